From an optimization exercise on the open Yosys and OpenROAD flow, aimed at small area; shortcuts taken in it are not production practice.
Only simulation tests tie the RTL to the original design; equivalence was not proved.
Order is by start time. A run may have started before the one above it ended, and the first run may already hold edits.
The series may have gaps, and a smaller design here may also do less where the tests do not look.
In runs 9 to 14 the design's own scripts or RTL, not TritonCTS, make the clock network.
No driver is modelled on the clock port, so clock power and skew are understated where the tree is cut down; a real chip needs a root buffer or a tree.
Power is estimated from default activity; no workload was simulated.

### config.mk
export PLATFORM = sky130hd
export DESIGN_NAME = vga_top
export DESIGN_NICKNAME = vga_top
export VERILOG_FILES = /design/flow/design.v
export SDC_FILE = /design/flow/constraint.sdc
export NUM_CORES = 4
export LEC_CHECK = 0
export CAP_MARGIN = 20
export CORE_MARGIN = 2
export CORE_UTILIZATION = 40
export SLEW_MARGIN = 20
### constraint.sdc
create_clock -name core_clock -period 15.0 [get_ports {pixelclk}]
set_input_delay 3.0000 -clock core_clock [delete_from_list [all_inputs] [get_ports {pixelclk}]]
set_output_delay 3.0000 -clock core_clock [all_outputs]
set_load 0.01 [all_outputs]
### design.v
`timescale 1ns/1ps
`default_nettype none
module vga_timing (
    input  wire logic               pixelclk,
    input  wire logic               rst,
    output logic signed [11:0]      pos_x,
    output logic signed [11:0]      pos_y,
    output logic                    sync_hsync,      
    output logic                    sync_vsync,      
    output logic                    sync_active,     
    output logic                    frame_end
);
    localparam logic [1:0] ACTIVE = 2'd0;
    localparam logic [1:0] FRONT  = 2'd1;
    localparam logic [1:0] SYNC   = 2'd2;
    localparam logic [1:0] BACK   = 2'd3;
    logic signed [11:0] h_count;
    logic signed [11:0] v_count;
    logic signed [11:0] v_next;
    logic [1:0]         region;
    logic [1:0]         region_next;
    logic               line_end;
    logic               hsync_q;
    logic               vsync_q;
    logic               v_active_q;      
    assign line_end = (h_count == 12'(1328 - 1));
    assign v_next   = !line_end ? v_count :
                      (v_count == 12'(806 - 1)) ? 12'sd0 : v_count + 12'sd1;
    always_comb begin
        region_next = region;
        case (region)
            ACTIVE: if (h_count == 12'(1024 - 1))
                region_next = FRONT;
            FRONT: if (h_count == 12'(1048 - 1))
                region_next = SYNC;
            SYNC: if (h_count == 12'(1184 - 1))
                region_next = BACK;
            BACK: if (line_end)
                region_next = ACTIVE;
            default: region_next = ACTIVE;
        endcase
    end
    always_ff @(posedge pixelclk) begin
        if (rst) begin
            h_count    <= 12'sd0;
            v_count    <= 12'sd0;
            region     <= ACTIVE;
            hsync_q    <= 1'b1;
            vsync_q    <= 1'b1;
            v_active_q <= 1'b1;
        end else begin
            h_count    <= line_end ? 12'sd0 : h_count + 12'sd1;
            v_count    <= v_next;
            region     <= region_next;
            hsync_q    <= (region_next != SYNC);
            vsync_q    <= !(v_next >= 12'sd770 && v_next < 12'sd776);
            v_active_q <= (v_next < 12'sd768);
        end
    end
    assign pos_x       = h_count;
    assign pos_y       = v_count;
    assign sync_hsync  = hsync_q;
    assign sync_vsync  = vsync_q;
    assign sync_active = (region == ACTIVE) && v_active_q;
    assign frame_end   = line_end && (v_count == 12'(768 - 1));    
endmodule
`default_nettype wire
`timescale 1ns/1ps
`default_nettype none
module ball_motion (
    input  wire logic                       pixelclk,
    input  wire logic                       rst,
    input  wire logic                       frame_end,
    output logic [3*34-1:0]        balls,
    output logic [1:0]                      border_sel
);
    localparam logic [1:0] SEL_WHITE = 2'd3;
    localparam logic [3*34-1:0] BALL_INIT = {
        12'(940), 12'(684), 5'(4), 5'(4),
        12'(110), 12'(300), 5'(-3), 5'(-3),
        12'(940), 12'(695), 5'(2), 5'(2)
    };
    logic [3*34-1:0]   balls_q;
    logic [3*34-1:0]   balls_next;
    logic [1:0]                 sel_q;
    logic [1:0]                 sel_next;
    always_comb begin
        logic signed [11:0] bx;
        logic signed [11:0] by;
        logic signed [4:0]  vx;
        logic signed [4:0]  vy;
        logic signed [11:0] nx;
        logic signed [11:0] ny;
        logic               bounce_x;
        logic               bounce_y;
        balls_next = balls_q;
        sel_next   = sel_q;      
        for (int i = 0; i < 3; i++) begin
            bx       = balls_q[i*34+22 +: 12];
            by       = balls_q[i*34+10 +: 12];
            vx       = balls_q[i*34+5  +: 5];
            vy       = balls_q[i*34    +: 5];
            nx       = bx + 12'(vx);
            ny       = by + 12'(vy);
            bounce_x = (nx < 12'sd50) || (nx > 12'sd964);    
            bounce_y = (ny < 12'sd261) || (ny > 12'sd708);
            balls_next[i*34+22 +: 12] = nx;
            balls_next[i*34+10 +: 12] = ny;
            if (bounce_x)
                balls_next[i*34+5 +: 5] = -vx;
            if (bounce_y)
                balls_next[i*34   +: 5] = -vy;
            if (bounce_x || bounce_y)
                sel_next = 2'(i);      
        end
    end
    always_ff @(posedge pixelclk) begin
        if (rst) begin
            balls_q <= BALL_INIT;
            sel_q   <= SEL_WHITE;
        end else if (frame_end) begin
            balls_q <= balls_next;
            sel_q   <= sel_next;
        end
    end
    assign balls      = balls_q;
    assign border_sel = sel_q;
endmodule
`default_nettype wire
`timescale 1ns/1ps
`default_nettype none
module pixel_renderer (
    input  wire logic                       pixelclk,
    input  wire logic                       rst,
    input  wire logic signed [11:0]         pos_x,
    input  wire logic signed [11:0]         pos_y,
    input  wire logic                       sync_hsync,
    input  wire logic                       sync_vsync,
    input  wire logic                       sync_active,
    input  wire logic [3*34-1:0]   balls,
    input  wire logic [1:0]                 border_sel,
    output logic [2:0]                      rgb,         
    output logic                            hsync,
    output logic                            vsync
);
    logic [3-1:0]  hit_q;
    logic                   border_q;
    logic                   hsync_q;
    logic                   vsync_q;
    logic                   active_q;
    logic [2:0]             color;
    function automatic logic in_ball(logic signed [11:0] px, logic signed [11:0] py,
                                     logic signed [11:0] bx, logic signed [11:0] by);
        logic signed [26:0] dx;
        logic signed [26:0] dy;
        dx = 27'(px) - 27'(bx);
        dy = 27'(py) - 27'(by);
        in_ball = (dx * dx + dy * dy) < 27'(50 * 50);
    endfunction
    function automatic logic on_border(logic signed [11:0] px, logic signed [11:0] py);
        logic in_frame;
        logic in_band;
        in_frame = (px < 12'sd1024) && (py >= 12'sd200)
                   && (py < 12'sd768);
        in_band  = (py < 12'(200 + 10))
                   || (py >= 12'(768 - 10))
                   || (px < 12'sd10)
                   || (px >= 12'(1024 - 10));
        on_border = in_frame && in_band;
    endfunction
    function automatic logic [2:0] sel_rgb(logic [1:0] sel);
        case (sel)
            2'd0:    sel_rgb = 3'b100;   
            2'd1:    sel_rgb = 3'b010;   
            2'd2:    sel_rgb = 3'b001;   
            default: sel_rgb = 3'b111;   
        endcase
    endfunction
    always_ff @(posedge pixelclk) begin
        for (int i = 0; i < 3; i++)
            hit_q[i] <= in_ball(pos_x, pos_y, balls[i*34+22 +: 12], balls[i*34+10 +: 12]);
        border_q <= on_border(pos_x, pos_y);
    end
    always_ff @(posedge pixelclk) begin
        if (rst) begin
            hsync_q  <= 1'b1;
            vsync_q  <= 1'b1;
            active_q <= 1'b0;
        end else begin
            hsync_q  <= sync_hsync;
            vsync_q  <= sync_vsync;
            active_q <= sync_active;
        end
    end
    always_comb begin
        color = 3'b000;
        if (border_q)
            color = sel_rgb(border_sel);
        for (int i = 3 - 1; i >= 0; i--)
            if (hit_q[i])
                color = sel_rgb(2'(i));
        if (!active_q)
            color = 3'b000;
    end
    always_ff @(posedge pixelclk) begin
        if (rst) begin
            rgb   <= 3'b000;
            hsync <= 1'b1;
            vsync <= 1'b1;
        end else begin
            rgb   <= color;
            hsync <= hsync_q;    
            vsync <= vsync_q;
        end
    end
endmodule
`default_nettype wire
`timescale 1ns/1ps
`default_nettype none
module vga_top (
    input  wire logic   pixelclk,
    input  wire logic   rst,
    output logic [2:0]  rgb,         
    output logic        hsync,
    output logic        vsync
);
    logic signed [11:0]         pos_x;
    logic signed [11:0]         pos_y;
    logic                       sync_hsync;
    logic                       sync_vsync;
    logic                       sync_active;
    logic                       frame_end;
    logic [3*34-1:0]   balls;
    logic [1:0]                 border_sel;
    vga_timing u_timing (
        .pixelclk    (pixelclk),
        .rst         (rst),
        .pos_x       (pos_x),
        .pos_y       (pos_y),
        .sync_hsync  (sync_hsync),
        .sync_vsync  (sync_vsync),
        .sync_active (sync_active),
        .frame_end   (frame_end)
    );
    ball_motion u_motion (
        .pixelclk   (pixelclk),
        .rst        (rst),
        .frame_end  (frame_end),
        .balls      (balls),
        .border_sel (border_sel)
    );
    pixel_renderer u_renderer (
        .pixelclk    (pixelclk),
        .rst         (rst),
        .pos_x       (pos_x),
        .pos_y       (pos_y),
        .sync_hsync  (sync_hsync),
        .sync_vsync  (sync_vsync),
        .sync_active (sync_active),
        .balls       (balls),
        .border_sel  (border_sel),
        .rgb         (rgb),
        .hsync       (hsync),
        .vsync       (vsync)
    );
endmodule
`default_nettype wire
### run.sh
#!/bin/bash
# synth_recipe.tcl (not shown) runs the flow's synth.tcl, then flattens the netlist and writes it again
# the make line also repeats each setting of config.mk as NAME=value (left out here)
make -C /OpenROAD-flow-scripts/flow DESIGN_CONFIG=/design/flow/config.mk WORK_HOME=/design/flow/orfs CLKGATE_MAP_FILE= SYNTH_SCRIPT=/design/flow/synth_recipe.tcl finish
==> results of run 1 <==
cell type report:
cell class / instances / area share, %
multi-input combinational: 3663 / 78.5
tap: 1524 / 3.84
timing repair buffer: 64 / 0.982
inverter: 1372 / 10.4
clock inverter: 15 / 0.305
sequential: 129 / 5.20
clock buffer: 17 / 0.856
worst paths after layout:
check	depth (start not counted)	end
setup / recovery	37	u_renderer.hit_q[0]
hold reg to reg	1	u_renderer.vsync
setup reg to reg	37	u_renderer.hit_q[0]
hold / removal	1	u_renderer.vsync
synth_stat cells, types with 34 or more instances:
master and n:
o211ai_1 42, and2_1 34, inv_1 1332, o21ai_0 102, nor2_1 442, a21o_1 34
fa_1 1047, a21oi_1 177, xor2_1 72, nand2_1 427, nand3_1 52, nand2b_1 50
clkbuf_1 98, nor3_1 78, ha_1 473, xnor2_1 153, dfxtp_1 129
critical path: cells and delay by family, from the launching register on:
| family | cells | cell delay [ns] |
|---|---|---|
| compound gates | 11 | 3.11 |
| fa+ha+maj | 9 | 4.33 |
| buf+inv | 11 | 1.83 |
| flops | 1 | 0.44 |
| simple gates | 6 | 1.29 |
metrics by stage:
stage	setup slack (ns)	instances
after floorplan	5.50	5276
after global placement	3.63	6751
after detailed placement	3.56	6752
after CTS	3.55	6784
after global routing	3.03	6784
final	3.82	6784
cell usage in the layout, fill, tap and decap left out, types with 34 or more instances in the layout:
master       n
o21ai_0    102
xor2_1      72
o211ai_1    42
a21oi_1    177
nand3_1     52
buf_4       57
nand2b_1    50
nor3_1      78
nand2_1    427
xnor2_1    151
and2_1      34
a21o_1      34
nor2_1     441
inv_1     1332
fa_1      1047
dfxtp_1    129
ha_1       473
cell families (layout without fill, tap and decap cells):
| family | after synthesis | after routing | synth area share [%] |
|---|---|---|---|
| adders and majority gates | 1520 | 1520 | 57.1 |
| and+or+nand+nor | 1276 | 1276 | 12.3 |
| xor gates and xnor gates | 225 | 225 | 4.19 |
| DFF | 129 | 129 | 5.49 |
| muxes | 12 | 12 | 0.266 |
| other | 2 | 10 | 0.0160 |
| buffers and inverters | 1484 | 1468 | 11.9 |
| AOI/OAI and AO/OA | 620 | 620 | 8.73 |
state kept, by name (all words and copies together), names as in the netlist:
register             cells
u_timing.hsync_q         1
u_timing.vsync_q         1
u_renderer.border_q      1
u_timing.region          2
u_timing.v_count        12
u_renderer.hsync_q       1
u_motion.sel_q           2
u_timing.h_count        12
u_renderer.vsync_q       1
u_renderer.active_q      1
u_renderer.vsync         1
u_renderer.hit_q         3
u_motion.balls_q        86
u_renderer.rgb           3
u_timing.v_active_q      1
u_renderer.hsync         1
routing by layer:
layer | global-route usage [%] | vias up
met1 | 28.9 | 17500
met4 | 5.03 | 0
met3 | 2.12 | 151
li1 | - | 16100
met5 | 0 | -
met2 | 35.2 | 911
==> flow_summary.json, run 1 <==
{
  "setup_viol_count_final": 0,
  "period_minus_slack_ns": 11.18,
  "synthArstFlopShare_pct": 0,
  "hold_viol": 0,
  "grt_overflow_total": 0,
  "cap_violations": 0,
  "drt_pass1_iterations": 6,
  "ant_nets": 0,
  "gp_congestion": 0.910,
  "clkSlewWorstSetupHoldPaths_ns": 0.09,
  "core_region_area_um2": 117000,
  "grt_pass1_vias": 37100,
  "grt_max_degree": 59,
  "cts_setup_buffers": 0,
  "rsz0062_at_grt": "false",
  "grt_pass1_wl_mm": 200,
  "grt.total_usage_pct": 20.9,
  "yosys-top-cells-area": "fa_1 (45%), ha_1 (13%), inv_1 (11%), dfxtp_1 (5.5%), nor2_1 (3.5%)",
  "netlist_instances": 5268,
  "worstSetupStartpointType": "flop",
  "antenna_found_initial": 0,
  "n_fill_cell": 11600,
  "synth-seq-area-share_pct": 5.49,
  "route.met2.wl_mm": 56.9,
  "die_x_um": 347,
  "wl_met1_mm": 52.9,
  "regToRegSetupSlack_ns": 3.82,
  "die_h_um": 347,
  "slew_viol_final": 0,
  "cp_slowest_cell": "o41ai_1",
  "min_period_over_period_pct": 74.5,
  "min_path_type": "reg -> reg",
  "arrival_ns": 11.45,
  "numCtsBuffers": 17,
  "critical_path_class": "reg -> reg",
  "initial_core_util_pct": 40.4,
  "synth.cell_area_um2": 47100,
  "synth_top_area_share_pct": 44.5,
  "r2r_start": "u_timing.v_count[1]",
  "wirelength_mm": 119,
  "io_buffers": 6,
  "slew_headroom_pct": 24.4,
  "clock_sinks": 129,
  "fin_hold_ws_ns": 0.407,
  "fin_util_pct": 42.6,
  "cts_root_buffer": "clkbuf_16",
  "multi_input_comb_area_um2": 39000,
  "drcViolationCount": 0,
  "tightestPinTransition_ns": 1.13,
  "vias": 34700,
  "postCtsHoldBufs": 0,
  "cts_tree": "built",
  "htree_levels": 4,
  "clock.fmax_ghz": 0.0894,
  "regArea_um2": 2580,
  "yosys_most_used_dff": "dfxtp_1",
  "die_area_um2": 120000,
  "postSynthAreaPerCell_um2": 8.94,
  "wl_per_cell_um": 17.6,
  "wl_met3_mm": 6.30,
  "skew_ns": 0.0284,
  "final_nets": 6769,
  "antenna_cells": 0,
  "place_area_um2": 49100,
  "final_layout_size_suffix_gt1_share_pct": 3.38,
  "postLayoutCellArea_um2": 49700,
  "yosys_warnings": 3,
  "cts_buffer_depth": 2,
  "cts_resized": 0,
  "min_from": "u_renderer.vsync_q",
  "via_per_inst": 5.11,
  "status": "timing/DRC/antenna clean",
  "top_layer": "met4",
  "clock_latency_ns": 0.46,
  "ioPinCount": 7,
  "netlist-cell-type-count": 94,
  "worstPathRequired_ns": 15.27,
  "synth_area_leader_cell": "fa_1",
  "crit_path_end_kind": "flop",
  "crit_top_cell": "inv_1",
  "first_iter_violations": 2128,
  "synth_edf_count": 0,
  "area_growth_pct": 5.53,
  "rows": 125,
  "max_stage_delay_ns": 0.80,
  "ys_ff_latch": 129,
  "cp-startpoint": "u_timing.v_count[1]",
  "crit_fanout": 18,
  "finalSetupTns_ns": 0,
  "place_hpwl_mm": 103
}
Power of run 1 is left out: the tool's default activity adds up to more than one toggle a clock period on the data nets, which glitch-free logic cannot reach.
==> inputs of run 2 (changes only) <==
==> design.v (replaced) <==
`timescale 1ns/1ps
`default_nettype none
module vga_top (
    input  wire logic   pixelclk,
    input  wire logic   rst,
    output logic [2:0]  rgb,         
    output logic        hsync,
    output logic        vsync
);
    logic [10:0] xc;     
    logic [9:0]  yc;     
    wire line_end = (xc == 11'd1327);
    always_ff @(posedge pixelclk) begin
        if (rst) begin
            xc <= 11'd1327;
            yc <= 10'd805;
        end else begin
            xc <= line_end ? 11'd0 : xc + 11'd1;
            if (line_end)
                yc <= (yc == 10'd805) ? 10'd0 : yc + 10'd1;
        end
    end
    logic [8:0] sx0, sy0;
    logic [9:0] sx1, sy1;
    logic [7:0] sx2, sy2;
    logic [5:0] dir;         
    logic [1:0] sel;
    wire frame_end = line_end && (yc == 10'd767);
    wire [8:0] nx0 = dir[0] ? sx0 - 9'd1 : sx0 + 9'd1;
    wire [8:0] ny0 = dir[1] ? sy0 - 9'd1 : sy0 + 9'd1;
    wire [9:0] nx1 = dir[2] ? sx1 - 10'd3 : sx1 + 10'd3;
    wire [9:0] ny1 = dir[3] ? sy1 - 10'd3 : sy1 + 10'd3;
    wire [7:0] nx2 = dir[4] ? sx2 - 8'd1 : sx2 + 8'd1;
    wire [7:0] ny2 = dir[5] ? sy2 - 8'd1 : sy2 + 8'd1;
    wire [5:0] bnc;
    assign bnc[0] = (nx0 < 9'd25)   || (nx0 > 9'd482);
    assign bnc[1] = (ny0 < 9'd130)  || (ny0 > 9'd353);
    assign bnc[2] = (nx1 < 10'd50)  || (nx1 > 10'd964);
    assign bnc[3] = (ny1 < 10'd261) || (ny1 > 10'd708);
    assign bnc[4] = (nx2 < 8'd13)   || (nx2 > 8'd241);
    assign bnc[5] = (ny2 < 8'd66)   || (ny2 > 8'd177);
    always_ff @(posedge pixelclk) begin
        if (rst) begin
            sx0 <= 9'd470;  sy0 <= 9'd347;
            sx1 <= 10'd110; sy1 <= 10'd300;
            sx2 <= 8'd235;  sy2 <= 8'd171;
            dir <= 6'b001100;
            sel <= 2'd3;
        end else if (frame_end) begin
            sx0 <= nx0; sy0 <= ny0;
            sx1 <= nx1; sy1 <= ny1;
            sx2 <= nx2; sy2 <= ny2;
            dir <= dir ^ bnc;
            if (bnc[5:4] != 2'b00)      sel <= 2'd2;
            else if (bnc[3:2] != 2'b00) sel <= 2'd1;
            else if (bnc[1:0] != 2'b00) sel <= 2'd0;
        end
    end
    function automatic logic [5:0] span(logic [6:0] d);
        logic [6:0] k;
        k = d[6] ? {1'b0, d[5:0]} : 7'd64 - d;
        case (k)
            0,1,2,3,4,5,6,7,8,9: span = 6'd50;
            10,11,12,13:         span = 6'd49;
            14,15,16,17:         span = 6'd48;
            18,19:               span = 6'd47;
            20,21:               span = 6'd46;
            22,23:               span = 6'd45;
            24,25:               span = 6'd44;
            26,27:               span = 6'd43;
            28:                  span = 6'd42;
            29:                  span = 6'd41;
            30,31:               span = 6'd40;
            32:                  span = 6'd39;
            33:                  span = 6'd38;
            34:                  span = 6'd37;
            35:                  span = 6'd36;
            36:                  span = 6'd35;
            37:                  span = 6'd34;
            38:                  span = 6'd33;
            39:                  span = 6'd32;
            40:                  span = 6'd30;
            41:                  span = 6'd29;
            42:                  span = 6'd28;
            43:                  span = 6'd26;
            44:                  span = 6'd24;
            45:                  span = 6'd22;
            46:                  span = 6'd20;
            47:                  span = 6'd18;
            48:                  span = 6'd14;
            49:                  span = 6'd10;
            default:             span = 6'd0;
        endcase
    endfunction
    logic [9:0] by_sel;
    always_comb begin
        case (xc[1:0])
            2'd0:    by_sel = {sy0, 1'b1};
            2'd1:    by_sel = sy1;
            default: by_sel = {sy2, 2'b00};
        endcase
    end
    wire [10:0] dyo = {1'b0, yc} + 11'd65 - {1'b0, by_sel};     
    wire [5:0]  wv_new = (dyo[10:7] == 4'd0) ? span(dyo[6:0]) : 6'd0;
    logic [5:0] wv0, wv1, wv2;
    always_ff @(posedge pixelclk) begin
        if (xc[10] && xc[1:0] == 2'd0) wv0 <= wv_new;
        if (xc[10] && xc[1:0] == 2'd1) wv1 <= wv_new;
        if (xc[10] && xc[1:0] == 2'd2) wv2 <= wv_new;
    end
    function automatic logic in_span(logic [10:0] xo, logic [9:0] bx, logic [5:0] wv);
        logic [10:0] v;
        logic [5:0]  c;
        v = xo - {1'b0, bx};
        c = v[5:0] ^ {6{~v[6]}};
        in_span = (v[10:7] == 4'd0) && ({1'b0, c} + {6'd0, ~v[6]} < {1'b0, wv});
    endfunction
    wire [10:0] xo = xc + 11'd64;
    wire h0 = in_span(xo, {sx0, 1'b0}, wv0);
    wire h1 = in_span(xo, sx1, wv1);
    wire h2 = in_span(xo, {sx2, 2'b00}, wv2);
    wire in_frame = !xc[10] && (yc >= 10'd200) && (yc < 10'd768);
    wire in_band  = (yc < 10'd210) || (yc >= 10'd758) || (xc < 11'd10) || (xc >= 11'd1014);
    logic [2:0] color;
    always_comb begin
        color = 3'b000;
        if (in_frame) begin
            if (h0)           color = 3'b100;
            else if (h1)      color = 3'b010;
            else if (h2)      color = 3'b001;
            else if (in_band) color = (sel == 2'd0) ? 3'b100 : (sel == 2'd1) ? 3'b010 :
                                      (sel == 2'd2) ? 3'b001 : 3'b111;
        end
    end
    always_ff @(posedge pixelclk) begin
        if (rst) begin
            rgb   <= 3'b000;
            hsync <= 1'b1;
            vsync <= 1'b1;
        end else begin
            rgb   <= color;
            hsync <= !(xc >= 11'd1048 && xc < 11'd1184);
            vsync <= !(yc >= 10'd770 && yc < 10'd776);
        end
    end
endmodule
`default_nettype wire
==> run 2 against run 1 <==
Against the previous run:
- still clean on timing, DRC and antenna
- sequential share of layout area rose by 17 points
- non-clock buffer count fell by 53
- design area fell by 79%
- register-to-register slack improved by 6.2 ns
- final cell count fell by 77%
- synthesized cell count fell by 77%
- via count fell by 75%
- global-route usage fell by 2.1 points
- first-iteration DRC count fell by 73%
- clock skew fell by 0.015 ns
- synthesized area fell by 79%
==> flow_summary.json, run 2 <==
{
  "totalPowerFinal_uw": 2210,
  "grt_pass1_vias": 8014,
  "intPower_uw": 1090,
  "worstPathRequired_ns": 15.16,
  "swShare_pct": 50.5,
  "ant_nets": 0,
  "yosys_warnings": 1,
  "finalSetupTns_ns": 0,
  "slew_headroom_pct": 28.0,
  "path_buf_inv": 2,
  "crit_path_end_kind": "flop",
  "largest_register_ffs": 11,
  "postCtsHoldBufs": 0,
  "ioPinCount": 7,
  "regToRegSetupSlack_ns": 10.03,
  "final_cell_mix": "ha_1 (129), nand2_1 (109), inv_1 (98)",
  "slew_viol_final": 0,
  "clkSlewWorstSetupHoldPaths_ns": 0.08,
  "pwr-share-comb_pct": 71.3,
  "cts_root_buffer": "clkbuf_16",
  "power_frac_clock_pct": 10.8,
  "synthArstFlopShare_pct": 0,
  "wirelength_mm": 24.2,
  "crit_top_cell": "ha_1",
  "grt.total_usage_pct": 18.8,
  "yosysMostFrequentCell": "ha_1",
  "arrival_ns": 5.14,
  "antenna_found_initial": 0,
  "cts_buffer_depth": 2,
  "r2r_end": "wv0[1]",
  "die_x_um": 161,
  "yosys_most_used_dff": "dfxtp_1",
  "period_minus_slack_ns": 4.97,
  "p_sw_uw": 1110,
  "n_fill_cell": 2473,
  "first_iter_violations": 569,
  "synth_edf_count": 18,
  "min_path_type": "reg -> reg",
  "p_per_area_nw_per_um2": 209,
  "initial_core_util_pct": 40.8,
  "yosys-top-cells-area": "dfxtp_1 (18%), ha_1 (16%), edfxtp_1 (5.5%), a21oi_1 (4.8%), xnor2_1 (4.4%)",
  "path_cells": "inv_1 -> ha_1 -> nor2_1 -> a21oi_1 -> ha_1 -> ha_1 -> o21ai_0 -> nor3_1 -> o21a_1 -> a211oi_2 -> inv_1 -> ha_1 -> a2111oi_0 -> o21ai_0 -> a21oi_1",
  "die_h_um": 161,
  "skew_ns": 0.0135,
  "area_growth_pct": 6.68,
  "worstSetupStartpointType": "flop",
  "htree_levels": 3,
  "crit_fanout": 12,
  "regArea_um2": 2300,
  "hold_viol": 0,
  "cp-startpoint": "xc[1]",
  "multi_input_comb_area_um2": 7100,
  "rsz0062_at_grt": "false",
  "clock_latency_ns": 0.36,
  "synth-seq-area-share_pct": 23.2,
  "synth.cell_area_um2": 9910,
  "final_layout_size_suffix_gt1_share_pct": 4.28,
  "netlist_instances": 1222,
  "io_buffers": 6,
  "postSynthAreaPerCell_um2": 8.11,
  "cts_setup_buffers": 0,
  "core_region_area_um2": 24300,
  "critical_path_class": "reg -> reg",
  "ir_worst_vdd_uv": 296,
  "ys_ff_latch": 106,
  "max_stage_delay_ns": 0.54,
  "antenna_cells": 0,
  "die_area_um2": 26100,
  "r2r_start": "xc[1]",
  "numCtsBuffers": 9,
  "cellLeakagePower_uw": 0.00445,
  "synth_area_leader_cell": "dfxtp_1",
  "tightestPinTransition_ns": 1.08,
  "wl_per_cell_um": 15.7,
  "place_hpwl_mm": 18.8,
  "clock.fmax_ghz": 0.201,
  "final_common_cell": "ha_1",
  "grt_pass1_wl_mm": 40.1,
  "endpoint": "wv0[1]",
  "grt_max_degree": 53,
  "drcViolationCount": 0,
  "synthTopCellsByCount": "ha_1 (129), nand2_1 (109), inv_1 (98)",
  "postLayoutCellArea_um2": 10600,
  "clock_sinks": 106,
  "drt_pass1_iterations": 5,
  "gp_congestion": 0.865,
  "final_nets": 1350,
  "place_area_um2": 10300,
  "top_register": "xc",
  "vias": 8557,
  "seq_power_share_pct": 17.9,
  "cp_slowest_cell": "dfxtp_1",
  "setup_viol_count_final": 0,
  "path_depth": 15,
  "cts_resized": 0,
  "crit_family": "compound AO/OA/AOI/OAI gates",
  "ff2ff_path_depth": 15,
  "cap_violations": 0,
  "netlist-cell-type-count": 83,
  "rows": 57,
  "status": "timing/DRC/antenna clean",
  "synth_top_area_share_pct": 17.8,
  "via_per_inst": 5.56,
  "cts_tree": "built",
  "min_period_over_period_pct": 33.1,
  "grt_overflow_total": 0
}
==> run 2: changes by cell type after synthesis, sizes merged, moves of 100 or more <==
cell and delta:
fa -1037, ha -344, inv -1250, nand2 -319, nor2 -354, xnor2 -100
==> run 2: worst min-delay path by stage <==
stage            from  endpoint  slack, ns  cells after the start
3_5_place_dp   sx2[2]    sx2[2]       0.48                      2
3_3_place_gp   sy1[4]    sy1[4]       0.46                      2
4_1_cts        sy1[4]    sy1[4]       0.49                      2
2_1_floorplan  sy1[6]    sy1[6]       0.45                      2
6_report       sy1[4]    sy1[4]       0.49                      2
5_1_grt        sy2[4]    sy2[4]       0.52                      2
==> run 2: cell type report <==
type,instances,share of cell area (%)
clock buffer,9,2.13
clock inverter,7,0.663
inverter,99,3.51
multi-input combinational,982,67.2
sequential,106,21.8
tap,324,3.83
timing repair buffer,11,0.923
==> run 2: power groups by stage <==
stage,clock [µW],sequential (µW),combinational [µW]
floorplan,0,379,1270
global placement,0,403,1550
detailed placement,0,403,1560
CTS,245,396,1570
global route,256,403,1790
finish,238,396,1570
==> run 2: cell families after synthesis <==
group           after synthesis  share of synthesized area (%)
compound gates              341                           23.7
xor+xnor                     98                           8.96
fa+ha+maj                   139                           18.3
buf+inv                     134                           5.16
flops                       106                           23.2
mux                          11                           1.12
simple gates                393                           19.5
==> run 2: worst reg2reg max path: stages (launching register included) <==
cell       delay, ns
dfxtp_1         0.54
inv_1           0.23
ha_1            0.41
nor2_1          0.44
a21oi_1         0.18
ha_1            0.30
ha_1            0.36
o21ai_0         0.37
nor3_1          0.11
o21a_1          0.21
a211oi_2        0.45
inv_1           0.19
ha_1            0.30
a2111oi_0       0.32
o21ai_0         0.12
a21oi_1         0.27
==> run 2: per-stage QoR <==
stage | worst slack, ns | hold WS, ns | util, % | std cells
after floorplan | 10.69 | 0.449 | - | 1222
after global placement | 9.98 | 0.465 | 42.3 | 1522
after detailed placement | 9.95 | 0.476 | 42.3 | 1522
after CTS | 10.05 | 0.487 | 43.5 | 1538
after global routing | 9.36 | 0.519 | 43.5 | 1538
final | 10.03 | 0.486 | 43.5 | 1538
==> run 2: per-layer routing <==
layer / vias up / track usage, % / wire length [µm]
li1: 4414 / - / -
met3: 24 / 2.23 / 577
met1: 3992 / 25.1 / 11600
met2: 127 / 32.3 / 11500
met4: 0 / 4.87 / 456
met5: - / 0 / 0
==> inputs of run 3 (changes only) <==
==> design.v (replaced) <==
`timescale 1ns/1ps
`default_nettype none
module vga_top (
    input  wire logic   pixelclk,
    input  wire logic   rst,
    output logic [2:0]  rgb,         
    output logic        hsync,
    output logic        vsync
);
    logic [10:0] xo;
    logic [9:0]  yo;
    wire line_end = (xo == 11'd1392);
    always_ff @(posedge pixelclk) begin
        if (rst) begin
            xo <= 11'd1392;
            yo <= 10'd870;
        end else begin
            xo <= line_end ? 11'd65 : xo + 11'd1;
            if (line_end)
                yo <= (yo == 10'd870) ? 10'd65 : yo + 10'd1;
        end
    end
    wire hblank = (xo >= 11'd1089);                          
    logic [10:0] xr0, xr1, xr2;
    logic [10:0] yr0, yr1, yr2;
    logic [5:0]  wr0, wr1, wr2;      
    logic [1:0]  ph;
    logic        ini;                
    logic [1:0]  sel;
    logic        fb;                 
    wire pass_win = (xo[10:2] == 9'd16);                      
    wire upd      = pass_win && (yo == 10'd833);              
    wire ini_end  = pass_win && xo[1] && xo[0];
    function automatic logic [10:0] add11(logic [10:0] a, logic [10:0] b, logic ci);
        logic c;
        c = ci;
        for (int i = 0; i < 11; i++) begin
            add11[i] = a[i] ^ b[i] ^ c;
            c = (a[i] & b[i]) | (a[i] & c) | (b[i] & c);
        end
    endfunction
    logic [2:0] step;
    always_comb begin
        case (ph)
            2'd0:    step = 3'd2;
            2'd1:    step = 3'd3;
            default: step = 3'd4;
        endcase
    end
    wire [9:0] qx = xr0[9:0];
    wire [9:0] qy = yr0[9:0];
    wire [9:0] nqx = 10'(add11({1'b0, qx}, {11{~xr0[10]}} ^ {8'd0, step}, ~xr0[10]));
    wire [9:0] nqy = 10'(add11({1'b0, qy}, {11{~yr0[10]}} ^ {8'd0, step}, ~yr0[10]));
    wire bx = xr0[10] ? (nqx > 10'd973) : (nqx < 10'd59);
    wire by = yr0[10] ? (nqy > 10'd762) : (nqy < 10'd315);
    logic [10:0] xinit, yinit;
    always_comb begin
        case (ph)
            2'd0:    begin xinit = {1'b0, 10'd83};  yinit = {1'b0, 10'd328}; end
            2'd1:    begin xinit = {1'b1, 10'd913}; yinit = {1'b1, 10'd723}; end
            default: begin xinit = {1'b0, 10'd83};  yinit = {1'b0, 10'd339}; end
        endcase
    end
    function automatic logic [5:0] span_w(logic [5:0] k);
        case (k)
            6'd0: span_w = 6'd49;
            6'd1: span_w = 6'd49;
            6'd2: span_w = 6'd49;
            6'd3: span_w = 6'd49;
            6'd4: span_w = 6'd49;
            6'd5: span_w = 6'd49;
            6'd6: span_w = 6'd49;
            6'd7: span_w = 6'd49;
            6'd8: span_w = 6'd49;
            6'd9: span_w = 6'd49;
            6'd10: span_w = 6'd48;
            6'd11: span_w = 6'd48;
            6'd12: span_w = 6'd48;
            6'd13: span_w = 6'd48;
            6'd14: span_w = 6'd47;
            6'd15: span_w = 6'd47;
            6'd16: span_w = 6'd47;
            6'd17: span_w = 6'd47;
            6'd18: span_w = 6'd46;
            6'd19: span_w = 6'd46;
            6'd20: span_w = 6'd45;
            6'd21: span_w = 6'd45;
            6'd22: span_w = 6'd44;
            6'd23: span_w = 6'd44;
            6'd24: span_w = 6'd43;
            6'd25: span_w = 6'd43;
            6'd26: span_w = 6'd42;
            6'd27: span_w = 6'd42;
            6'd28: span_w = 6'd41;
            6'd29: span_w = 6'd40;
            6'd30: span_w = 6'd39;
            6'd31: span_w = 6'd39;
            6'd32: span_w = 6'd38;
            6'd33: span_w = 6'd37;
            6'd34: span_w = 6'd36;
            6'd35: span_w = 6'd35;
            6'd36: span_w = 6'd34;
            6'd37: span_w = 6'd33;
            6'd38: span_w = 6'd32;
            6'd39: span_w = 6'd31;
            6'd40: span_w = 6'd29;
            6'd41: span_w = 6'd28;
            6'd42: span_w = 6'd27;
            6'd43: span_w = 6'd25;
            6'd44: span_w = 6'd23;
            6'd45: span_w = 6'd21;
            6'd46: span_w = 6'd19;
            6'd47: span_w = 6'd17;
            6'd48: span_w = 6'd13;
            6'd49: span_w = 6'd9;
            6'd50: span_w = 6'd0;
            6'd51: span_w = 6'd0;
            6'd52: span_w = 6'd0;
            6'd53: span_w = 6'd0;
            6'd54: span_w = 6'd0;
            6'd55: span_w = 6'd0;
            6'd56: span_w = 6'd0;
            6'd57: span_w = 6'd0;
            6'd58: span_w = 6'd0;
            6'd59: span_w = 6'd0;
            6'd60: span_w = 6'd0;
            6'd61: span_w = 6'd0;
            6'd62: span_w = 6'd0;
            6'd63: span_w = 6'd0;
            default: span_w = 6'd0;
        endcase
    endfunction
    wire [10:0] dsum = add11({1'b0, yo}, {1'b0, qy}, hblank);    
    wire [5:0]  kabs = dsum[6] ? dsum[5:0] : 6'(7'd64 - {1'b0, dsum[5:0]});
    wire        dok  = dsum[10] && (dsum[9:7] == 3'd0) && (dsum[6] || dsum[5:0] != 6'd0);
    wire [5:0]  wnew = dok ? span_w(kabs) : 6'd0;
    always_ff @(posedge pixelclk) begin
        xr0 <= xr1;  xr1 <= xr2;
        yr0 <= yr1;  yr1 <= yr2;
        wr0 <= wr1;  wr1 <= wr2;
        wr2 <= wnew;
        if (ini) begin
            xr2 <= xinit;
            yr2 <= yinit;
        end else if (upd) begin
            xr2 <= {xr0[10] ^ bx, nqx};
            yr2 <= {yr0[10] ^ by, nqy};
        end else begin
            xr2 <= xr0;
            yr2 <= yr0;
        end
        if (rst) begin
            ph  <= 2'd0;
            ini <= 1'b1;
            sel <= 2'd3;
            fb  <= 1'b0;
        end else begin
            ph  <= (ph == 2'd2) ? 2'd0 : ph + 2'd1;
            if (ini_end)
                ini <= 1'b0;
            fb  <= upd && (fb || bx || by);
            if (upd && (bx || by) && (!fb || ph > sel))
                sel <= ph;
        end
    end
    function automatic logic in_span(logic [10:0] a, logic [9:0] q, logic [5:0] w);
        logic [10:0] s;
        logic [5:0]  c;
        logic        k;
        s = add11(a, {1'b0, q}, 1'b0);
        c = s[5:0] ^ {6{~s[6]}};
        k = s[6];        
        for (int i = 0; i < 6; i++)
            k = (w[i] & ~c[i]) | (w[i] & k) | (~c[i] & k);
        in_span = s[10] && (s[9:7] == 3'd0) && k && (w[5:3] != 3'd0);
    endfunction
    wire h0 = in_span(xo, xr0[9:0], wr0);
    wire h1 = in_span(xo, xr1[9:0], wr1);
    wire h2 = in_span(xo, xr2[9:0], wr2);
    logic b0, b1, b2;
    always_comb begin
        case (ph)
            2'd0:    begin b0 = h0; b1 = h1; b2 = h2; end
            2'd1:    begin b0 = h2; b1 = h0; b2 = h1; end
            default: begin b0 = h1; b1 = h2; b2 = h0; end
        endcase
    end
    wire in_frame = !hblank && (yo >= 10'd265) && (yo < 10'd833);
    wire in_band  = (yo < 10'd275) || (yo >= 10'd823) || (xo < 11'd75) || (xo >= 11'd1079);
    logic [2:0] color;
    always_comb begin
        color = 3'b000;
        if (in_frame) begin
            if (b0)           color = 3'b100;
            else if (b1)      color = 3'b010;
            else if (b2)      color = 3'b001;
            else if (in_band) color = (sel == 2'd0) ? 3'b100 : (sel == 2'd1) ? 3'b010 :
                                      (sel == 2'd2) ? 3'b001 : 3'b111;
        end
    end
    always_ff @(posedge pixelclk) begin
        if (rst) begin
            rgb   <= 3'b000;
            hsync <= 1'b1;
            vsync <= 1'b1;
        end else begin
            rgb   <= color;
            hsync <= !(xo >= 11'd1113 && xo < 11'd1249);
            vsync <= !(yo >= 10'd835 && yo < 10'd841);
        end
    end
endmodule
`default_nettype wire
==> run 3 against run 2 <==
Against the previous run:
- still clean
- clock skew down 0.0045 ns
- sequential share of layout area up 9.1 points
- critical path depth up 6
- largest cell class unchanged
==> flow_summary.json, run 3 <==
{
  "status": "timing/DRC/antenna clean",
  "clock_latency_ns": 0.42,
  "netlist-cell-type-count": 66,
  "drt_pass1_iterations": 5,
  "min_path_type": "reg -> reg",
  "die_h_um": 133,
  "arrival_ns": 6.62,
  "initial_core_util_pct": 40.6,
  "min_period_over_period_pct": 42.4,
  "vias": 5195,
  "regToRegSetupSlack_ns": 8.64,
  "grt.total_usage_pct": 19.3,
  "gp_congestion": 0.856,
  "r2r_start": "xo[1]",
  "core_region_area_um2": 16500,
  "grt_pass1_vias": 5119,
  "drcViolationCount": 0,
  "ant_nets": 0,
  "yosysMostFrequentCell": "dfxtp_1",
  "ff2ff_path_depth": 21,
  "critical_path_class": "reg -> reg",
  "synth_edf_count": 0,
  "clock.fmax_ghz": 0.157,
  "cts_resized": 0,
  "yosys_most_used_dff": "dfxtp_1",
  "die_area_um2": 17800,
  "place_hpwl_mm": 12.5,
  "path_cells": "inv_1 -> ha_1 -> nor3_1 -> a21oi_1 -> o21ai_0 -> fa_1 -> fa_1 -> fa_1 -> fa_1 -> fa_1 -> fa_1 -> inv_1 -> fa_1 -> o21ai_0 -> inv_1 -> ha_1 -> nand2_1 -> o211ai_1 -> o311a_1 -> a31oi_1 -> a211oi_1",
  "whs_endpoint": "yr0[5]",
  "period_minus_slack_ns": 6.36,
  "crit_path_end_kind": "flop",
  "postSynthAreaPerCell_um2": 9.34,
  "final_nets": 804,
  "cap_violations": 0,
  "crit_top_cell": "fa_1",
  "tightestPinTransition_ns": 0.946,
  "finalSetupTns_ns": 0,
  "min_from": "yr1[5]",
  "postCtsHoldBufs": 0,
  "synthArstFlopShare_pct": 0,
  "cts_buffer_depth": 2,
  "via_per_inst": 5.46,
  "numCtsBuffers": 17,
  "yosys_warnings": 1,
  "synth-seq-area-share_pct": 34.7,
  "slew_headroom_pct": 36.7,
  "clkSlewWorstSetupHoldPaths_ns": 0.06,
  "worstPathRequired_ns": 15.26,
  "setup_viol_count_final": 0,
  "synthTopCellsByCount": "dfxtp_1 (116), inv_1 (82), nand2_1 (61)",
  "final_cell_mix": "dfxtp_1 (116), inv_1 (82), nand2_1 (61)",
  "hold_viol": 0,
  "max_stage_delay_ns": 0.70,
  "die_x_um": 133,
  "cp_slowest_cell": "o21ai_0",
  "grt_pass1_wl_mm": 26.6,
  "antenna_found_initial": 0,
  "skew_ns": 0.00906,
  "cts_root_buffer": "clkbuf_16",
  "netlist_instances": 716,
  "grt_overflow_total": 0,
  "ioPinCount": 7,
  "cts_tree": "built",
  "slew_viol_final": 0,
  "yosys-top-cells-area": "dfxtp_1 (35%), fa_1 (16%), ha_1 (5.8%), inv_1 (4.6%), xnor2_1 (3.9%)",
  "htree_levels": 4,
  "final_common_cell": "dfxtp_1",
  "path_buf_inv": 3,
  "r2r_end": "wr2[2]",
  "whs_path_depth": 0,
  "synth_area_leader_cell": "dfxtp_1",
  "worstSetupStartpointType": "flop",
  "area_growth_pct": 12.6,
  "crit_family": "adder cells",
  "io_buffers": 6,
  "grt_max_degree": 21,
  "cts_setup_buffers": 0,
  "rows": 47,
  "wl_per_cell_um": 17.4,
  "synth.cell_area_um2": 6690,
  "wirelength_mm": 16.5,
  "clock_sinks": 116,
  "final_layout_size_suffix_gt1_share_pct": 6.57,
  "crit_fanout": 7,
  "antenna_cells": 0,
  "ys_ff_latch": 116,
  "synth_top_area_share_pct": 34.7,
  "first_iter_violations": 379,
  "rsz0062_at_grt": "false"
}
[run 3: metrics by stage]
stage | cell area (µm²) | worst slack, ns | hold WS [ns] | cells | util, %
floorplan | 6690 | 9.50 | 0.310 | 716 | -
detailed placement | 6920 | 8.73 | 0.312 | 919 | 42.0
global route | 7520 | 8.22 | 0.330 | 951 | 45.7
global placement | 6920 | 8.92 | 0.310 | 919 | 42.0
CTS | 7520 | 8.70 | 0.324 | 951 | 45.7
finish | 7520 | 8.64 | 0.320 | 951 | 45.7
[run 3: final cells by class]
type                    instances  area (µm²)
fillers                      1567        8940
clock buffers                  24         512
well taps                     220         275
multi-input cells             491        3930
clock inverters                 8        96.3
inverters                      83         312
flip-flops and latches        116        2320
repair buffers                  9        82.6
[run 3: metal layers]
metal | wire (µm) | vias up | part of all wire [%] | global-route usage (%)
li1 | - | 2485 | - | -
met1 | 7310 | 2538 | 44 | 23.8
met2 | 8020 | 130 | 48 | 32.0
met3 | 716 | 40 | 4.3 | 4.79
met4 | 444 | 2 | 2.7 | 8.45
met5 | 50 | - | 0.30 | 1.94
[run 3: cells by family (layout without fill, tap and decap cells)]
kind of cell,count (synthesis),in the layout,synth area share [%]
mux,1,1,0.150
xor+xnor,42,42,5.50
compound gates,160,160,16.1
flops,116,116,34.7
fa+ha+maj,84,84,21.7
buf+inv,109,124,6.55
simple gates,204,204,15.3
[run 3: worst max path at each step]
stage                from  cells past startpoint  slack (ns)     end
floorplan           xo[1]                     20        9.50  wr2[2]
global route        xo[1]                     21        8.22  wr2[2]
finish              xo[1]                     21        8.64  wr2[2]
CTS                 xo[1]                     20        8.70  wr2[2]
global placement    xo[1]                     21        8.92  wr2[2]
detailed placement  xo[1]                     21        8.73  wr2[2]
[run 3: worst reg2reg max path: stages (launching register included)]
cell and delay, ns:
dfxtp_1 0.36, inv_1 0.31, ha_1 0.25, nor3_1 0.06, a21oi_1 0.17, o21ai_0 0.17, fa_1 0.45, fa_1 0.40
fa_1 0.40, fa_1 0.39, fa_1 0.38, fa_1 0.36, inv_1 0.08, fa_1 0.53, o21ai_0 0.70, inv_1 0.29
ha_1 0.27, nand2_1 0.10, o211ai_1 0.11, o311a_1 0.16, a31oi_1 0.16, a211oi_1 0.10
Power of run 3 is not shown: the default activity estimate is doubtful for this run.
==> inputs of run 4 (changes only) <==
==> design.v (replaced) <==
`timescale 1ns/1ps
`default_nettype none
module vga_top (
    input  wire logic   pixelclk,
    input  wire logic   rst,
    output logic [2:0]  rgb,         
    output logic        hsync,
    output logic        vsync
);
    function automatic logic [10:0] add11(logic [10:0] a, logic [10:0] b, logic ci);
        logic c;
        c = ci;
        for (int i = 0; i < 11; i++) begin
            add11[i] = a[i] ^ b[i] ^ c;
            c = (a[i] & b[i]) | (a[i] & c) | (b[i] & c);
        end
    endfunction
    logic [10:0] xo;
    logic [9:0]  yo;
    wire [11:0] xinc = {1'b0, xo} + 12'd1;
    wire        line_end = (xo[9:0] == 10'h3ff) && !xo[10];     
    wire [10:0] yinc = {1'b0, yo} + {10'd0, line_end};
    always_ff @(posedge pixelclk) begin
        if (rst) begin
            xo <= 11'd1022;
            yo <= 10'd1023;
        end else begin
            xo <= xinc[10:0] | (xinc[11] ? 11'd720 : 11'd0);
            yo <= yinc[9:0]  | (yinc[10] ? 10'd218 : 10'd0);
        end
    end
    wire visible = xo[10];
    logic [10:0] xr0, xr1, xr2;
    logic [9:0]  yr0, yr1, yr2;
    logic        f2a, f2b, f1b;      
    logic [1:0]  ph;
    logic        ini;                
    logic [1:0]  sel;
    logic        fb;                 
    wire pass_win = (xo[10:2] == 9'd180);                     
    wire upd      = pass_win && !(xo[1] && xo[0]) && (yo == 10'd986);    
    wire ini_end  = pass_win && xo[1] && xo[0];
    logic [2:0] step;
    always_comb begin
        case (ph)
            2'd0:    step = 3'd2;
            2'd1:    step = 3'd3;
            default: step = 3'd4;
        endcase
    end
    wire [9:0] qx = xr0[9:0];
    wire [8:0] qy = yr0[8:0];
    wire [10:0] xadd = upd ? ({11{~xr0[10]}} ^ {8'd0, step}) : xo;
    wire [10:0] yadd = upd ? ({11{~yr0[9]}} ^ {8'd0, step}) : {1'b0, yo};
    wire        ycin = upd ? ~yr0[9] : !visible;
    wire        xcin = upd && ~xr0[10];
    logic [10:0] xinit;
    logic [9:0]  yinit;
    always_comb begin
        case (ph)
            2'd0:    begin xinit = {1'b0, 10'(-428)}; yinit = {1'b0, 9'd47};  end
            2'd1:    begin xinit = {1'b1, 10'd402};   yinit = {1'b1, 9'd442}; end
            default: begin xinit = {1'b0, 10'(-428)}; yinit = {1'b0, 9'd58};  end
        endcase
    end
    function automatic logic [5:0] span_w(logic [5:0] k);
        case (k)
            6'd0: span_w = 6'd49;
            6'd1: span_w = 6'd49;
            6'd2: span_w = 6'd49;
            6'd3: span_w = 6'd49;
            6'd4: span_w = 6'd49;
            6'd5: span_w = 6'd49;
            6'd6: span_w = 6'd49;
            6'd7: span_w = 6'd49;
            6'd8: span_w = 6'd49;
            6'd9: span_w = 6'd49;
            6'd10: span_w = 6'd48;
            6'd11: span_w = 6'd48;
            6'd12: span_w = 6'd48;
            6'd13: span_w = 6'd48;
            6'd14: span_w = 6'd47;
            6'd15: span_w = 6'd47;
            6'd16: span_w = 6'd47;
            6'd17: span_w = 6'd47;
            6'd18: span_w = 6'd46;
            6'd19: span_w = 6'd46;
            6'd20: span_w = 6'd45;
            6'd21: span_w = 6'd45;
            6'd22: span_w = 6'd44;
            6'd23: span_w = 6'd44;
            6'd24: span_w = 6'd43;
            6'd25: span_w = 6'd43;
            6'd26: span_w = 6'd42;
            6'd27: span_w = 6'd42;
            6'd28: span_w = 6'd41;
            6'd29: span_w = 6'd40;
            6'd30: span_w = 6'd39;
            6'd31: span_w = 6'd39;
            6'd32: span_w = 6'd38;
            6'd33: span_w = 6'd37;
            6'd34: span_w = 6'd36;
            6'd35: span_w = 6'd35;
            6'd36: span_w = 6'd34;
            6'd37: span_w = 6'd33;
            6'd38: span_w = 6'd32;
            6'd39: span_w = 6'd31;
            6'd40: span_w = 6'd29;
            6'd41: span_w = 6'd28;
            6'd42: span_w = 6'd27;
            6'd43: span_w = 6'd25;
            6'd44: span_w = 6'd23;
            6'd45: span_w = 6'd21;
            6'd46: span_w = 6'd19;
            6'd47: span_w = 6'd17;
            6'd48: span_w = 6'd13;
            6'd49: span_w = 6'd9;
            6'd50: span_w = 6'd9;
            6'd51: span_w = 6'd9;
            6'd52: span_w = 6'd9;
            6'd53: span_w = 6'd9;
            6'd54: span_w = 6'd9;
            6'd55: span_w = 6'd9;
            6'd56: span_w = 6'd9;
            6'd57: span_w = 6'd9;
            6'd58: span_w = 6'd9;
            6'd59: span_w = 6'd9;
            6'd60: span_w = 6'd9;
            6'd61: span_w = 6'd9;
            6'd62: span_w = 6'd9;
            6'd63: span_w = 6'd9;
            default: span_w = 6'd0;
        endcase
    endfunction
    wire [10:0] dsum = add11(yadd, {2'b0, qy}, ycin);
    wire [8:0]  nqy  = dsum[8:0];
    wire        bncy = yr0[9] ? (nqy > 9'd481) : (nqy < 9'd34);
    wire [5:0]  kabs = dsum[6] ? dsum[5:0] : 6'(7'd64 - {1'b0, dsum[5:0]});
    wire        dok  = (dsum[10:7] == 4'b0111) && (dsum[6] || dsum[5:0] != 6'd0) && (kabs < 6'd50);
    wire [5:0]  w    = span_w(kabs);
    wire [10:0] xsum = add11(xadd, {qx[9], qx}, xcin);
    wire [9:0]  nqx  = xsum[9:0];
    wire [9:0]  nqo  = {~nqx[9], nqx[8:0]};       
    wire        bncx = xr0[10] ? (nqo > 10'd974) : (nqo < 10'd60);
    wire        xok  = (xsum[10:6] == 5'b10111) || (xsum[10:6] == 5'b11000);
    wire [6:0]  v    = {xsum[10:6] == 5'b11000, xsum[5:0]};      
    wire [5:0]  c = xsum[5:0] ^ {6{~v[6]}};
    wire [10:0] e = add11({5'd0, w}, {5'd0, ~c}, v[6]);
    wire e64 = e[6];
    wire e65 = e[6] && (e[5:0] != 6'd0);
    wire e66 = e[6] && (e[5:1] != 5'd0);
    wire e63 = e[6] || (e[5:0] == 6'h3f);
    wire e62 = e[6] || (e[5:1] == 5'h1f);
    wire hok = dok && xok;
    wire h0  = hok && e64;
    wire h1  = hok && (v[6] ? e65 : e63);
    wire h2  = hok && (v[6] ? e66 : e62);
    always_ff @(posedge pixelclk) begin
        xr0 <= xr1;  xr1 <= xr2;
        yr0 <= yr1;  yr1 <= yr2;
        f2a <= h1;   f2b <= h2;  f1b <= f2b;
        if (ini) begin
            xr2 <= xinit;
            yr2 <= yinit;
        end else if (upd) begin
            xr2 <= {xr0[10] ^ bncx, nqx};
            yr2 <= {yr0[9] ^ bncy, nqy};
        end else begin
            xr2 <= xr0;
            yr2 <= yr0;
        end
        if (rst) begin
            ph  <= 2'd0;
            ini <= 1'b1;
            sel <= 2'd3;
            fb  <= 1'b0;
        end else begin
            ph  <= (ph == 2'd2) ? 2'd0 : ph + 2'd1;
            if (ini_end)
                ini <= 1'b0;
            fb  <= upd && (fb || bncx || bncy);
            if (upd && (bncx || bncy) && (!fb || ph > sel))
                sel <= ph;
        end
    end
    logic b0, b1, b2;
    always_comb begin
        case (ph)
            2'd0:    begin b0 = h0;  b1 = f1b; b2 = f2a; end
            2'd1:    begin b0 = f2a; b1 = h0;  b2 = f1b; end
            default: begin b0 = f1b; b1 = f2a; b2 = h0;  end
        endcase
    end
    wire in_frame = visible && (yo >= 10'd418) && (yo < 10'd986);
    wire in_band  = (yo < 10'd428) || (yo >= 10'd976) || (xo < 11'd1034) || (xo >= 11'd2038);
    always_comb begin
        rgb = 3'b000;
        if (in_frame) begin
            if (b0)           rgb = 3'b100;
            else if (b1)      rgb = 3'b010;
            else if (b2)      rgb = 3'b001;
            else if (in_band) rgb = (sel == 2'd0) ? 3'b100 : (sel == 2'd1) ? 3'b010 :
                                    (sel == 2'd2) ? 3'b001 : 3'b111;
        end
    end
    assign hsync = !(xo >= 11'd744 && xo < 11'd880);
    assign vsync = !(yo >= 10'd988 && yo < 10'd994);
endmodule
`default_nettype wire
==> run 4 against run 3 <==
Against the previous run:
- register-to-register slack worse by 3.4 ns
- critical path type is now reg -> out
- critical path depth up 10
- largest cell class unchanged
- wire length is 36% lower
- still clean on timing, DRC and antenna
==> flow_summary.json, run 4 <==
{
  "clock.fmax_ghz": 0.0758,
  "final_cell_mix": "dfxtp_1 (93), nand2_1 (65), nor2_1 (40)",
  "status": "timing/DRC/antenna clean",
  "regToRegSetupSlack_ns": 5.21,
  "rows": 40,
  "ioPinCount": 7,
  "ff2ff_path_depth": 31,
  "core_region_area_um2": 11900,
  "cts_resized": 0,
  "critical_path_class": "reg -> out",
  "cp-startpoint": "yo[6]",
  "period_minus_slack_ns": 13.19,
  "gp_congestion": 0.886,
  "postCtsHoldBufs": 0,
  "first_iter_violations": 259,
  "yosys-top-cells-area": "dfxtp_1 (38%), fa_1 (9.9%), ha_1 (5.9%), nand2_1 (5.0%), nor2_1 (3.1%)",
  "ys_ff_latch": 93,
  "initial_core_util_pct": 40.7,
  "netlist-cell-type-count": 65,
  "final_nets": 564,
  "finalSetupTns_ns": 0,
  "numCtsBuffers": 9,
  "setup_viol_count_final": 0,
  "max_stage_delay_ns": 0.60,
  "htree_levels": 3,
  "antenna_cells": 0,
  "yosys_most_used_dff": "dfxtp_1",
  "cellLeakagePower_uw": 0.00213,
  "synth_edf_count": 0,
  "min_period_over_period_pct": 87.9,
  "io_buffers": 6,
  "arrival_ns": 10.19,
  "synth_compound_area_share_pct": 14.8,
  "die_h_um": 114,
  "worstSetupStartpointType": "flop",
  "grt_pass1_vias": 3541,
  "grt_max_degree": 38,
  "synth-seq-area-share_pct": 38.4,
  "swShare_pct": 39.1,
  "crit_fanout": 37,
  "clock_latency_ns": 0.35,
  "yosys_warnings": 1,
  "antenna_found_initial": 0,
  "pwr-share-comb_pct": 42.3,
  "final_layout_size_suffix_gt1_share_pct": 6.73,
  "final_common_cell": "dfxtp_1",
  "min_path_type": "reg -> reg",
  "clkSlewWorstSetupHoldPaths_ns": 0.07,
  "cts_root_buffer": "clkbuf_16",
  "slew_headroom_pct": 31.2,
  "intPower_uw": 578,
  "area_growth_pct": 9.08,
  "p_sw_uw": 371,
  "slew_viol_final": 0,
  "synthMuxAreaShare_pct": 0.645,
  "worstPathRequired_ns": 12.00,
  "synthArstFlopShare_pct": 0,
  "fin_util_pct": 44.4,
  "yosysMostFrequentCell": "dfxtp_1",
  "regArea_um2": 1860,
  "drt_pass1_iterations": 5,
  "grt_pass1_wl_mm": 17.8,
  "multi_input_comb_area_um2": 2760,
  "netlist_instances": 521,
  "tightestPinTransition_ns": 1.03,
  "hold_viol": 0,
  "skew_ns": 0.0101,
  "vias": 3662,
  "synthAdderAreaFrac_pct": 15.8,
  "cts_tree": "built",
  "die_x_um": 114,
  "synth-simple-area-share_pct": 20.3,
  "cap_violations": 0,
  "power_frac_clock_pct": 24.7,
  "synth_area_leader_cell": "dfxtp_1",
  "ir_worst_vdd_uv": 70.9,
  "synthXorXnorAreaFrac_pct": 5.39,
  "ant_nets": 0,
  "wirelength_mm": 10.5,
  "n_fill_cell": 1178,
  "synth_comb_area_leader": "simple AND/OR/NAND/NOR gates",
  "drcViolationCount": 0,
  "crit_top_cell": "fa_1",
  "endpoint": "rgb[0]",
  "crit_path_end_kind": "primary output",
  "grt_overflow_total": 0,
  "p_per_area_nw_per_um2": 179,
  "grt.total_usage_pct": 17.4,
  "synthTopCellsByCount": "dfxtp_1 (93), nand2_1 (65), nor2_1 (40)",
  "synth_top_area_share_pct": 38.4,
  "clock_sinks": 93,
  "die_area_um2": 13000,
  "rsz0062_at_grt": "false",
  "postSynthAreaPerCell_um2": 9.31,
  "wl_per_cell_um": 15.8,
  "place_hpwl_mm": 7.83,
  "cts_setup_buffers": 0,
  "cts_buffer_depth": 2,
  "via_per_inst": 5.49,
  "r2r_end": "f2b",
  "seq_power_share_pct": 33.0,
  "synth.cell_area_um2": 4850,
  "r2r_start": "yo[6]",
  "cp_slowest_cell": "or2_2",
  "fin_hold_ws_ns": 0.326
}
## run 4: cell types whose count changed after synthesis, sizes merged, moves of 11 or more
| cell | before | now |
|---|---|---|
| o21ai | 33 | 22 |
| dfxtp | 116 | 93 |
| inv | 83 | 27 |
| xnor2 | 30 | 18 |
| a21oi | 36 | 22 |
| fa | 53 | 24 |
## run 4: worst min-delay path by stage
stage | from | end | cells after the start
2_1_floorplan | f2b | f1b | 0
6_report | yr2[4] | yr1[4] | 0
4_1_cts | xr1[4] | xr0[4] | 0
3_5_place_dp | xr1[4] | xr0[4] | 0
5_1_grt | yr1[5] | yr0[5] | 0
3_3_place_gp | yr2[0] | yr1[0] | 0
## run 4: cells by family (layout without fill, tap and decap cells)
group,Yosys count,after routing
compound gates,108,108
fa+ha+maj,47,47
flops,93,93
buf+inv,51,50
xor+xnor,29,29
mux,3,3
simple gates,190,190
## run 4: power groups by stage
stage	clock, µW	combinational, µW	sequential [µW]
after floorplan	0	321	302
after global placement	0	385	318
after detailed placement	0	396	318
after CTS	240	399	313
after global routing	251	454	319
final	234	401	314
## run 4: final cells by class
| type | instances | area share (%) |
|---|---|---|
| clock buffers | 9 | 4.26 |
| repair buffers | 7 | 1.28 |
| well taps | 147 | 3.48 |
| flip-flops and latches | 93 | 35.2 |
| inverters | 27 | 1.92 |
| clock inverters | 7 | 1.63 |
| multi-input cells | 377 | 52.2 |
## run 4: per-layer routing
layer / GRT usage (%) / vias up / share of wire, %
li1: - / 1781 / -
met1: 23.9 / 1766 / 48
met2: 27.5 / 102 / 46
met3: 3.39 / 13 / 4.7
met4: 6.26 / 0 / 1.5
met5: 0 / - / 0
## run 4: metrics by stage
| stage | cells | worst slack, ns | total power, µW | area [µm²] |
|---|---|---|---|---|
| after floorplan | 521 | 3.48 | 623 | 4850 |
| after global placement | 651 | 2.56 | 703 | 4980 |
| after detailed placement | 651 | 2.26 | 715 | 4980 |
| after CTS | 667 | 1.88 | 953 | 5290 |
| after global routing | 667 | 1.37 | 1020 | 5290 |
| final | 667 | 1.81 | 949 | 5290 |
## run 4: critical path: cells and delay by family, from the launching register on
kind            cells  cell delay, ns
simple gates        5            2.11
flops               1            0.47
buf+inv             7            0.97
fa+ha+maj          15            5.12
compound gates      3            0.93
xor+xnor            1            0.24
==> inputs of run 5 (changes only) <==
--- a/config.mk
+++ b/config.mk
@@ -9,3 +9,5 @@
 export CORE_MARGIN = 2
 export CORE_UTILIZATION = 40
+export CTS_BUF_LIST = sky130_fd_sc_hd__clkbuf_8
+export CTS_CLUSTER_SIZE = 20
 export SLEW_MARGIN = 20
==> run 5 against run 4 <==
Against the previous run:
- largest cell class unchanged
- synthesized area did not move
- core utilization down 0.85 points
- still clean
- sequential cell count is the same
- largest power group unchanged
- combinational power is essentially flat
==> flow_summary.json, run 5 <==
{
  "status": "timing/DRC/antenna clean",
  "final_nets": 564,
  "clock.fmax_ghz": 0.0758,
  "postCtsHoldBufs": 0,
  "antenna_found_initial": 0,
  "rsz0062_at_grt": "false",
  "die_x_um": 114,
  "cts_root_buffer": "clkbuf_8",
  "wirelength_mm": 10.5,
  "yosys_warnings": 1,
  "synthTopCellsByCount": "dfxtp_1 (93), nand2_1 (65), nor2_1 (40)",
  "clock_latency_ns": 0.37,
  "finalSetupTns_ns": 0,
  "rows": 40,
  "cp_slowest_cell": "or2_2",
  "tightestPinTransition_ns": 1.03,
  "whs_path_depth": 0,
  "cts_tree": "built",
  "die_area_um2": 13000,
  "via_per_inst": 5.46,
  "skew_ns": 0.0130,
  "grt_max_degree": 38,
  "slew_headroom_pct": 30.8,
  "clkSlewWorstSetupHoldPaths_ns": 0.10,
  "yosysMostFrequentCell": "dfxtp_1",
  "ff2ff_path_depth": 31,
  "multi_input_comb_area_um2": 2760,
  "cts_setup_buffers": 0,
  "critical_path_class": "reg -> out",
  "place_hpwl_mm": 7.83,
  "grt_overflow_total": 0,
  "slew_viol_final": 0,
  "min_period_over_period_pct": 88.0,
  "cts_buffer_depth": 2,
  "crit_path_end_kind": "primary output",
  "final_cell_mix": "dfxtp_1 (93), nand2_1 (65), nor2_1 (40)",
  "vias": 3644,
  "ir_worst_vdd_uv": 80.3,
  "cts_resized": 0,
  "crit_fanout": 37,
  "grt_pass1_wl_mm": 17.7,
  "drt_pass1_iterations": 4,
  "setup_viol_count_final": 0,
  "crit_top_cell": "fa_1",
  "synth_edf_count": 0,
  "htree_levels": 3,
  "gp_congestion": 0.886,
  "cellLeakagePower_uw": 0.00209,
  "core_region_area_um2": 11900,
  "yosys_most_used_dff": "dfxtp_1",
  "drcViolationCount": 0,
  "synthArstFlopShare_pct": 0,
  "worstSetupStartpointType": "flop",
  "grt.total_usage_pct": 17.3,
  "fin_hold_ws_ns": 0.327,
  "clock_sinks": 93,
  "postSynthAreaPerCell_um2": 9.31,
  "die_h_um": 114,
  "ioPinCount": 7,
  "max_stage_delay_ns": 0.60,
  "worstPathRequired_ns": 12.00,
  "initial_core_util_pct": 40.7,
  "synth_area_leader_cell": "dfxtp_1",
  "period_minus_slack_ns": 13.20,
  "io_buffers": 6,
  "min_path_type": "reg -> reg",
  "numCtsBuffers": 9,
  "ant_nets": 0,
  "first_iter_violations": 230,
  "antenna_cells": 0,
  "synth.cell_area_um2": 4850,
  "area_growth_pct": 6.99,
  "p_per_area_nw_per_um2": 172,
  "grt_pass1_vias": 3549,
  "cap_violations": 0,
  "final_layout_size_suffix_gt1_share_pct": 6.73,
  "netlist-cell-type-count": 65,
  "synth-seq-area-share_pct": 38.4,
  "netlist_instances": 521,
  "final_common_cell": "dfxtp_1",
  "ys_ff_latch": 93,
  "wl_per_cell_um": 15.7,
  "synth_top_area_share_pct": 38.4,
  "yosys-top-cells-area": "dfxtp_1 (38%), fa_1 (9.9%), ha_1 (5.9%), nand2_1 (5.0%), nor2_1 (3.1%)",
  "n_fill_cell": 1183,
  "hold_viol": 0,
  "arrival_ns": 10.20,
  "regArea_um2": 1860
}
## run 5: layout make-up
cell class,instances,area share [%]
inverters,27,1.95
well taps,147,3.55
multi-input cells,377,53.3
clock inverters,7,1.66
flip-flops and latches,93,35.9
clock buffers,9,2.39
repair buffers,7,1.30
## run 5: worst paths after layout
kind / from / endpoint / slack (ns)
hold / removal: yr2[4] / yr1[4] / 0.33
setup reg to reg: yo[6] / f2b / 5.23
setup / recovery: yo[6] / rgb[0] / 1.80
hold reg to reg: yr2[4] / yr1[4] / 0.33
## run 5: stage by stage
step,setup WS [ns],utilization [%],cell area (µm²),power [µW],std cells
6_report,1.80,43.6,5190,890,667
5_1_grt,1.32,43.6,5190,963,667
4_1_cts,1.84,43.6,5190,894,667
3_5_place_dp,2.26,41.8,4980,715,651
3_3_place_gp,2.56,41.8,4980,703,651
2_1_floorplan,3.48,-,4850,623,521
## run 5: logic make-up (layout without fill, tap and decap cells)
family	Yosys count	after routing	share of synthesized area (%)
fa+ha+maj	47	47	15.8
buf+inv	51	50	4.62
mux	3	3	0.645
simple gates	190	190	20.3
flops	93	93	38.4
xor+xnor	29	29	5.39
compound gates	108	108	14.8
## run 5: power breakdown
part / total (µW) / leakage, µW / switching, µW / internal, µW
Clock: 176 / 0.000110 / 94.2 / 81.4
Sequential: 313 / 0.000766 / 32.4 / 281
Combinational: 401 / 0.00121 / 238 / 163
Total: 890 / 0.00209 / 365 / 526
## run 5: layer usage
metal  routed length, µm  vias to the layer above  global-route usage [%]  share of wire (%)
met2                4780                       94                    27.1                 46
met5                   0                        -                       0                  0
li1                    -                     1776                       -                  -
met1                5030                     1757                    23.5                 48
met3                 473                       17                    3.97                4.5
met4                 198                        0                    6.34                1.9
## run 5: worst max-delay path: cells and delay by family (launching register included)
family	cells	cell delay (ns)
adders and majority gates	15	5.12
and+or+nand+nor	5	2.11
buffers and inverters	7	0.97
AOI/OAI and AO/OA	3	0.90
DFF	1	0.47
xor gates and xnor gates	1	0.24
==> inputs of run 6 (changes only) <==
==> flow/run.sh (new file) <==
#!/bin/bash
# Standard ORFS layout (standard.sh, standard synthesis unchanged) with:
#  - CTS: clkbuf_8 leaf buffers, larger sink clusters, no dummy loads
#  - power recovery (downsizing of non-critical gates) after global routing
#  - the smallest buffer on the ports
set -euo pipefail
cat >> config.mk <<'EOF'
export CTS_ARGS = -sink_clustering_enable -repair_clock_nets -dont_use_dummy_load -sink_clustering_size 24 -buf_list sky130_fd_sc_hd__clkbuf_8
export RECOVER_POWER = 100
export BUFFER_PORTS_ARGS = -buffer_cell sky130_fd_sc_hd__buf_1
EOF
bash standard.sh > standard.log 2>&1
==> standard.sh (new file) <==
#!/bin/bash
# synth_recipe.tcl (not shown) runs the flow's synth.tcl, then flattens the netlist and writes it again
# the make line also repeats each setting of config.mk as NAME=value (left out here)
make -C /OpenROAD-flow-scripts/flow DESIGN_CONFIG=/design/flow/config.mk WORK_HOME=/design/flow/orfs CLKGATE_MAP_FILE= SYNTH_SCRIPT=/design/flow/synth_recipe.tcl "${@:-finish}"
--- a/config.mk
+++ b/config.mk
@@ -9,5 +9,6 @@
 export CORE_MARGIN = 2
 export CORE_UTILIZATION = 40
-export CTS_BUF_LIST = sky130_fd_sc_hd__clkbuf_8
-export CTS_CLUSTER_SIZE = 20
 export SLEW_MARGIN = 20
+export CTS_ARGS = -sink_clustering_enable -repair_clock_nets -dont_use_dummy_load -sink_clustering_size 24 -buf_list sky130_fd_sc_hd__clkbuf_8
+export RECOVER_POWER = 100
+export BUFFER_PORTS_ARGS = -buffer_cell sky130_fd_sc_hd__buf_1
removed: run.sh
==> run 6 against run 5 <==
Against the previous run:
- global-route usage up 0.097 points
- synthesized area unchanged
- hold slack about the same
- combinational power up 1%
- worst setup slack better by 0.060 ns
- synthesized cell count unchanged
- non-clock buffer count up 1
- sequential power about the same
- final cell count down 0.90%
- register-to-register slack worse by 0.39 ns
==> flow_summary.json, run 6 <==
{
  "fin_hold_ws_ns": 0.327,
  "final_common_cell": "dfxtp_1",
  "worstSetupStartpointType": "flop",
  "finalSetupTns_ns": 0,
  "wirelength_mm": 10.5,
  "status": "timing/DRC/antenna clean",
  "final_cells": 661,
  "io_buffers": 6,
  "numCtsBuffers": 9,
  "drcViolationCount": 0,
  "synth_top_area_share_pct": 38.4,
  "setup_viol_count_final": 0,
  "synthXorXnorAreaFrac_pct": 5.39,
  "fin_util_pct": 42.5,
  "cts_setup_buffers": 0,
  "slew_viol_final": 0,
  "period_minus_slack_ns": 13.14,
  "core_region_area_um2": 11900,
  "clkSlewWorstSetupHoldPaths_ns": 0.08,
  "yosys-top-cells-area": "dfxtp_1 (38%), fa_1 (9.9%), ha_1 (5.9%), nand2_1 (5.0%), nor2_1 (3.1%)",
  "final_cell_mix": "dfxtp_1 (93), nand2_1 (65), nor2_1 (40)",
  "die_area_um2": 13000,
  "postCtsHoldBufs": 0,
  "hold_viol": 0,
  "netlist_instances": 521,
  "slew_headroom_pct": 30.8,
  "die_h_um": 114,
  "n_fill_cell": 1212,
  "crit_fanout": 24,
  "via_per_inst": 5.34,
  "worstPathRequired_ns": 12.00,
  "grt_max_degree": 38,
  "grt_overflow_total": 0,
  "vias": 3531,
  "netlist-cell-type-count": 65,
  "max_stage_delay_ns": 0.79,
  "cts_buffer_depth": 2,
  "ioPinCount": 7,
  "wl_met1_mm": 5.08,
  "top_layer": "met4",
  "cts_tree": "built",
  "yosysMostFrequentCell": "dfxtp_1",
  "htree_levels": 3,
  "min_period_over_period_pct": 87.6,
  "cap_violations": 0,
  "yosys_warnings": 1,
  "synthTopCellsByCount": "dfxtp_1 (93), nand2_1 (65), nor2_1 (40)",
  "die_x_um": 114,
  "final_nets": 565,
  "synthAdderAreaFrac_pct": 15.8,
  "synth-simple-area-share_pct": 20.3,
  "synth_edf_count": 0,
  "rsz0062_at_grt": "false",
  "clock.fmax_ghz": 0.0761,
  "p_per_area_nw_per_um2": 167,
  "antenna_cells": 0,
  "yosys_most_used_dff": "dfxtp_1",
  "cellLeakagePower_uw": 0.00202,
  "first_iter_violations": 193,
  "ys_ff_latch": 93,
  "antenna_found_initial": 0,
  "initial_core_util_pct": 40.7,
  "ant_nets": 0,
  "cts_root_buffer": "clkbuf_8",
  "grt_pass1_wl_mm": 17.8,
  "wl_met3_um": 462,
  "synth.cell_area_um2": 4850,
  "synth-seq-area-share_pct": 38.4,
  "route.met2.wl_mm": 4.87,
  "area_growth_pct": 4.39,
  "place_inst": 651,
  "cp_slowest_cell": "clkbuf_1",
  "clock_sinks": 93,
  "tightestPinTransition_ns": 1.04,
  "min_path_type": "reg -> reg",
  "synth_comb_area_leader": "simple AND/OR/NAND/NOR gates",
  "synth_area_leader_cell": "dfxtp_1",
  "rows": 40,
  "cts_resized": 0,
  "grt_pass1_vias": 3512,
  "crit_path_end_kind": "primary output",
  "clock_latency_ns": 0.36,
  "skew_ns": 0.0202,
  "synthArstFlopShare_pct": 0,
  "gp_congestion": 0.888,
  "synthMuxAreaShare_pct": 0.645,
  "critical_path_class": "reg -> out",
  "grt.total_usage_pct": 17.4,
  "arrival_ns": 10.14,
  "drt_pass1_iterations": 5,
  "postSynthAreaPerCell_um2": 9.31,
  "wl_per_cell_um": 15.9,
  "totalPowerFinal_uw": 845,
  "place_hpwl_mm": 7.65,
  "crit_top_cell": "fa_1",
  "final_layout_size_suffix_gt1_share_pct": 5.25,
  "ir_worst_vdd_uv": 58.1,
  "synth_compound_area_share_pct": 14.8
}
## run 6: cell types whose count changed in the layout (fill, tap and decap cells not counted), sizes merged
cell,delta
clkbuf,+2
bufinv,-1
clkdlybuf4s50,-6
inv,-5
clkinv,-1
buf,+5
## run 6: metrics by stage
stage,setup WS [ns],cell area (µm²)
floorplan,3.48,4850
global placement,2.85,4940
detailed placement,2.74,4940
CTS,2.32,5060
global route,1.15,5060
finish,1.86,5060
## run 6: logic make-up (layout without fill, tap and decap cells)
logic type,after synthesis,in the layout
XOR/XNOR,29,29
adder cells (fa/ha/maj),47,47
flip-flops,93,93
AO/OA/AOI/OAI,108,108
multiplexers,3,3
buffers and inverters,51,44
AND/OR/NAND/NOR,190,190
## run 6: worst max-delay path, delay by kind of cell, from the launching register on
family | cells | cell delay, ns
AO/OA/AOI/OAI | 5 | 1.88
AND/OR/NAND/NOR | 6 | 0.99
flip-flops | 1 | 0.48
buffers and inverters | 6 | 1.36
adder cells (fa/ha/maj) | 13 | 5.09
## run 6: cell type report
cell class                      count  area (µm²)  share of cell area (%)
Multi-Input combinational cell    377        2760                    54.5
Sequential cell                    93        1860                    36.8
Tap cell                          147         184                    3.63
Clock buffer                        9         124                    2.45
Inverter                           27         101                    2.00
Timing Repair Buffer                8        33.8                   0.667
## run 6: where the power goes
group	switching [µW]	leakage, µW	internal [µW]
registers	31.6	0.000766	281
clock network	74.0	0.0000647	53.8
logic	241	0.00119	164
total	346	0.00202	499
## run 6: final timing paths
check | start | end | slack (ns) | cells after the start
hold / removal | xr1[3] | xr0[3] | 0.33 | 0
hold reg to reg | xr1[3] | xr0[3] | 0.33 | 0
setup reg to reg | yo[4] | f2a | 4.84 | 30
setup / recovery | yo[4] | rgb[1] | 1.86 | 30
## run 6: routing by layer
| metal | GRT usage, % | vias up |
|---|---|---|
| met4 | 6.10 | 0 |
| met3 | 3.97 | 8 |
| li1 | - | 1774 |
| met1 | 23.6 | 1678 |
| met5 | 0 | - |
| met2 | 27.4 | 71 |
==> inputs of run 7 (changes only) <==
==> flow/run.sh (replaced) <==
#!/bin/bash
# Layout flow: the standard synthesis, then the combinational logic is
# re-mapped for area (flip-flops untouched), then the standard ORFS steps with
#  - CTS: clkbuf_8 buffers, larger sink clusters, no dummy loads
#  - power recovery (downsizing of non-critical gates) after global routing
#  - the smallest buffer on the ports
# Each tool's output goes to a log file in this folder.
set -euo pipefail
cat >> config.mk <<'EOF'
export CTS_ARGS = -sink_clustering_enable -repair_clock_nets -dont_use_dummy_load -sink_clustering_size 24 -buf_list sky130_fd_sc_hd__clkbuf_8
export RECOVER_POWER = 100
export BUFFER_PORTS_ARGS = -buffer_cell sky130_fd_sc_hd__buf_1
EOF
bash standard.sh synth > synth.log 2>&1
R=orfs/results/sky130hd/vga_top/base
cp $R/1_2_yosys.v std_1_2_yosys.v
export LIBFILE=$FLOW_HOME/platforms/sky130hd/lib/sky130_fd_sc_hd__tt_025C_1v80.lib
export FFCELLS=flow/ffcells.txt
export IN_V=std_1_2_yosys.v
export OUT_V=$R/1_2_yosys.v
export DONT_USE_ARGS="$(sed -n '/DONT_USE_CELLS/,/^$/p' $FLOW_HOME/platforms/sky130hd/config.mk | grep -o 'sky130_fd_sc_hd__[a-z0-9_]*' | sed 's/^/-dont_use /' | tr '\n' ' ')"
yosys -c flow/reabc.tcl > reabc.log 2>&1
rm -f $R/1_synth.odb $R/1_synth.sdc
bash standard.sh > finish.log 2>&1
==> flow/ffcells.txt (new file) <==
sky130_fd_sc_hd__dfbbn_1 sky130_fd_sc_hd__dfbbn_2 sky130_fd_sc_hd__dfbbp_1 sky130_fd_sc_hd__dfrbp_1 sky130_fd_sc_hd__dfrbp_2 sky130_fd_sc_hd__dfrtn_1 sky130_fd_sc_hd__dfrtp_1 sky130_fd_sc_hd__dfrtp_2 sky130_fd_sc_hd__dfrtp_4 sky130_fd_sc_hd__dfsbp_1 sky130_fd_sc_hd__dfsbp_2 sky130_fd_sc_hd__dfstp_1 sky130_fd_sc_hd__dfstp_2 sky130_fd_sc_hd__dfstp_4 sky130_fd_sc_hd__dfxbp_1 sky130_fd_sc_hd__dfxbp_2 sky130_fd_sc_hd__dfxtp_1 sky130_fd_sc_hd__dfxtp_2 sky130_fd_sc_hd__dfxtp_4 sky130_fd_sc_hd__dlclkp_1 sky130_fd_sc_hd__dlclkp_2 sky130_fd_sc_hd__dlclkp_4 sky130_fd_sc_hd__dlrbn_1 sky130_fd_sc_hd__dlrbn_2 sky130_fd_sc_hd__dlrbp_1 sky130_fd_sc_hd__dlrbp_2 sky130_fd_sc_hd__dlrtn_1 sky130_fd_sc_hd__dlrtn_2 sky130_fd_sc_hd__dlrtn_4 sky130_fd_sc_hd__dlrtp_1 sky130_fd_sc_hd__dlrtp_2 sky130_fd_sc_hd__dlrtp_4 sky130_fd_sc_hd__dlxbn_1 sky130_fd_sc_hd__dlxbn_2 sky130_fd_sc_hd__dlxbp_1 sky130_fd_sc_hd__dlxtn_1 sky130_fd_sc_hd__dlxtn_2 sky130_fd_sc_hd__dlxtn_4 sky130_fd_sc_hd__dlxtp_1 sky130_fd_sc_hd__dlygate4sd1_1 sky130_fd_sc_hd__dlygate4sd2_1 sky130_fd_sc_hd__dlygate4sd3_1 sky130_fd_sc_hd__dlymetal6s2s_1 sky130_fd_sc_hd__dlymetal6s4s_1 sky130_fd_sc_hd__dlymetal6s6s_1 sky130_fd_sc_hd__edfxbp_1 sky130_fd_sc_hd__edfxtp_1 sky130_fd_sc_hd__lpflow_inputisolatch_1 sky130_fd_sc_hd__sdfbbn_1 sky130_fd_sc_hd__sdfbbn_2 sky130_fd_sc_hd__sdfbbp_1 sky130_fd_sc_hd__sdfrbp_1 sky130_fd_sc_hd__sdfrbp_2 sky130_fd_sc_hd__sdfrtn_1 sky130_fd_sc_hd__sdfrtp_1 sky130_fd_sc_hd__sdfrtp_2 sky130_fd_sc_hd__sdfrtp_4 sky130_fd_sc_hd__sdfsbp_1 sky130_fd_sc_hd__sdfsbp_2 sky130_fd_sc_hd__sdfstp_1 sky130_fd_sc_hd__sdfstp_2 sky130_fd_sc_hd__sdfstp_4 sky130_fd_sc_hd__sdfxbp_1 sky130_fd_sc_hd__sdfxbp_2 sky130_fd_sc_hd__sdfxtp_1 sky130_fd_sc_hd__sdfxtp_2 sky130_fd_sc_hd__sdfxtp_4 sky130_fd_sc_hd__sdlclkp_1 sky130_fd_sc_hd__sdlclkp_2 sky130_fd_sc_hd__sdlclkp_4 sky130_fd_sc_hd__sedfxbp_1 sky130_fd_sc_hd__sedfxbp_2 sky130_fd_sc_hd__sedfxtp_1 sky130_fd_sc_hd__sedfxtp_2 sky130_fd_sc_hd__sedfxtp_4
==> flow/reabc.tcl (new file) <==
# Re-map the combinational logic of the standard synthesis netlist with ABC's
# default liberty flow (which comes out smaller than ORFS's delay-oriented
# script at this relaxed clock). Flip-flop instances, their names and cell
# types are kept exactly as the standard synthesis made them.
yosys -import
set lib $::env(LIBFILE)
read_liberty -ignore_miss_func $lib
foreach c [split [string trim [exec cat $::env(FFCELLS)]]] { blackbox $c }
read_verilog $::env(IN_V)
hierarchy -top vga_top
flatten
opt_clean -purge
techmap
opt -purge
abc -liberty $lib {*}$::env(DONT_USE_ARGS)
opt_clean -purge
hilomap -singleton -hicell sky130_fd_sc_hd__conb_1 HI -locell sky130_fd_sc_hd__conb_1 LO
splitnets
opt_clean -purge
insbuf -buf sky130_fd_sc_hd__buf_4 A X
stat -liberty $lib
write_verilog -noattr -nohex -nodec -selected $::env(OUT_V)
==> run 7 against run 6 <==
Against the previous run:
- still clean
- sequential share of layout area up 0.78 points
- critical path depth down 10
- wire length up 12%
- clock power about the same
- global-route usage increased by 2.3 points
- hold slack got worse by 0.0031 ns
- clock-buffer cell count unchanged
- total power decreased by 17%
- fmax grew 23%
- final cell count rose by 6.7%
- clock skew is 0.0086 ns lower
- critical endpoint is now rgb[0]
- largest power group is now sequential cells
- highest routed layer unchanged
==> flow_summary.json, run 7 <==
{
  "status": "timing/DRC/antenna clean",
  "arrival_ns": 7.65,
  "yosys_warnings": 1,
  "numCtsBuffers": 9,
  "cts_tree": "built",
  "crit_path_end_kind": "primary output",
  "place_area_um2": 4830,
  "p_per_area_nw_per_um2": 142,
  "grt_overflow_total": 0,
  "min_period_over_period_pct": 71.0,
  "worstSetupStartpointType": "flop",
  "slew_viol_final": 0,
  "cts_root_buffer": "clkbuf_8",
  "io_buffers": 6,
  "clock_latency_ns": 0.37,
  "clock_sinks": 93,
  "cap_violations": 0,
  "ant_nets": 0,
  "crit_fanout": 13,
  "finalSetupTns_ns": 0,
  "final_common_cell": "dfxtp_1",
  "ioPinCount": 7,
  "final_layout_size_suffix_gt1_share_pct": 2.14,
  "ir_worst_vdd_uv": 87.6,
  "antenna_cells": 0,
  "hold_viol": 0,
  "clkSlewWorstSetupHoldPaths_ns": 0.08,
  "critical_path_class": "reg -> out",
  "min_path_type": "reg -> reg",
  "setup_viol_count_final": 0,
  "postSynthAreaPerCell_um2": 8.47,
  "initial_core_util_pct": 40.7,
  "wirelength_mm": 11.7,
  "synth.cell_area_um2": 4610,
  "grt_pass1_wl_mm": 19.6,
  "cellLeakagePower_uw": 0.00185,
  "gp_congestion": 0.907,
  "grt_pass1_vias": 3926,
  "core_region_area_um2": 11300,
  "cts_resized": 0,
  "place_hpwl_mm": 8.62,
  "period_minus_slack_ns": 10.65,
  "antenna_found_initial": 0,
  "wl_per_cell_um": 16.6,
  "grt_max_degree": 21,
  "drt_pass1_iterations": 4,
  "die_x_um": 111,
  "drcViolationCount": 0,
  "area_growth_pct": 7.55,
  "skew_ns": 0.0116,
  "first_iter_violations": 242,
  "htree_levels": 3,
  "rsz0062_at_grt": "false",
  "place_inst": 696,
  "worstPathRequired_ns": 12.00,
  "clock.fmax_ghz": 0.0939,
  "cts_buffer_depth": 2,
  "netlist_instances": 544,
  "via_per_inst": 5.73,
  "final_cell_mix": "dfxtp_1 (93), nand2_1 (58), nor2_1 (57)",
  "grt.total_usage_pct": 19.7,
  "final_nets": 566,
  "vias": 4041,
  "fin_util_pct": 43.8,
  "cts_setup_buffers": 0,
  "postCtsHoldBufs": 0,
  "final_cells": 705,
  "die_h_um": 111,
  "rows": 39,
  "tightestPinTransition_ns": 0.940,
  "die_area_um2": 12400,
  "slew_headroom_pct": 37.3,
  "postLayoutCellArea_um2": 4960
}
==> run 7: per-stage QoR <==
step / total power (µW) / hold slack (ns) / setup WS [ns]
final: 704 / 0.324 / 4.35
after global routing: 754 / 0.336 / 3.64
after CTS: 705 / 0.322 / 4.51
after detailed placement: 573 / 0.312 / 4.97
after global placement: 569 / 0.310 / 5.34
after floorplan: 513 / 0.310 / 6.10
==> run 7: metal layers <==
metal  part of all wire, %  GRT usage (%)
met5                     0              0
met2                    48           31.5
met4                   1.0           6.67
met3                   3.8           5.28
met1                    47           25.8
==> run 7: report_power, final <==
group | leakage [µW] | internal, µW | total [µW] | switching, µW
logic | 0.00102 | 110 | 285 | 175
registers | 0.000766 | 266 | 290 | 23.3
clock network | 0.0000647 | 53.7 | 129 | 75.2
==> run 7: final cells by class <==
cell class	instances	area [µm²]
timing repair buffer	9	45.0
clock buffer	9	124
sequential	93	1860
fill	1124	6360
multi-input combinational	434	2680
tap	143	179
inverter	17	63.8
==> run 7: worst max-delay path, cell delays in order (launching register included) <==
cell and delay, ns:
dfxtp_1 0.43, a2111oi_0 0.54, and3_1 0.49, a31oi_1 0.22
maj3_1 0.42, o211ai_1 0.28, a311oi_1 0.17, o31a_1 0.30
xnor3_1 0.35, o21ai_0 0.15, xor2_1 0.67, and2_0 0.30
a32oi_1 0.11, o311ai_0 0.68, a21oi_1 0.24, o311ai_0 0.63
a311oi_1 0.22, o21bai_1 0.47, o311ai_0 0.22, and3b_1 0.25
buf_1 0.15
==> run 7: path summary, 6_finish.rpt <==
kind / from / endpoint / slack [ns] / cells after the start
worst max-delay path: yo[5] / rgb[0] / 4.35 / 20
worst min-delay path: yr2[5] / yr1[5] / 0.32 / 0
worst max register to register: yo[5] / f2a / 7.78 / 19
worst min register to register: yr2[5] / yr1[5] / 0.32 / 0
==> inputs of run 8 (changes only) <==
--- a/design.v
+++ b/design.v
@@ -32,13 +32,14 @@
     wire visible = xo[10];
     logic [10:0] xr0, xr1, xr2;
-    logic [9:0]  yr0, yr1, yr2;
+    logic [10:0] yr0, yr1, yr2;
     logic        f2a, f2b, f1b;      
     logic [1:0]  ph;
     logic        ini;                
     logic [1:0]  sel;
-    logic        fb;                 
-    wire pass_win = (xo[10:2] == 9'd180);                     
-    wire upd      = pass_win && !(xo[1] && xo[0]) && (yo == 10'd986);    
-    wire ini_end  = pass_win && xo[1] && xo[0];
+    wire [2:0] jph = xo[2:0] - {1'b0, ph};
+    wire win     = (xo[10:3] == 8'd90) && !jph[2] && !(jph[1] && jph[0]);
+    wire upd     = win && (yo == 10'd985);                      
+    wire wrap    = (yo == 10'd1023);                            
+    wire ini_end = visible && (xo[9:0] == 10'd3);
     logic [2:0] step;
     always_comb begin
@@ -49,19 +50,26 @@
         endcase
     end
-    wire [9:0] qx = xr0[9:0];
-    wire [8:0] qy = yr0[8:0];
-    wire [10:0] xadd = upd ? ({11{~xr0[10]}} ^ {8'd0, step}) : xo;
-    wire [10:0] yadd = upd ? ({11{~yr0[9]}} ^ {8'd0, step}) : {1'b0, yo};
-    wire        ycin = upd ? ~yr0[9] : !visible;
-    wire        xcin = upd && ~xr0[10];
-    logic [10:0] xinit;
-    logic [9:0]  yinit;
+    logic [10:0] xinit, yinit;
     always_comb begin
         case (ph)
-            2'd0:    begin xinit = {1'b0, 10'(-428)}; yinit = {1'b0, 9'd47};  end
-            2'd1:    begin xinit = {1'b1, 10'd402};   yinit = {1'b1, 9'd442}; end
-            default: begin xinit = {1'b0, 10'(-428)}; yinit = {1'b0, 9'd58};  end
-        endcase
-    end
+            2'd0:    begin xinit = {1'b0, 10'(-428)}; yinit = {1'b0, 10'd393}; end
+            2'd1:    begin xinit = {1'b1, 10'd402};   yinit = {1'b1, 10'd788}; end
+            default: begin xinit = {1'b0, 10'(-428)}; yinit = {1'b0, 10'd404}; end
+        endcase
+    end
+    wire [9:0]  dy  = yr0[9:0];
+    logic [9:0] dadd;
+    always_comb begin
+        if (!win)
+            dadd = 10'd0;
+        else if (wrap)
+            dadd = 10'd219;                          
+        else if (upd)
+            dadd = yr0[10] ? 10'd1 + {7'd0, step} : 10'd1 - {7'd0, step};
+        else
+            dadd = 10'd1;
+    end
+    wire [9:0] ndy  = 10'(add11({1'b0, dy}, {1'b0, dadd}, 1'b0));
+    wire       bncy = yr0[10] ? (ndy > 10'd571) : (ndy < 10'd124);    
     function automatic logic [5:0] span_w(logic [5:0] k);
         case (k)
@@ -130,17 +138,16 @@
             6'd62: span_w = 6'd9;
             6'd63: span_w = 6'd9;
-            default: span_w = 6'd0;
+            default: span_w = 6'd9;
         endcase
     endfunction
-    wire [10:0] dsum = add11(yadd, {2'b0, qy}, ycin);
-    wire [8:0]  nqy  = dsum[8:0];
-    wire        bncy = yr0[9] ? (nqy > 9'd481) : (nqy < 9'd34);
-    wire [5:0]  kabs = dsum[6] ? dsum[5:0] : 6'(7'd64 - {1'b0, dsum[5:0]});
-    wire        dok  = (dsum[10:7] == 4'b0111) && (dsum[6] || dsum[5:0] != 6'd0) && (kabs < 6'd50);
-    wire [5:0]  w    = span_w(kabs);
-    wire [10:0] xsum = add11(xadd, {qx[9], qx}, xcin);
+    wire [5:0] kabs = dy[6] ? dy[5:0] : 6'(7'd64 - {1'b0, dy[5:0]});
+    wire       dok  = (dy[9:7] == 3'd0) && (dy[6] || dy[5:0] != 6'd0) && (kabs < 6'd50);
+    wire [5:0] w    = span_w(kabs);
+    wire [9:0]  qx   = xr0[9:0];
+    wire [10:0] xadd = upd ? ({11{~xr0[10]}} ^ {8'd0, step}) : xo;
+    wire [10:0] xsum = add11(xadd, {qx[9], qx}, upd && !xr0[10]);
     wire [9:0]  nqx  = xsum[9:0];
     wire [9:0]  nqo  = {~nqx[9], nqx[8:0]};       
-    wire        bncx = xr0[10] ? (nqo > 10'd974) : (nqo < 10'd60);
+    wire        bncx = xr0[10] ? (nqo > 10'd974) : (nqo < 10'd60);      
     wire        xok  = (xsum[10:6] == 5'b10111) || (xsum[10:6] == 5'b11000);
     wire [6:0]  v    = {xsum[10:6] == 5'b11000, xsum[5:0]};      
@@ -163,10 +170,7 @@
             xr2 <= xinit;
             yr2 <= yinit;
-        end else if (upd) begin
-            xr2 <= {xr0[10] ^ bncx, nqx};
-            yr2 <= {yr0[9] ^ bncy, nqy};
         end else begin
-            xr2 <= xr0;
-            yr2 <= yr0;
+            xr2 <= upd ? {xr0[10] ^ bncx, nqx} : xr0;
+            yr2 <= {yr0[10] ^ (upd && bncy), ndy};
         end
         if (rst) begin
@@ -174,12 +178,10 @@
             ini <= 1'b1;
             sel <= 2'd3;
-            fb  <= 1'b0;
         end else begin
             ph  <= (ph == 2'd2) ? 2'd0 : ph + 2'd1;
             if (ini_end)
                 ini <= 1'b0;
-            fb  <= upd && (fb || bncx || bncy);
-            if (upd && (bncx || bncy) && (!fb || ph > sel))
-                sel <= ph;
+            if (upd && (bncx || bncy))
+                sel <= ph;       
         end
     end
==> run 8 against run 7 <==
Against the previous run:
- still clean on timing, DRC and antenna
- non-clock buffer count down 1
- register-to-register slack worse by 0.57 ns
- core utilization up 0.22 points
- clock skew up 0.019 ns
- critical path type unchanged
- largest cell class unchanged
==> flow_summary.json, run 8 <==
{
  "htree_levels": 3,
  "cts_setup_buffers": 0,
  "intPower_uw": 392,
  "final_layout_size_suffix_gt1_share_pct": 1.87,
  "wl_per_cell_um": 14.7,
  "endpoint": "rgb[0]",
  "path_buf_inv": 1,
  "numCtsBuffers": 9,
  "antenna_cells": 0,
  "postCtsHoldBufs": 0,
  "drt_pass1_iterations": 4,
  "r2r_end": "f2a",
  "rows": 38,
  "crit_fanout": 18,
  "place_area_um2": 4630,
  "grt_overflow_total": 0,
  "die_x_um": 109,
  "worstSetupStartpointType": "flop",
  "clock_latency_ns": 0.37,
  "grt.total_usage_pct": 18.0,
  "core_region_area_um2": 10800,
  "postLayoutCellArea_um2": 4750,
  "antenna_found_initial": 0,
  "period_minus_slack_ns": 11.62,
  "netlist_instances": 517,
  "cp_slowest_cell": "a2111oi_0",
  "arrival_ns": 8.62,
  "worstPathRequired_ns": 12.00,
  "place_hpwl_mm": 7.48,
  "ir_worst_vdd_uv": 86.0,
  "regToRegSetupSlack_ns": 7.21,
  "clkSlewWorstSetupHoldPaths_ns": 0.10,
  "r2r_start": "ph[1]",
  "die_area_um2": 11900,
  "tightestPinTransition_ns": 1.01,
  "area_growth_pct": 7.54,
  "cts_tree": "built",
  "crit_path_end_kind": "primary output",
  "ioPinCount": 7,
  "setup_viol_count_final": 0,
  "die_h_um": 109,
  "slew_viol_final": 0,
  "path_cells": "xor2_1 -> mux2i_1 -> nand4_1 -> nor2_1 -> a31o_1 -> a311oi_1 -> o311ai_0 -> a311o_1 -> a311oi_1 -> or4_1 -> a2111oi_0 -> o21ai_0 -> xnor2_1 -> nand2_1 -> a311oi_1 -> o31a_1 -> nor2_1 -> o211a_1 -> a222oi_1 -> nor4bb_1 -> buf_1",
  "grt_max_degree": 26,
  "grt_pass1_vias": 3409,
  "via_per_inst": 5.48,
  "p_sw_uw": 194,
  "wirelength_mm": 9.94,
  "clock.fmax_ghz": 0.0860,
  "io_buffers": 6,
  "drcViolationCount": 0,
  "postSynthAreaPerCell_um2": 8.54,
  "critical_path_class": "reg -> out",
  "gp_congestion": 0.853,
  "cap_violations": 0,
  "slew_headroom_pct": 30.8,
  "finalSetupTns_ns": 0,
  "hold_viol": 0,
  "cp-startpoint": "ph[1]",
  "swShare_pct": 33.1,
  "initial_core_util_pct": 40.9,
  "cts_resized": 0,
  "cts_root_buffer": "clkbuf_8",
  "power_frac_clock_pct": 21.8,
  "vias": 3691,
  "ant_nets": 0,
  "ff2ff_path_depth": 20,
  "final_cell_mix": "dfxtp_1 (95), nor2_1 (59), nand2_1 (59)",
  "min_period_over_period_pct": 77.5,
  "yosys_warnings": 1,
  "min_path_type": "reg -> reg",
  "max_stage_delay_ns": 0.91,
  "status": "timing/DRC/antenna clean",
  "final_common_cell": "dfxtp_1",
  "cts_buffer_depth": 2,
  "first_iter_violations": 242,
  "synth.cell_area_um2": 4420,
  "n_fill_cell": 1067,
  "cellLeakagePower_uw": 0.00184,
  "grt_pass1_wl_mm": 16.6,
  "skew_ns": 0.0302,
  "crit_family": "compound AO/OA/AOI/OAI gates",
  "seq_power_share_pct": 50.7,
  "p_per_area_nw_per_um2": 123,
  "clock_sinks": 95,
  "final_nets": 538,
  "rsz0062_at_grt": "false",
  "path_depth": 21,
  "pwr-share-comb_pct": 27.5,
  "crit_top_cell": "a311oi_1"
}
-- run 8: area by class of cell --
cell class	count	area (µm²)	share of cell area (%)
inverters	12	45.0	0.949
flip-flops and latches	95	1900	40.1
multi-input cells	410	2470	52.0
well taps	140	175	3.69
clock buffers	9	124	2.61
repair buffers	8	33.8	0.711
-- run 8: metrics by stage --
stage                     worst slack, ns  hold WS (ns)  utilization (%)  instances  power, µW
after floorplan                      5.24         0.310                -        517        425
after global placement               4.35         0.310             42.9        665        458
after detailed placement             3.82         0.313             42.9        665        462
after CTS                            3.42         0.315             44.0        674        589
after global routing                 2.36         0.322             44.0        674        624
final                                3.38         0.310             44.0        674        586
-- run 8: worst min-delay path by stage --
stage          depth (start not counted)   start  endpoint  slack (ns)
5_1_grt                                0  yr1[7]    yr0[7]        0.32
6_report                               0  yr1[7]    yr0[7]        0.31
3_5_place_dp                           0  xr2[6]    xr1[6]        0.31
3_3_place_gp                           0  xr2[3]    xr1[3]        0.31
4_1_cts                                0  yr1[7]    yr0[7]        0.32
2_1_floorplan                          0     f2b       f1b        0.31
-- run 8: worst reg2reg max path: cells and delay by family, from the launching register on --
family	cells	cell delay (ns)
and+or+nand+nor	5	2.27
AOI/OAI and AO/OA	10	3.62
muxes	1	0.29
xor gates and xnor gates	4	0.95
DFF	1	0.58
-- run 8: power by group through the flow --
stage	combinational (µW)	clock, µW	sequential (µW)
finish	161	128	297
global route	183	141	301
CTS	160	132	297
detailed placement	159	0	303
global placement	157	0	302
floorplan	129	0	295
-- run 8: per-layer routing --
| layer | part of all wire, % | global-route usage [%] | wire length (µm) |
|---|---|---|---|
| met5 | 0 | 0 | 0 |
| met3 | 3.4 | 3.41 | 341 |
| met4 | 2.3 | 7.05 | 233 |
| met2 | 44 | 28.1 | 4380 |
| met1 | 50 | 24.6 | 4980 |
==> inputs of run 9 (changes only) <==
==> flow/run.sh (replaced) <==
#!/bin/bash
# Layout flow:
#  1. the standard synthesis (standard.sh synth), unchanged;
#  2. the combinational logic of its netlist re-mapped for area with ABC's
#     default liberty flow (reabc.tcl); flip-flops, their names and cell types
#     are kept exactly as the standard synthesis made them;
#  3. standard ORFS floorplan and placement, with the smallest buffer on the
#     ports;
#  4. a flat clock tree (cts.tcl) instead of TritonCTS: the clock port drives
#     three clkbuf_16, each at the centre of a third of the flip-flops;
#  5. standard ORFS routing and finishing, with power recovery (downsizing of
#     non-critical gates) after global routing.
# Each tool's output goes to a log file in this folder.
set -euo pipefail
cat >> config.mk <<'EOF'
export RECOVER_POWER = 100
export BUFFER_PORTS_ARGS = -buffer_cell sky130_fd_sc_hd__buf_1
EOF
R=orfs/results/sky130hd/vga_top/base
bash standard.sh synth > synth.log 2>&1
cp $R/1_2_yosys.v std_1_2_yosys.v
export LIBFILE=$FLOW_HOME/platforms/sky130hd/lib/sky130_fd_sc_hd__tt_025C_1v80.lib
export FFCELLS=flow/ffcells.txt
export IN_V=std_1_2_yosys.v
export OUT_V=$R/1_2_yosys.v
export DONT_USE_ARGS="$(sed -n '/DONT_USE_CELLS/,/^$/p' $FLOW_HOME/platforms/sky130hd/config.mk | grep -o 'sky130_fd_sc_hd__[a-z0-9_]*' | sed 's/^/-dont_use /' | tr '\n' ' ')"
yosys -c flow/reabc.tcl > reabc.log 2>&1
rm -f $R/1_synth.odb $R/1_synth.sdc
bash standard.sh place > place.log 2>&1
IN_DB=$R/3_place.odb IN_SDC=$R/3_place.sdc OUT_DB=$R/4_1_cts.odb OUT_SDC=$R/4_cts.sdc \
  CTS_NBUF=3 CTS_BUFCELL=sky130_fd_sc_hd__clkbuf_16 \
  openroad -no_init -exit flow/cts.tcl > cts.log 2>&1
bash standard.sh finish > finish.log 2>&1
==> flow/cts.tcl (new file) <==
# Clock tree: the clock port drives NBUF clock buffers directly, each placed
# at the centre of a group of nearby flip-flops and driving that group's clock
# pins. Groups are made by splitting the flip-flops at the median x, then each
# half at the median y (and so on), so they are compact and equal in size.
set platform $::env(FLOW_HOME)/platforms/sky130hd
read_liberty $platform/lib/sky130_fd_sc_hd__tt_025C_1v80.lib
read_db $::env(IN_DB)
read_sdc $::env(IN_SDC)
source $platform/setRC.tcl

set nbuf $::env(CTS_NBUF)
set bufcell $::env(CTS_BUFCELL)
set block [ord::get_db_block]
set clknet [$block findNet pixelclk]
set sinks {}
foreach it [$clknet getITerms] {
  set inst [$it getInst]
  lappend sinks [list $it [lindex [$inst getLocation] 0] [lindex [$inst getLocation] 1]]
}
puts "clock sinks: [llength $sinks]"

proc split_groups {items n axis} {
  if {$n <= 1} { return [list $items] }
  set idx [expr {$axis == 0 ? 1 : 2}]
  set sorted [lsort -integer -index $idx $items]
  set n1 [expr {$n / 2}]
  set cut [expr {int(round([llength $sorted] * double($n1) / $n))}]
  set a [lrange $sorted 0 [expr {$cut - 1}]]
  set b [lrange $sorted $cut end]
  return [concat [split_groups $a $n1 [expr {1 - $axis}]] [split_groups $b [expr {$n - $n1}] [expr {1 - $axis}]]]
}

set groups [split_groups $sinks $nbuf 0]
set master [[ord::get_db] findMaster $bufcell]
set i 0
foreach g $groups {
  set sx 0; set sy 0
  foreach s $g { set sx [expr {$sx + [lindex $s 1]}]; set sy [expr {$sy + [lindex $s 2]}] }
  set cx [expr {int($sx / [llength $g])}]
  set cy [expr {int($sy / [llength $g])}]
  set inst [odb::dbInst_create $block $master "clkbuf_leaf_$i"]
  set net [odb::dbNet_create $block "clknet_leaf_$i"]
  $net setSigType CLOCK
  $inst setLocation $cx $cy
  $inst setPlacementStatus PLACED
  [$inst findITerm A] connect $clknet
  [$inst findITerm X] connect $net
  foreach s $g {
    set it [lindex $s 0]
    $it disconnect
    $it connect $net
  }
  puts "group $i: [llength $g] sinks at ($cx, $cy)"
  incr i
}

set_propagated_clock [all_clocks]
detailed_placement
estimate_parasitics -placement
report_clock_skew
report_worst_slack -min
report_worst_slack -max
repair_timing -hold -verbose
detailed_placement
check_placement -verbose
estimate_parasitics -placement
report_clock_skew
report_worst_slack -min
report_worst_slack -max
set worst 0
foreach pin [get_pins -hierarchical */CLK] { set s [get_property $pin slew_max]; if {$s > $worst} {set worst $s} }
puts "worst flip-flop clock pin slew (placement parasitics): $worst"
write_db $::env(OUT_DB)
write_sdc $::env(OUT_SDC)
==> config.mk (replaced) <==
export PLATFORM = sky130hd
export DESIGN_NAME = vga_top
export DESIGN_NICKNAME = vga_top
export VERILOG_FILES = /design/flow/design.v
export SDC_FILE = /design/flow/constraint.sdc
export NUM_CORES = 4
export LEC_CHECK = 0
export CAP_MARGIN = 20
export CORE_MARGIN = 2
export CORE_UTILIZATION = 60
export SLEW_MARGIN = 20
export RECOVER_POWER = 100
export BUFFER_PORTS_ARGS = -buffer_cell sky130_fd_sc_hd__buf_1
==> run 9 against run 8 <==
Against the previous run:
- hold slack improved by 0.00082 ns
- largest power group unchanged
- design area decreased by 2.2%
- sequential cell count unchanged
- synthesized area unchanged
==> flow_summary.json, run 9 <==
{
  "crit_path_end_kind": "primary output",
  "grt.total_usage_pct": 23.6,
  "grt_overflow_total": 0,
  "slew_headroom_pct": 20.6,
  "final_common_cell": "dfxtp_1",
  "initial_core_util_pct": 61.5,
  "io_buffers": 6,
  "wirelength_mm": 9.67,
  "final_layout_size_suffix_gt1_share_pct": 0.759,
  "final_cell_mix": "dfxtp_1 (95), nor2_1 (59), nand2_1 (59)",
  "setup_viol_count_final": 0,
  "first_iter_violations": 245,
  "max_stage_delay_ns": 0.92,
  "worstPathRequired_ns": 12.00,
  "drt_pass1_iterations": 5,
  "grt_pass1_vias": 3479,
  "final_cells": 626,
  "gp_congestion": 0.943,
  "antenna_cells": 0,
  "grt_pass1_wl_mm": 16.4,
  "ioPinCount": 7,
  "cellLeakagePower_uw": 0.00181,
  "ir_worst_vdd_uv": 127,
  "clock.fmax_ghz": 0.0872,
  "worstSetupStartpointType": "flop",
  "regToRegSetupSlack_ns": 7.10,
  "rsz0062_at_grt": "false",
  "cp-startpoint": "ph[1]",
  "wl_per_cell_um": 15.4,
  "place_hpwl_mm": 7.14,
  "critical_path_class": "reg -> out",
  "crit_top_cell": "a311oi_1",
  "slew_viol_final": 0,
  "synth.cell_area_um2": 4420,
  "crit_fanout": 18,
  "clock_latency_ns": 0.18,
  "die_h_um": 89.8,
  "path_buf_inv": 1,
  "drcViolationCount": 0,
  "die_area_um2": 8060,
  "r2r_start": "ph[1]",
  "antenna_found_initial": 0,
  "core_region_area_um2": 7180,
  "grt_max_degree": 33,
  "clkSlewWorstSetupHoldPaths_ns": 0.12,
  "place_area_um2": 4570,
  "crit_family": "compound AO/OA/AOI/OAI gates",
  "final_nets": 531,
  "postLayoutCellArea_um2": 4640,
  "p_per_area_nw_per_um2": 120,
  "postSynthAreaPerCell_um2": 8.54,
  "cap_violations": 0,
  "hold_viol": 0,
  "path_cells": "xor2_1 -> mux2i_1 -> nand4_1 -> nor2_1 -> a31o_1 -> a311oi_1 -> o311ai_0 -> a311o_1 -> a311oi_1 -> or4_1 -> a2111oi_0 -> o21ai_0 -> xnor2_1 -> o21bai_1 -> a311oi_1 -> o31a_1 -> nor2_1 -> o211a_1 -> a222oi_1 -> nor4bb_1 -> buf_1",
  "via_per_inst": 5.96,
  "place_inst": 623,
  "min_period_over_period_pct": 76.4,
  "fin_util_pct": 64.7,
  "rows": 31,
  "die_x_um": 89.8,
  "skew_ns": 0.0231,
  "arrival_ns": 8.46,
  "min_path_type": "reg -> reg",
  "tightestPinTransition_ns": 1.18,
  "status": "timing/DRC/antenna clean",
  "finalSetupTns_ns": 0,
  "yosys_warnings": 1,
  "cp_slowest_cell": "a2111oi_0",
  "vias": 3732,
  "netlist_instances": 517,
  "period_minus_slack_ns": 11.46,
  "min_from": "xr1[8]",
  "area_growth_pct": 5.19,
  "ant_nets": 0
}
[run 9: worst reg2reg max path, cell delays in order, from the launching register on]
cell and delay [ns]:
dfxtp_1 0.61, xor2_1 0.22, mux2i_1 0.28, nand4_1 0.63, nor2_1 0.73, a31o_1 0.20, a311oi_1 0.10, o311ai_0 0.57
a311o_1 0.35, a311oi_1 0.16, or4_1 0.45, a2111oi_0 0.92, o21ai_0 0.62, xnor2_1 0.44, o21bai_1 0.15, a311oi_1 0.38
o31a_1 0.24, xnor2_1 0.15, xnor2_1 0.12, nor4_1 0.38, o2bb2ai_1 0.10
[run 9: layout make-up]
type | instances | area (µm²)
fill | 649 | 2530
multi-input combinational | 410 | 2470
sequential | 95 | 1900
tap | 99 | 124
buffer | 3 | 75.1
inverter | 12 | 45.0
timing repair buffer | 7 | 30.0
[run 9: metrics by stage]
stage / total power, µW / hold WS [ns] / setup slack [ns]
after detailed placement: 459 / 0.312 / 4.05
after floorplan: 425 / 0.310 / 5.24
after global placement: 455 / 0.309 / 4.40
after global routing: 590 / 0.321 / 2.68
final: 555 / 0.311 / 3.54
[run 9: layer usage]
layer / routed length (µm) / GRT usage, % / vias up
li1: - / - / 1887
met1: 4740 / 35.0 / 1703
met2: 4160 / 37.6 / 121
met3: 478 / 1.17 / 21
met4: 285 / 6.41 / 0
met5: 0 / 0 / -
[run 9: worst paths after layout]
kind | to | cells past startpoint
min reg2reg | xr0[8] | 0
min | xr0[8] | 0
max reg2reg | f2a | 20
max | rgb[0] | 21
[run 9: power breakdown]
part           switching (µW)  leakage [µW]  internal (µW)
registers                23.6      0.000783            274
clock network            59.7     0.0000370           37.2
logic                    96.9      0.000990           64.1
==> inputs of run 10 (changes only) <==
--- a/config.mk
+++ b/config.mk
@@ -8,5 +8,5 @@
 export CAP_MARGIN = 20
 export CORE_MARGIN = 2
-export CORE_UTILIZATION = 60
+export CORE_UTILIZATION = 40
 export SLEW_MARGIN = 20
 export RECOVER_POWER = 100
==> run 10 against run 9 <==
Against the previous run:
- worst setup slack improved by 0.012 ns
- critical path type unchanged
- wire length rose by 0.57%
- sequential cell count did not move
- still clean
- clock power decreased by 1%
- synthesized area did not move
- highest routed layer unchanged
- design area is 1.2% higher
- clock skew is 0.012 ns lower
- register-to-register slack better by 0.13 ns
- largest cell class unchanged
==> flow_summary.json, run 10 <==
{
  "status": "timing/DRC/antenna clean",
  "arrival_ns": 8.45,
  "first_iter_violations": 212,
  "rows": 38,
  "min_path_type": "reg -> reg",
  "regToRegSetupSlack_ns": 7.23,
  "area_growth_pct": 6.43,
  "die_h_um": 109,
  "r2r_start": "ph[1]",
  "skew_ns": 0.0113,
  "slew_headroom_pct": 31.2,
  "min_from": "xr2[9]",
  "place_ws_ns": 3.82,
  "final_layout_size_suffix_gt1_share_pct": 0.758,
  "ir_worst_vdd_uv": 135,
  "die_x_um": 109,
  "ff2ff_path_depth": 20,
  "crit_top_cell": "a311oi_1",
  "clkSlewWorstSetupHoldPaths_ns": 0.11,
  "grt_pass1_vias": 3364,
  "crit_fanout": 18,
  "slew_viol_final": 0,
  "vias": 3682,
  "drcViolationCount": 0,
  "finalSetupTns_ns": 0,
  "fin_util_pct": 43.5,
  "hold_viol": 0,
  "final_common_cell": "dfxtp_1",
  "r2r_end": "f2a",
  "ant_nets": 0,
  "rsz0062_at_grt": "false",
  "totalPowerFinal_uw": 554,
  "antenna_found_initial": 0,
  "critical_path_class": "reg -> out",
  "io_buffers": 6,
  "whs_endpoint": "xr1[9]",
  "ioPinCount": 7,
  "whs_path_depth": 0,
  "clock_latency_ns": 0.17,
  "cellLeakagePower_uw": 0.00181,
  "yosys_warnings": 1,
  "antenna_cells": 0,
  "period_minus_slack_ns": 11.45,
  "cp_slowest_cell": "a2111oi_0",
  "max_stage_delay_ns": 0.90,
  "worstSetupStartpointType": "flop",
  "initial_core_util_pct": 40.9,
  "synth.cell_area_um2": 4420,
  "postLayoutCellArea_um2": 4700,
  "grt.total_usage_pct": 16.9,
  "min_period_over_period_pct": 76.4,
  "place_hpwl_mm": 7.48,
  "p_per_area_nw_per_um2": 118,
  "wirelength_mm": 9.72,
  "setup_ws_ns": 3.55,
  "path_cells": "xor2_1 -> mux2i_1 -> nand4_1 -> nor2_1 -> a31o_1 -> a311oi_1 -> o311ai_0 -> a311o_1 -> a311oi_1 -> or4_1 -> a2111oi_0 -> o21ai_0 -> xnor2_1 -> nand2_1 -> a311oi_1 -> o31a_1 -> nor2_1 -> o211a_1 -> a222oi_1 -> nor4bb_1 -> buf_1",
  "crit_path_end_kind": "primary output",
  "wl_per_cell_um": 14.6,
  "gp_congestion": 0.853,
  "grt_max_degree": 33,
  "clock.fmax_ghz": 0.0873,
  "via_per_inst": 5.51,
  "worstPathRequired_ns": 12.00,
  "grt_overflow_total": 0,
  "core_region_area_um2": 10800,
  "cap_violations": 0,
  "grt_pass1_wl_mm": 16.5,
  "setup_viol_count_final": 0,
  "final_cell_mix": "dfxtp_1 (95), nor2_1 (59), nand2_1 (59)",
  "final_nets": 532,
  "place_area_um2": 4630,
  "postSynthAreaPerCell_um2": 8.54,
  "netlist_instances": 517,
  "drt_pass1_iterations": 5,
  "tightestPinTransition_ns": 1.01,
  "die_area_um2": 11900
}
[run 10: changes by cell type in the layout (fill, tap and decap cells not counted)]
cell | before | now
clkbuf_1 | 1 | 2
[run 10: layout make-up]
type	count	area, µm²
repair buffers	8	33.8
inverters	12	45.0
well taps	140	175
flip-flops and latches	95	1900
fillers	1066	6090
plain buffers	3	75.1
multi-input cells	410	2470
[run 10: critical path: cells and delay by family, from the launching register on]
family	cells	cell delay, ns
flip-flops	1	0.59
XOR/XNOR	2	0.67
AO/OA/AOI/OAI	11	4.14
buffers and inverters	1	0.19
AND/OR/NAND/NOR	6	2.39
multiplexers	1	0.29
[run 10: metal layers]
metal / vias to the layer above / track usage, % / share of wire (%)
met5: - / 0 / 0
li1: 1886 / - / -
met3: 13 / 0.658 / 3.4
met2: 70 / 28.0 / 45
met4: 0 / 2.84 / 2.0
met1: 1713 / 24.6 / 49
[run 10: where the power goes]
group	leakage (µW)	total [µW]	internal (µW)	switching (µW)
Clock	0.0000370	95.6	37.2	58.4
Combinational	0.000991	161	64.1	97.2
Sequential	0.000783	297	274	23.3
[run 10: worst max-delay path by stage]
stage,startpoint,to,slack (ns),depth (start not counted)
floorplan,ph[1],rgb[0],5.24,20
global placement,ph[1],rgb[0],4.35,21
detailed placement,ph[1],rgb[0],3.82,21
global route,ph[1],rgb[0],2.51,21
finish,ph[1],rgb[0],3.55,21
[run 10: metrics by stage]
stage,std cells,hold WS [ns]
after floorplan,517,0.310
after global placement,665,0.310
after detailed placement,665,0.313
after global routing,668,0.329
final,668,0.328
==> inputs of run 11 (changes only) <==
==> flow/reabc.tcl (replaced) <==
# Re-map the combinational logic of the standard synthesis netlist with an
# area-oriented ABC script (the clock is relaxed, so ORFS's delay-oriented
# script spends area for nothing). Flip-flop instances, their names and cell
# types are kept exactly as the standard synthesis made them.
yosys -import
set lib $::env(LIBFILE)
read_liberty -ignore_miss_func $lib
foreach c [split [string trim [exec cat $::env(FFCELLS)]]] { blackbox $c }
read_verilog $::env(IN_V)
hierarchy -top vga_top
flatten
opt_clean -purge
techmap
opt -purge
abc -script {+strash;dc2;&get,-n;&dch,-f;&nf,-a,-R,1000;&put} -liberty $lib {*}$::env(DONT_USE_ARGS)
opt_clean -purge
hilomap -singleton -hicell sky130_fd_sc_hd__conb_1 HI -locell sky130_fd_sc_hd__conb_1 LO
splitnets
opt_clean -purge
insbuf -buf sky130_fd_sc_hd__buf_4 A X
stat -liberty $lib
write_verilog -noattr -nohex -nodec -selected $::env(OUT_V)
==> run 11 against run 10 <==
Against the previous run:
- register-to-register slack worse by 0.39 ns
- worst setup slack worse by 0.13 ns
- wire length is 7.2% lower
- hold slack better by 0.0086 ns
- design area is 3.3% lower
- sequential power hardly changed
- core utilization is 0.46 points higher
- first-iteration DRC count is 33% lower
- fmax is 1.1% lower
- die area is 3.5% lower
- critical path type unchanged
- critical endpoint unchanged
==> flow_summary.json, run 11 <==
{
  "status": "timing/DRC/antenna clean",
  "slew_headroom_pct": 35.5,
  "rsz0062_at_grt": "false",
  "ioPinCount": 7,
  "initial_core_util_pct": 41.2,
  "drt_pass1_iterations": 5,
  "grt_max_degree": 33,
  "cap_violations": 0,
  "ant_nets": 0,
  "min_path_type": "reg -> reg",
  "place_hpwl_mm": 6.68,
  "crit_fanout": 17,
  "synth.cell_area_um2": 4250,
  "grt.met3_usage_pct": 1.28,
  "swShare_pct": 31.5,
  "tightestPinTransition_ns": 0.966,
  "period_minus_slack_ns": 11.58,
  "grt.total_usage_pct": 16.0,
  "final_cell_mix": "dfxtp_1 (95), nor2_1 (50), nand2_1 (44)",
  "clkSlewWorstSetupHoldPaths_ns": 0.11,
  "finalSetupTns_ns": 0,
  "fin_util_pct": 44.0,
  "worstSetupStartpointType": "flop",
  "min_period_over_period_pct": 77.2,
  "clock.fmax_ghz": 0.0863,
  "r2r_start": "xo[9]",
  "netlist_instances": 484,
  "vias": 3497,
  "hold_viol": 0,
  "critical_path_class": "reg -> out",
  "grt_overflow_total": 0,
  "die_x_um": 107,
  "setup_viol_count_final": 0,
  "p_per_area_nw_per_um2": 121,
  "worstPathRequired_ns": 12.00,
  "use_met1_pct": 21.9,
  "core_region_area_um2": 10300,
  "gp_congestion": 0.866,
  "via_per_inst": 5.54,
  "p_sw_uw": 173,
  "grt_pass1_vias": 3243,
  "wl_per_cell_um": 14.3,
  "endpoint": "rgb[0]",
  "area_growth_pct": 6.79,
  "final_common_cell": "dfxtp_1",
  "drcViolationCount": 0,
  "postLayoutCellArea_um2": 4540,
  "intPower_uw": 375,
  "final_nets": 499,
  "die_h_um": 107,
  "antenna_found_initial": 0,
  "cellLeakagePower_uw": 0.00167,
  "first_iter_violations": 141,
  "rows": 37,
  "antenna_cells": 0,
  "final_layout_size_suffix_gt1_share_pct": 1.21,
  "cp_slowest_cell": "nor2_1",
  "use_met2_pct": 28.1,
  "max_stage_delay_ns": 0.52,
  "pwr-share-comb_pct": 28.0,
  "power_frac_clock_pct": 18.1,
  "postSynthAreaPerCell_um2": 8.79,
  "ff2ff_path_depth": 31,
  "grt_pass1_wl_mm": 15.4,
  "cp-startpoint": "xo[9]",
  "n_fill_cell": 1025,
  "ir_worst_vdd_uv": 104,
  "seq_power_share_pct": 53.9,
  "arrival_ns": 8.58,
  "crit_path_end_kind": "primary output",
  "yosys_warnings": 1,
  "place_area_um2": 4470,
  "regToRegSetupSlack_ns": 6.84,
  "min_from": "yr2[8]",
  "grt.busiest_layer": "met2",
  "die_area_um2": 11500,
  "slew_viol_final": 0,
  "r2r_end": "f2a",
  "clock_latency_ns": 0.18,
  "skew_ns": 0.0198,
  "io_buffers": 6,
  "wirelength_mm": 9.02
}
-- run 11: through the flow --
stage / worst slack [ns] / total power [µW] / instances / hold slack (ns)
3_5_place_dp: 3.62 / 454 / 628 / 0.312
2_1_floorplan: 3.69 / 420 / 484 / 0.310
5_1_grt: 2.51 / 585 / 631 / 0.345
6_report: 3.42 / 548 / 631 / 0.336
3_3_place_gp: 4.02 / 451 / 628 / 0.310
-- run 11: worst min-delay path by stage --
stage / endpoint / slack, ns / depth (start not counted)
5_1_grt: xr0[3] / 0.35 / 0
2_1_floorplan: f1b / 0.31 / 0
3_3_place_gp: yr1[3] / 0.31 / 0
3_5_place_dp: f1b / 0.31 / 0
6_report: yr1[8] / 0.34 / 0
-- run 11: routing by layer --
layer	wire length (µm)	vias up	share of wire, %
met1	4220	1661	47
met4	116	0	1.3
li1	-	1753	-
met3	436	10	4.8
met5	0	-	0
met2	4240	73	47
-- run 11: worst max-delay path: cells and delay by family, from the launching register on --
| kind | cells | cell delay [ns] |
|---|---|---|
| AND/OR/NAND/NOR | 10 | 2.65 |
| adder cells (fa/ha/maj) | 6 | 2.06 |
| AO/OA/AOI/OAI | 13 | 2.40 |
| buffers and inverters | 2 | 0.23 |
| flip-flops | 1 | 0.49 |
| XOR/XNOR | 2 | 0.55 |
-- run 11: area by class of cell --
type                       count  area (µm²)  area share (%)
inverter                       7        26.3           0.578
timing repair buffer           8        37.5           0.826
buffer                         3        75.1            1.65
multi-input combinational    382        2330            51.3
sequential                    95        1900            41.9
tap                          136         170            3.75
-- run 11: power groups by stage --
stage | clock network [µW] | logic, µW | registers [µW]
6_report | 99.1 | 154 | 296
5_1_grt | 113 | 173 | 299
3_5_place_dp | 0 | 153 | 301
3_3_place_gp | 0 | 151 | 300
2_1_floorplan | 0 | 126 | 294
==> inputs of run 12 (changes only) <==
--- a/flow/run.sh
+++ b/flow/run.sh
@@ -8,5 +8,7 @@
 #     ports;
 #  4. a flat clock tree (cts.tcl) instead of TritonCTS: the clock port drives
-#     three clkbuf_16, each at the centre of a third of the flip-flops;
+#     three clkbuf_16 (four if the estimated slew at the flip-flops is over
+#     110 ps with both ways of grouping them), each at the centre of its
+#     group of flip-flops;
 #  5. standard ORFS routing and finishing, with power recovery (downsizing of
 #     non-critical gates) after global routing.
@@ -28,6 +30,11 @@
 rm -f $R/1_synth.odb $R/1_synth.sdc
 bash standard.sh place > place.log 2>&1
-IN_DB=$R/3_place.odb IN_SDC=$R/3_place.sdc OUT_DB=$R/4_1_cts.odb OUT_SDC=$R/4_cts.sdc \
-  CTS_NBUF=3 CTS_BUFCELL=sky130_fd_sc_hd__clkbuf_16 \
-  openroad -no_init -exit flow/cts.tcl > cts.log 2>&1
+for try in 3:0 3:20 4:0; do
+  n=${try%:*}; k=${try#*:}
+  IN_DB=$R/3_place.odb IN_SDC=$R/3_place.sdc OUT_DB=$R/4_1_cts.odb OUT_SDC=$R/4_cts.sdc \
+    CTS_NBUF=$n CTS_KMEANS_ROUNDS=$k CTS_BUFCELL=sky130_fd_sc_hd__clkbuf_16 \
+    openroad -no_init -exit flow/cts.tcl > cts_${n}_$k.log 2>&1
+  slew=$(sed -n 's/^CTS_WORST_SLEW //p' cts_${n}_$k.log)
+  if [ -n "$slew" ] && awk -v s="$slew" 'BEGIN { exit !(s <= 0.110) }'; then break; fi
+done
 bash standard.sh finish > finish.log 2>&1
--- a/flow/cts.tcl
+++ b/flow/cts.tcl
@@ -1,3 +1,3 @@
-# Clock tree: the clock port drives NBUF clock buffers directly, each placed
+# Clock tree: the clock port drives CTS_NBUF clock buffers directly, each placed
 # at the centre of a group of nearby flip-flops and driving that group's clock
 # pins. Groups are made by splitting the flip-flops at the median x, then each
@@ -32,4 +32,28 @@
 
 set groups [split_groups $sinks $nbuf 0]
+# optionally refine the groups with rounds of k-means (nearest centre)
+for {set iter 0} {$iter < $::env(CTS_KMEANS_ROUNDS)} {incr iter} {
+  set cents {}
+  foreach g $groups {
+    set sx 0; set sy 0
+    foreach s $g { set sx [expr {$sx + [lindex $s 1]}]; set sy [expr {$sy + [lindex $s 2]}] }
+    lappend cents [list [expr {$sx / [llength $g]}] [expr {$sy / [llength $g]}]]
+  }
+  set new {}
+  for {set k 0} {$k < $nbuf} {incr k} { lappend new {} }
+  foreach s $sinks {
+    set best 0; set bd 1e30
+    for {set k 0} {$k < $nbuf} {incr k} {
+      set c [lindex $cents $k]
+      set d [expr {abs([lindex $s 1] - [lindex $c 0]) + abs([lindex $s 2] - [lindex $c 1])}]
+      if {$d < $bd} { set bd $d; set best $k }
+    }
+    lset new $best [concat [lindex $new $best] [list $s]]
+  }
+  set ok 1
+  foreach g $new { if {[llength $g] == 0} { set ok 0 } }
+  if {!$ok} { break }
+  set groups $new
+}
 set master [[ord::get_db] findMaster $bufcell]
 set i 0
@@ -71,4 +95,5 @@
 foreach pin [get_pins -hierarchical */CLK] { set s [get_property $pin slew_max]; if {$s > $worst} {set worst $s} }
 puts "worst flip-flop clock pin slew (placement parasitics): $worst"
+puts "CTS_WORST_SLEW $worst"
 write_db $::env(OUT_DB)
 write_sdc $::env(OUT_SDC)
==> run 12 against run 11 <==
Against the previous run:
- clock skew fell by 0.0079 ns
- largest power group unchanged
- highest routed layer unchanged
- global-route usage up 0.090 points
- critical endpoint unchanged
- critical path depth unchanged
- fmax increased by 0.11%
- still clean on timing, DRC and antenna
==> flow_summary.json, run 12 <==
{
  "ant_nets": 0,
  "crit_path_end_kind": "primary output",
  "rsz0062_at_grt": "false",
  "totalPowerFinal_uw": 560,
  "grt_overflow_total": 0,
  "die_area_um2": 11500,
  "worstPathRequired_ns": 12.00,
  "finalSetupTns_ns": 0,
  "p_per_area_nw_per_um2": 123,
  "gp_congestion": 0.866,
  "place_area_um2": 4470,
  "final_nets": 500,
  "wl_per_cell_um": 14.4,
  "wirelength_mm": 9.11,
  "core_region_area_um2": 10300,
  "postSynthAreaPerCell_um2": 8.79,
  "min_period_over_period_pct": 77.1,
  "cp_slowest_cell": "nor2_1",
  "die_x_um": 107,
  "period_minus_slack_ns": 11.57,
  "grt.total_usage_pct": 16.1,
  "place_inst": 628,
  "antenna_found_initial": 0,
  "io_buffers": 6,
  "postLayoutCellArea_um2": 4570,
  "place_hpwl_mm": 6.68,
  "status": "timing/DRC/antenna clean",
  "ioPinCount": 7,
  "slew_viol_final": 0,
  "initial_core_util_pct": 41.2,
  "clkSlewWorstSetupHoldPaths_ns": 0.09,
  "yosys_warnings": 1,
  "final_cell_mix": "dfxtp_1 (95), nor2_1 (50), nand2_1 (44)",
  "max_stage_delay_ns": 0.52,
  "final_cells": 632,
  "area_growth_pct": 7.38,
  "fin_hold_ws_ns": 0.331,
  "final_common_cell": "dfxtp_1",
  "critical_path_class": "reg -> out",
  "crit_fanout": 17,
  "die_h_um": 107,
  "grt_pass1_wl_mm": 15.5,
  "cap_violations": 0,
  "grt_max_degree": 27,
  "final_layout_size_suffix_gt1_share_pct": 1.41,
  "ff2ff_path_depth": 31,
  "setup_viol_count_final": 0,
  "antenna_cells": 0,
  "netlist_instances": 484,
  "vias": 3473,
  "worstSetupStartpointType": "flop",
  "arrival_ns": 8.57,
  "cellLeakagePower_uw": 0.00168,
  "whs_path_depth": 0,
  "tightestPinTransition_ns": 0.916,
  "via_per_inst": 5.50,
  "clock_latency_ns": 0.16,
  "ir_worst_vdd_uv": 70.5,
  "rows": 37,
  "slew_headroom_pct": 38.8,
  "grt_pass1_vias": 3265,
  "hold_viol": 0,
  "drt_pass1_iterations": 5,
  "first_iter_violations": 136,
  "min_path_type": "reg -> reg",
  "drcViolationCount": 0,
  "synth.cell_area_um2": 4250,
  "skew_ns": 0.0119,
  "clock.fmax_ghz": 0.0864
}
run 12: path summary, 6_finish.rpt:
kind              slack [ns]  startpoint     end
setup / recovery        3.43       xo[9]  rgb[0]
hold reg to reg         0.33      xr1[8]  xr0[8]
setup reg to reg        6.82       xo[9]     f2a
hold / removal          0.33      xr1[8]  xr0[8]
run 12: cell type report:
type / count / area [µm²]
fill: 1019 / 5760
inverter: 7 / 26.3
timing repair buffer: 8 / 37.5
multi-input combinational: 382 / 2330
sequential: 95 / 1900
tap: 136 / 170
buffer: 4 / 100
run 12: layer usage:
metal / GRT usage [%] / wire (µm) / up-vias
li1: - / - / 1754
met1: 21.9 / 4420 / 1670
met2: 28.1 / 4290 / 39
met3: 1.09 / 236 / 10
met4: 3.34 / 159 / 0
met5: 0 / 0 / -
run 12: per-stage QoR:
| stage | setup WS [ns] | utilization [%] |
|---|---|---|
| after global placement | 4.02 | 43.3 |
| after global routing | 2.53 | 44.2 |
| final | 3.43 | 44.2 |
| after detailed placement | 3.62 | 43.3 |
| after floorplan | 3.69 | - |
run 12: worst max-delay path, delay by kind of cell (launching register included):
family / cells / cell delay, ns
and+or+nand+nor: 10 / 2.66
AOI/OAI and AO/OA: 13 / 2.41
adders and majority gates: 6 / 2.07
xor gates and xnor gates: 2 / 0.55
DFF: 1 / 0.49
buffers and inverters: 2 / 0.23
run 12: power breakdown:
group	switching (µW)	leakage, µW	internal (µW)
Sequential	22.8	0.000783	273
Combinational	88.9	0.000851	65.3
Clock	61.2	0.0000493	48.8
Total	173	0.00168	387
==> inputs of run 13 (changes only) <==
--- a/flow/reabc.tcl
+++ b/flow/reabc.tcl
@@ -13,5 +13,5 @@
 techmap
 opt -purge
-abc -script {+strash;dc2;&get,-n;&dch,-f;&nf,-a,-R,1000;&put} -liberty $lib {*}$::env(DONT_USE_ARGS)
+abc -script {+strash;dc2;&get,-n;&dch,-f;&nf,-a,-R,1000,-F,10,-A,10;&put} -liberty $lib {*}$::env(DONT_USE_ARGS)
 opt_clean -purge
 hilomap -singleton -hicell sky130_fd_sc_hd__conb_1 HI -locell sky130_fd_sc_hd__conb_1 LO
--- a/config.mk
+++ b/config.mk
@@ -9,4 +9,5 @@
 export CORE_MARGIN = 2
 export CORE_UTILIZATION = 40
+export PLACE_DENSITY = 0.92
 export SLEW_MARGIN = 20
 export RECOVER_POWER = 100
==> run 13 against run 12 <==
Against the previous run:
- clock skew is 0.0011 ns higher
- sequential power hardly changed
- worst setup slack worse by 0.47 ns
- critical path depth shrank 2
- register-to-register slack got worse by 0.52 ns
- sequential share of layout area up 0.15 points
- synthesized area shrank 0.38%
- largest cell class unchanged
- fmax decreased by 3.9%
- core utilization down 0.16 points
==> flow_summary.json, run 13 <==
{
  "min_path_type": "reg -> reg",
  "arrival_ns": 9.03,
  "gp_congestion": 0.910,
  "worstPathRequired_ns": 12.00,
  "crit_top_cell": "maj3_1",
  "final_nets": 498,
  "initial_core_util_pct": 41.0,
  "clock_latency_ns": 0.16,
  "grt.total_usage_pct": 16.5,
  "period_minus_slack_ns": 12.03,
  "grt_max_degree": 27,
  "setup_viol_count_final": 0,
  "grt_pass1_wl_mm": 16.1,
  "ioPinCount": 7,
  "path_depth": 31,
  "place_hpwl_mm": 6.77,
  "fin_util_pct": 44.1,
  "synth.cell_area_um2": 4240,
  "critical_path_class": "reg -> out",
  "die_area_um2": 11400,
  "io_buffers": 6,
  "max_stage_delay_ns": 0.61,
  "drcViolationCount": 0,
  "final_layout_size_suffix_gt1_share_pct": 1.42,
  "first_iter_violations": 196,
  "via_per_inst": 5.64,
  "pwr-share-comb_pct": 27.9,
  "hold_viol": 0,
  "slew_viol_final": 0,
  "crit_path_end_kind": "primary output",
  "die_x_um": 107,
  "yosys_warnings": 1,
  "clock.fmax_ghz": 0.0831,
  "wirelength_mm": 9.25,
  "slew_headroom_pct": 37.0,
  "skew_ns": 0.0130,
  "wl_per_cell_um": 14.7,
  "multi_input_comb_area_um2": 2310,
  "clkSlewWorstSetupHoldPaths_ns": 0.09,
  "cap_violations": 0,
  "worstSetupStartpointType": "flop",
  "cellLeakagePower_uw": 0.00168,
  "seq_power_share_pct": 52.6,
  "tightestPinTransition_ns": 0.938,
  "cp_slowest_cell": "nor2_1",
  "ant_nets": 0,
  "antenna_found_initial": 0,
  "crit_family": "adder cells",
  "final_cell_mix": "dfxtp_1 (95), nor2_1 (54), nand2_1 (43), xnor2_1 (43), o21ai_0 (39)",
  "antenna_cells": 0,
  "grt_overflow_total": 0,
  "drt_pass1_iterations": 6,
  "area_growth_pct": 7.41,
  "whs_path_depth": 0,
  "power_frac_clock_pct": 19.5,
  "core_region_area_um2": 10300,
  "n_fill_cell": 970,
  "grt_pass1_vias": 3457,
  "regArea_um2": 1900,
  "status": "timing/DRC/antenna clean",
  "postSynthAreaPerCell_um2": 8.79,
  "ir_worst_vdd_uv": 64.5,
  "ff2ff_path_depth": 29,
  "p_per_area_nw_per_um2": 123,
  "final_common_cell": "dfxtp_1",
  "die_h_um": 107,
  "path_buf_inv": 2,
  "min_period_over_period_pct": 80.2,
  "netlist_instances": 482,
  "rsz0062_at_grt": "false",
  "p_sw_uw": 176,
  "vias": 3556,
  "swShare_pct": 31.4,
  "rows": 37,
  "finalSetupTns_ns": 0,
  "intPower_uw": 386,
  "crit_fanout": 18
}
run 13: worst paths after layout:
path	to	start	slack, ns
setup / recovery	rgb[2]	xo[9]	2.97
hold / removal	xr1[5]	xr2[5]	0.33
setup reg to reg	f2a	xo[9]	6.30
hold reg to reg	xr1[5]	xr2[5]	0.33
run 13: worst register-to-register path, delay by kind of cell (launching register included):
family | cells | cell delay, ns
flops | 1 | 0.48
compound gates | 7 | 1.81
simple gates | 10 | 2.73
fa+ha+maj | 8 | 2.82
buf+inv | 1 | 0.08
xor+xnor | 3 | 0.68
run 13: layout make-up:
cell class                 instances  share of cell area, %
multi-input combinational        379                   50.8
sequential                        95                   41.8
inverter                           8                  0.660
timing repair buffer               8                  0.825
tap                              136                   3.74
buffer                             4                   2.20
run 13: routing by layer:
metal	vias to the layer above	GRT usage, %	share of wire [%]
met5	-	0	0
met4	0	1.95	1.4
met3	13	1.46	4.1
met2	89	30.0	49
met1	1711	21.9	46
li1	1743	-	-
run 13: power by group through the flow:
stage	clock [µW]	sequential, µW	combinational [µW]
global route	120	299	174
floorplan	0	293	124
global placement	0	298	144
detailed placement	0	301	152
finish	110	295	157
run 13: stage by stage:
stage | setup WS (ns) | hold slack, ns | total power (µW) | area, µm² | std cells
finish | 2.97 | 0.326 | 562 | 4550 | 630
floorplan | 3.75 | 0.310 | 418 | 4240 | 482
global route | 2.20 | 0.336 | 593 | 4550 | 630
global placement | 3.78 | 0.310 | 442 | 4450 | 626
detailed placement | 3.31 | 0.312 | 453 | 4450 | 626
==> inputs of run 14 (changes only) <==
--- a/config.mk
+++ b/config.mk
@@ -9,5 +9,5 @@
 export CORE_MARGIN = 2
 export CORE_UTILIZATION = 40
-export PLACE_DENSITY = 0.92
+export PLACE_DENSITY = 0.75
 export SLEW_MARGIN = 20
 export RECOVER_POWER = 100
==> run 14 against run 13 <==
Against the previous run:
- fmax up 0.12%
- design area is 0.16% lower
- clock skew decreased by 0.0022 ns
==> flow_summary.json, run 14 <==
{
  "status": "timing/DRC/antenna clean",
  "rsz0062_at_grt": "false",
  "wirelength_mm": 8.88,
  "arrival_ns": 9.02,
  "regToRegSetupSlack_ns": 6.37,
  "cp_slowest_cell": "nor2_1",
  "synth.cell_area_um2": 4240,
  "finalSetupTns_ns": 0,
  "drt_pass1_iterations": 5,
  "intPower_uw": 386,
  "seq_power_share_pct": 53.0,
  "crit_fanout": 18,
  "place_ws_ns": 3.22,
  "crit_top_cell": "maj3_1",
  "yosys_warnings": 1,
  "vias": 3435,
  "setup_ws_ns": 2.98,
  "whs_path_depth": 0,
  "hold_viol": 0,
  "min_path_type": "reg -> reg",
  "via_per_inst": 5.46,
  "final_layout_size_suffix_gt1_share_pct": 1.22,
  "fin_hold_ws_ns": 0.330,
  "place_inst": 625,
  "worstSetupStartpointType": "flop",
  "place_hpwl_mm": 6.54,
  "wl_per_cell_um": 14.1,
  "area_growth_pct": 7.23,
  "grt.total_usage_pct": 15.9,
  "tightestPinTransition_ns": 1.19,
  "crit_path_end_kind": "primary output",
  "final_cell_mix": "dfxtp_1 (95), nor2_1 (54), nand2_1 (43), xnor2_1 (43), o21ai_0 (39)",
  "skew_ns": 0.0107,
  "min_period_over_period_pct": 80.1,
  "postSynthAreaPerCell_um2": 8.79,
  "clock_latency_ns": 0.16,
  "worstPathRequired_ns": 12.00,
  "power_frac_clock_pct": 19.7,
  "ioPinCount": 7,
  "swShare_pct": 30.9,
  "p_sw_uw": 172,
  "drcViolationCount": 0,
  "final_cells": 629,
  "clkSlewWorstSetupHoldPaths_ns": 0.09,
  "initial_core_util_pct": 41.0,
  "grt_pass1_vias": 3174,
  "ff2ff_path_depth": 29,
  "first_iter_violations": 211,
  "ir_worst_vdd_uv": 70.0,
  "gp_congestion": 0.879,
  "rows": 37,
  "antenna_found_initial": 0,
  "clock.fmax_ghz": 0.0832,
  "pwr-share-comb_pct": 27.4,
  "ant_nets": 0,
  "critical_path_class": "reg -> out",
  "antenna_cells": 0,
  "min_from": "yr1[6]",
  "whs_endpoint": "yr0[6]",
  "r2r_end": "f2a",
  "p_per_area_nw_per_um2": 123,
  "slew_viol_final": 0,
  "period_minus_slack_ns": 12.02,
  "core_region_area_um2": 10300,
  "setup_viol_count_final": 0,
  "max_stage_delay_ns": 0.66,
  "die_x_um": 107,
  "slew_headroom_pct": 19.9,
  "grt_max_degree": 27,
  "grt_pass1_wl_mm": 15.3,
  "netlist_instances": 482,
  "die_h_um": 107,
  "r2r_start": "xo[9]",
  "grt_overflow_total": 0,
  "io_buffers": 6,
  "die_area_um2": 11400,
  "final_common_cell": "dfxtp_1",
  "cap_violations": 0,
  "cellLeakagePower_uw": 0.00168,
  "final_nets": 497
}
## run 14: cell types whose count changed in the layout (fill, tap and decap cells not counted), sizes merged
cell  before  now
buf        7    6
## run 14: final cells by class
cell class,instances,area (µm²)
Fill cell,981,5780
Multi-Input combinational cell,379,2310
Sequential cell,95,1900
Tap cell,136,170
Buffer,4,100
Timing Repair Buffer,7,30.0
Inverter,8,30.0
## run 14: power groups by stage
stage,Clock (µW),Sequential (µW),Combinational (µW)
2_1_floorplan,0,293,124
5_1_grt,122,300,172
6_report,110,296,153
3_5_place_dp,0,301,150
3_3_place_gp,0,299,146
## run 14: worst max path at each step
stage | cells after the start | slack, ns | to | start
2_1_floorplan | 30 | 3.75 | rgb[0] | yo[7]
6_report | 31 | 2.98 | rgb[2] | xo[9]
3_5_place_dp | 31 | 3.22 | rgb[2] | xo[9]
5_1_grt | 32 | 2.05 | rgb[2] | ph[1]
3_3_place_gp | 31 | 3.73 | rgb[0] | xo[9]
## run 14: per-layer routing
| layer | up-vias | part of all wire, % | global-route usage (%) |
|---|---|---|---|
| met1 | 1608 | 47 | 22.8 |
| li1 | 1735 | - | - |
| met4 | 0 | 1.8 | 2.78 |
| met5 | - | 0 | 0 |
| met2 | 79 | 46 | 26.8 |
| met3 | 13 | 4.5 | 1.28 |
## run 14: critical path: cells and delay by family, from the launching register on
kind	cells	cell delay (ns)
compound gates	9	2.09
buf+inv	2	0.24
xor+xnor	2	0.47
simple gates	10	2.75
flops	1	0.50
fa+ha+maj	8	2.80
## run 14: metrics by stage
stage / total power [µW] / instance area (µm²) / utilization, %
final: 558 / 4540 / 44.0
after global routing: 593 / 4540 / 44.0
after detailed placement: 451 / 4440 / 43.0
after global placement: 445 / 4440 / 43.0
after floorplan: 418 / 4240 / -

==> separate check: timing with driven ports <==
The results above use ideal ports. As a check the final layouts listed here were re-extracted and re-timed, cells and wires unchanged.
Step 1, drivers: a clkbuf_16 drives pixelclk and a buf_2 each remaining input, both assumed.
Step 2 moves the port delays by t, midway between the first and last clock arrival at a register: inputs arrive t later, outputs are due t later. That takes back most of the time a late clock gives input paths.
Slacks: no drivers / after step 1 / after step 2; pairs: no drivers / after step 1.
run | t, ns | setup WS [ns] | slew at the worst register clock pin (ns) | worst slew at a driven data input, ns
run 1 | 0.482 | 3.820 / 3.820 / 3.820 | 0.09 / 0.09 | 0.05
run 2 | 0.400 | 10.028 / 10.028 / 9.935 | 0.08 / 0.08 | 0.03
run 3 | 0.457 | 8.645 / 8.645 / 8.645 | 0.06 / 0.06 | 0.03
run 4 | 0.378 | 1.810 / 1.773 / 2.151 | 0.07 / 0.07 | 0.03
run 5 | 0.396 | 1.801 / 1.768 / 2.164 | 0.10 / 0.10 | 0.03
run 6 | 0.385 | 1.861 / 1.830 / 2.215 | 0.09 / 0.09 | 0.03
run 7 | 0.393 | 4.350 / 4.319 / 4.711 | 0.08 / 0.08 | 0.03
run 8 | 0.382 | 3.379 / 3.347 / 3.729 | 0.10 / 0.10 | 0.03
run 9 | 0.231 | 3.535 / 3.471 / 3.702 | 0.12 / 0.12 | 0.03
run 10 | 0.232 | 3.547 / 3.481 / 3.713 | 0.11 / 0.11 | 0.03
run 11 | 0.238 | 3.419 / 3.351 / 3.589 | 0.12 / 0.12 | 0.03
run 12 | 0.233 | 3.431 / 3.350 / 3.583 | 0.10 / 0.10 | 0.03
run 13 | 0.229 | 2.965 / 2.887 / 3.117 | 0.10 / 0.10 | 0.03
run 14 | 0.231 | 2.979 / 2.899 / 3.131 | 0.09 / 0.09 | 0.03
After both steps setup and hold are still met in every run listed. The setup slack of run 2, which loses most, moves by 0.000 ns with the drivers and by -0.093 ns with both steps.
